Source: an optimization exercise on an open RTL-to-GDS flow (aim: small area, a short achievable clock period and few clock cycles). Production flows keep margins and buffers that such runs may drop. At most, simulation tests tie the RTL to the original design; equivalence was not proved. Runs are listed by start time; runs that overlapped did not see each other's results, and the first one shown may already differ from the original design. Not every run is shown, and edits may drop behaviour that the tests do not exercise. No functional check of the RTL was part of runs 2, 3 and 5. Power figures rest on the tool's default switching activity, not on a simulated workload.

`config.mk`:
```
export PLATFORM = sky130hd
export DESIGN_NAME = block_extent_translation_cache
export DESIGN_NICKNAME = block_extent_translation_cache
export VERILOG_FILES = /design/flow/design.v
export SDC_FILE = /design/flow/constraint.sdc
export NUM_CORES = 4
export LEC_CHECK = 0
export CAP_MARGIN = 20
export CORE_MARGIN = 2
export CORE_UTILIZATION = 40
export SLEW_MARGIN = 20
```
`constraint.sdc`:
```
create_clock -name core_clock -period 9.0 [get_ports {clk}]
set_input_delay 1.8000 -clock core_clock [delete_from_list [all_inputs] [get_ports {clk}]]
set_output_delay 1.8000 -clock core_clock [all_outputs]
set_load 0.01 [all_outputs]
```
`design.v`:
```
`timescale 1ns / 1ps
`default_nettype none
package betc_pkg;
  localparam int ENTRIES_DEFAULT = 8;
  localparam int BLK_W    = 64;
  localparam int LEN_W    = 16;
  localparam int MODE_W   = 2;
  localparam int STATUS_W = 3;
  localparam logic [MODE_W-1:0] MODE_LOOKUP = 2'd0;
  localparam logic [MODE_W-1:0] MODE_FILL   = 2'd1;
  localparam logic [MODE_W-1:0] MODE_TRUNC  = 2'd2;
  localparam logic [STATUS_W-1:0] STATUS_MISS      = 3'd0;
  localparam logic [STATUS_W-1:0] STATUS_HIT       = 3'd1;
  localparam logic [STATUS_W-1:0] STATUS_FILLED    = 3'd2;
  localparam logic [STATUS_W-1:0] STATUS_REJECTED  = 3'd3;
  localparam logic [STATUS_W-1:0] STATUS_TRUNCATED = 3'd4;
endpackage
`default_nettype wire
`timescale 1ns / 1ps
`default_nettype none
module betc_ram #(
  parameter int WIDTH = 32,
  parameter int DEPTH = 8
) (
  input  wire logic                     clk,
  input  wire logic                     wr_en,
  input  wire logic [$clog2(DEPTH)-1:0] wr_addr,
  input  wire logic [WIDTH-1:0]         wr_data,
  input  wire logic [$clog2(DEPTH)-1:0] rd_addr,
  output logic      [WIDTH-1:0]         rd_data
);
  logic [WIDTH-1:0] mem [DEPTH];
  always_ff @(posedge clk) begin
    if (wr_en) begin
      mem[wr_addr] <= wr_data;
    end
    rd_data <= mem[rd_addr];
  end
endmodule
`default_nettype wire
`timescale 1ns / 1ps
`default_nettype none
import betc_pkg::*;
module block_extent_translation_cache #(
  parameter int ENTRIES = ENTRIES_DEFAULT
) (
  input  wire logic                clk,
  input  wire logic                rst,
  input  wire logic                in_valid,
  output logic                     in_stall,
  input  wire logic [MODE_W-1:0]   mode,
  input  wire logic [BLK_W-1:0]    block_index,
  input  wire logic                create,
  input  wire logic [BLK_W-1:0]    extent_start,
  input  wire logic [BLK_W-1:0]    extent_phys,
  input  wire logic [LEN_W-1:0]    extent_count,
  input  wire logic [BLK_W-1:0]    eof_block,
  output logic                     out_valid,
  input  wire logic                out_stall,
  output logic      [STATUS_W-1:0] status,
  output logic      [BLK_W-1:0]    phys_block
);
  typedef struct packed {
    logic [BLK_W-1:0] lstart;
    logic [BLK_W-1:0] pstart;
    logic [LEN_W-1:0] len;
  } entry_t;
  typedef enum logic [2:0] {
    S_IDLE,
    S_SCAN,
    S_FILL,
    S_TRANS,
    S_FINISH
  } state_t;
  localparam int IDX_W = $clog2(ENTRIES);
  localparam int CNT_W = $clog2(ENTRIES + 1);
  localparam int ENT_W = 2 * BLK_W + LEN_W;
  localparam logic [IDX_W-1:0] LAST_IDX = IDX_W'(ENTRIES - 1);
  localparam logic [CNT_W-1:0] LAST_K   = CNT_W'(ENTRIES);
  function automatic logic in_extent(input logic [BLK_W:0] diff_ext,
                                     input logic [LEN_W-1:0] len);
    logic hi_zero;
    hi_zero = (diff_ext[BLK_W-1:LEN_W] == '0);
    in_extent = !diff_ext[BLK_W] && hi_zero && (diff_ext[LEN_W-1:0] < len);
  endfunction
  function automatic logic [IDX_W-1:0] advance(input logic [IDX_W-1:0] p);
    advance = (p == LAST_IDX) ? '0 : p + 1'b1;
  endfunction
  state_t state, state_next;
  logic [MODE_W-1:0] op_mode;
  logic [BLK_W-1:0]  op_blk;
  logic              op_create;
  logic [BLK_W-1:0]  op_xstart;
  logic [BLK_W-1:0]  op_xphys;
  logic [LEN_W-1:0]  op_xcount;
  logic [BLK_W-1:0]  op_lastb;
  logic [IDX_W-1:0]   mru;
  logic [IDX_W-1:0]   victim;
  logic [ENTRIES-1:0] valid;
  logic [CNT_W-1:0] issue_k;
  logic [CNT_W-1:0] eval_k;
  logic [IDX_W-1:0] eval_addr;
  logic             eval_valid;
  logic [BLK_W-1:0]    t_pstart;
  logic [BLK_W-1:0]    t_diff;
  logic [STATUS_W-1:0] res_status;
  logic [BLK_W-1:0]    res_phys;
  logic             wr_en;
  logic [IDX_W-1:0] wr_addr;
  logic [ENT_W-1:0] wr_data;
  logic [IDX_W-1:0] rd_addr;
  logic [ENT_W-1:0] rd_data;
  logic             in_accept;
  logic [IDX_W-1:0] issue_addr;
  entry_t           entry_rd;
  logic             op_is_lookup;
  logic             skip;
  logic [BLK_W-1:0] cmp_start;
  logic [LEN_W-1:0] cmp_len;
  logic [BLK_W:0]   diff_ext;
  logic             covered;
  logic             scan_hit;
  logic             scan_last;
  logic             trunc_clear;
  logic             fill_bad;
  logic [BLK_W-1:0] trans_phys;
  logic             out_free;
  betc_ram #(
    .WIDTH (ENT_W),
    .DEPTH (ENTRIES)
  ) u_table (
    .clk     (clk),
    .wr_en   (wr_en),
    .wr_addr (wr_addr),
    .wr_data (wr_data),
    .rd_addr (rd_addr),
    .rd_data (rd_data)
  );
  always_comb begin
    in_accept    = in_valid && !in_stall;
    issue_addr   = (issue_k == '0) ? mru : IDX_W'(issue_k - 1'b1);
    entry_rd     = valid[eval_addr] ? rd_data : '0;
    op_is_lookup = (op_mode == MODE_LOOKUP);
    skip         = (eval_k != '0) && (eval_addr == mru);
    cmp_start    = (state == S_FILL) ? op_xstart : entry_rd.lstart;
    cmp_len      = (state == S_FILL) ? op_xcount : entry_rd.len;
    diff_ext     = {1'b0, op_blk} - {1'b0, cmp_start};
    covered      = in_extent(diff_ext, cmp_len);
    scan_hit     = (state == S_SCAN) && eval_valid && op_is_lookup && !skip && covered;
    scan_last    = eval_valid && (eval_k == LAST_K);
    trunc_clear  = (state == S_SCAN) && eval_valid && !op_is_lookup
                   && (op_lastb <= entry_rd.lstart);
    fill_bad     = op_create ? ((op_xphys == '0) || !covered)
                             : ((op_xphys != '0) && !covered);
    trans_phys   = (t_pstart == '0) ? '0 : t_pstart + t_diff;
    out_free     = !out_valid || !out_stall;
  end
  always_comb begin
    state_next = state;
    case (state)
      S_IDLE: begin
        if (in_valid) begin
          case (mode)
            MODE_LOOKUP: state_next = S_SCAN;
            MODE_TRUNC:  state_next = S_SCAN;
            MODE_FILL:   state_next = S_FILL;
            default:     state_next = S_FINISH;
          endcase
        end
      end
      S_SCAN: begin
        if (scan_hit) begin
          state_next = S_TRANS;
        end else if (scan_last) begin
          state_next = S_FINISH;
        end
      end
      S_FILL: begin
        state_next = fill_bad ? S_FINISH : S_TRANS;
      end
      S_TRANS: begin
        state_next = S_FINISH;
      end
      S_FINISH: begin
        if (out_free) begin
          state_next = S_IDLE;
        end
      end
      default: state_next = S_IDLE;
    endcase
  end
  always_comb begin
    in_stall = (state != S_IDLE);
    rd_addr  = issue_addr;
    wr_en    = (state == S_FILL) && !fill_bad;
    wr_addr  = victim;
    wr_data  = {op_xstart, op_xphys, op_xcount};
  end
  always_ff @(posedge clk) begin
    if (rst) begin
      state      <= S_IDLE;
      mru        <= '0;
      victim     <= '0;
      valid      <= '0;
      eval_valid <= 1'b0;
      out_valid  <= 1'b0;
    end else begin
      state <= state_next;
      if (in_accept) begin
        eval_valid <= 1'b0;
      end else if (state == S_SCAN) begin
        eval_valid <= 1'b1;
      end
      if (scan_hit) begin
        mru <= eval_addr;
        if (eval_k != '0 && eval_addr == victim) begin
          victim <= advance(victim);
        end
      end
      if (trunc_clear) begin
        valid[eval_addr] <= 1'b0;
      end
      if (state == S_FILL && !fill_bad) begin
        valid[victim] <= 1'b1;
        mru           <= victim;
        victim        <= advance(victim);
      end
      if (state == S_TRANS && op_is_lookup && op_create && trans_phys == '0) begin
        victim <= mru;
      end
      if (state == S_FINISH && out_free) begin
        out_valid <= 1'b1;
      end else if (out_valid && !out_stall) begin
        out_valid <= 1'b0;
      end
    end
  end
  always_ff @(posedge clk) begin
    if (in_accept) begin
      op_mode    <= mode;
      op_blk     <= block_index;
      op_create  <= create;
      op_xstart  <= extent_start;
      op_xphys   <= extent_phys;
      op_xcount  <= extent_count;
      op_lastb   <= eof_block;
      issue_k    <= '0;
      eval_k     <= '0;
      eval_addr  <= '0;
      res_status <= (mode == MODE_TRUNC) ? STATUS_TRUNCATED : STATUS_MISS;
      res_phys   <= '0;
    end
    if (state == S_SCAN) begin
      eval_k    <= issue_k;
      eval_addr <= issue_addr;
      if (issue_k != LAST_K) begin
        issue_k <= issue_k + 1'b1;
      end
    end
    if (scan_hit) begin
      t_pstart   <= entry_rd.pstart;
      t_diff     <= diff_ext[BLK_W-1:0];
      res_status <= STATUS_HIT;
    end
    if (state == S_FILL) begin
      t_pstart   <= op_xphys;
      t_diff     <= diff_ext[BLK_W-1:0];
      res_status <= fill_bad ? STATUS_REJECTED : STATUS_FILLED;
    end
    if (state == S_TRANS) begin
      res_phys <= trans_phys;
    end
    if (state == S_FINISH && out_free) begin
      status     <= res_status;
      phys_block <= res_phys;
    end
  end
endmodule
`default_nettype wire
```
`run.sh`:
```
#!/bin/bash
# synth_recipe.tcl (not shown) runs the flow's synth.tcl, then flattens the netlist and writes it again
# the make line also repeats each setting of config.mk as NAME=value (left out here)
make -C /OpenROAD-flow-scripts/flow DESIGN_CONFIG=/design/flow/config.mk WORK_HOME=/design/flow/orfs CLKGATE_MAP_FILE= SYNTH_SCRIPT=/design/flow/synth_recipe.tcl finish
```
==> impl_metrics.ini, run 1 <==
[grt]
grt_max_degree = 155
overflow = 0
grt_usage = 0.211
grt_pass1_vias = 43400
antenna_found_initial = 9
grt_pass1_wl_um = 306000

[pwr]
p_leak_nw = 29.7
peakVddDrop_mv = 0.356
power_density_nw_per_um2 = 283
power_mw = 25.6

[route]
dr.first_iter.drc_count = 4686
wl_um = 211000
drc = 0
vias = 44200
ant_nets = 0
wire_per_inst_um = 26.9
drtPass1Iterations = 5
vias_per_cell = 5.62

[timing]
worstMarginPinSlew_ps = 1100
rsz0062_at_grt = false
fin_crit_ps = 8580
fin_worst_skew_ps = 33.4
maxSlewViolCount = 0
relSlewSlack = 0.259
fmax_mhz = 117
setup_violations = 0
fin_crit_sh = 0.953
finalHoldViolCount = 0

[run]
drv_cap = 0

[floorplanning]
start_util = 0.403
coreArea_um2 = 193000
dieHeight_um = 444
dieArea_um2 = 198000
std_cell_rows = 161
ios = 348
die_width_um = 444

[cts]
cts_tree = built
cts.sinks = 1863
cts_hold_buffers = 0
cts_made_buffers = 188
cts_buffer_depth = 3
clkLatencyLatePin_ps = 840
cts_root_buffer = clkbuf_16
clk_pin_slew_ps = 60
cts_resized = 0
h-tree-depth = 4
post_cts_buffers = 0

[placed_design]
port_buffers = 347
gp_congestion = 0.958
placed_area_um2 = 84300
dp_hpwl_um = 143000

[synthesis]
ys_top_cells_by_area = edfxtp_1 (66%), mux4_2 (8.4%), dfxtp_1 (4.3%), ha_1 (3.5%), mux2_2 (2.1%)
synth_top_area_share = 0.656
ys_ff_latch = 1863
synth_ff_type = edfxtp_1
syn_area_um2 = 77600
ys_types = 96
avgSynthCellArea_um2 = 16.2
synth_warnings = 2
synth-edff-count = 1696
synth.yosys.seq_area_share = 0.699
synth.largest_area_cell = edfxtp_1
syn_nets = 5277
netlist_instances = 4780
synthArstFlopShare = 0

[final_layout]
final_area_um2 = 90500
drive_gt1_frac = 0.159
final_cell_mix = edfxtp_1 (1696), nand2_1 (376), clkdlybuf4s50_1 (347)
layout_commonest_cell = edfxtp_1
area_growth_pct = 16.6
fin_nets = 5662
ff_latch_area_um2 = 54300
multi_input_area_um2 = 22400
fillers = 16400

[worst_setup_path]
ff2ff_path_depth = 25
required_ps = 9510
timing.critical_path.buf_inv = 3
reg2reg_to = t_pstart[27]
cp-end-kind = flip-flop
cp_top_family = simple AND/OR/NAND/NOR gates
r2r_start = eval_addr[0]
path_class = reg2reg
cpMostUsedCell = ha_1
worst_ep_arrival_time_ps = 9090
cpPeakStageDelay_ps = 620
critPathSlowestCell = nor4_4
reg2reg_setup_slack_ps = 420
critPathMaxFanout = 43
cp-start-kind = flip-flop

[worst_hold_path]
hp-start = res_phys[54]
hp-class = reg2reg
min_path_cells = 0
hold_end = phys_block[54]

[outcome]
outcome = timing/DRC/antenna clean
-- routing by layer --
layer / GRT usage / vias up / share of wire
met3: 0.0373 / 285 / 0.058
li1: - / 19700 / -
met5: 0 / - / 0.000062
met2: 0.331 / 1469 / 0.47
met4: 0.0620 / 2 / 0.027
met1: 0.302 / 22700 / 0.45
-- Yosys cell counts (33+ instances only) --
cell type and count:
and2_1 33, nand2_1 379, nor4_1 61, inv_1 61
mux2_2 147, o21ai_0 124, nand3_1 111, a21oi_1 286
nor2_1 246, xor2_1 48, nor3_1 51, edfxtp_1 1696
xnor2_1 69, a21o_1 82, nand4_1 81, clkbuf_1 127
buf_1 41, mux4_2 290, ha_1 216, dfxtp_1 167
buf_2 34
-- metrics by stage --
stage | utilization | TNS, ps | hold WS [ps] | setup WS [ps] | cells
2_1_floorplan | - | -594990 | 400 | -702 | 4780
3_3_place_gp | 0.438 | 0 | 404 | 771 | 7501
3_5_place_dp | 0.438 | 0 | 405 | 600 | 7501
4_1_cts | 0.470 | 0 | 413 | 561 | 7856
5_1_grt | 0.470 | 0 | 423 | 99.0 | 7859
6_report | 0.470 | 0 | 412 | 421 | 7861
-- state kept, by name, summed over array words and instances, names as in the netlist, 4 cells and up --
register,count
phys_block,64
issue_k,4
op_lastb,64
op_xcount,16
u_table.mem,1152
eval_k,4
u_table.rd_data,144
op_blk,64
res_phys,64
t_diff,64
op_xphys,64
t_pstart,64
op_xstart,64
valid,8
-- cell type report --
cell class,instances,area share
clock buffers,269,0.0582
multi-input cells,2647,0.248
clock inverters,86,0.00988
inverters,61,0.00270
flip-flops and latches,1863,0.600
repair buffers,404,0.0464
diodes,5,0.000138
well taps,2526,0.0349
-- worst max path at each step --
stage            startpoint  cells past startpoint           endpoint
6_report       eval_addr[0]                     25       t_pstart[27]
5_1_grt        eval_addr[0]                     25       t_pstart[27]
4_1_cts        eval_addr[0]                     25       t_pstart[24]
3_5_place_dp   eval_addr[0]                     25       t_pstart[20]
3_3_place_gp   eval_addr[0]                     25       t_pstart[23]
2_1_floorplan  eval_addr[0]                     29  u_table.mem[3][0]
-- report_power, final --
| group | internal [mW] | switching, mW |
|---|---|---|
| clock network | 4.46 | 3.29 |
| registers | 10.5 | 0.652 |
| logic | 3.29 | 3.44 |
-- worst reg2reg max path, delay by kind of cell (launching register included) --
family / cells / cell delay (ps)
simple gates: 8 / 2950
compound gates: 7 / 1470
xor+xnor: 1 / 260
mux: 3 / 1310
fa+ha+maj: 3 / 750
flops: 1 / 610
buf+inv: 3 / 880
-- cell families after synthesis --
kind of cell | after synthesis | share of synthesized area
DFF | 1863 | 0.699
and+or+nand+nor | 1118 | 0.0696
AOI/OAI and AO/OA | 747 | 0.0616
muxes | 447 | 0.107
buffers and inverters | 270 | 0.0140
adders and majority gates | 218 | 0.0353
xor gates and xnor gates | 117 | 0.0132
Testbench counts, summed over its fixed seeds: cycles 152,248.
==> inputs of run 2 (changes only) <==
==> design.v (replaced) <==
`timescale 1ns / 1ps
`default_nettype none
package betc_pkg;
  localparam int ENTRIES_DEFAULT = 8;
  localparam int BLK_W    = 64;
  localparam int LEN_W    = 16;
  localparam int MODE_W   = 2;
  localparam int STATUS_W = 3;
  localparam logic [MODE_W-1:0] MODE_LOOKUP = 2'd0;
  localparam logic [MODE_W-1:0] MODE_FILL   = 2'd1;
  localparam logic [MODE_W-1:0] MODE_TRUNC  = 2'd2;
  localparam logic [STATUS_W-1:0] STATUS_MISS      = 3'd0;
  localparam logic [STATUS_W-1:0] STATUS_HIT       = 3'd1;
  localparam logic [STATUS_W-1:0] STATUS_FILLED    = 3'd2;
  localparam logic [STATUS_W-1:0] STATUS_REJECTED  = 3'd3;
  localparam logic [STATUS_W-1:0] STATUS_TRUNCATED = 3'd4;
endpackage
`default_nettype wire
`timescale 1ns / 1ps
`default_nettype none
module betc_ram #(
  parameter int WIDTH = 32,
  parameter int DEPTH = 8
) (
  input  wire logic                     clk,
  input  wire logic [DEPTH-1:0]         wr_sel,
  input  wire logic [WIDTH-1:0]         wr_data,
  output logic      [DEPTH*WIDTH-1:0]   rd_data
);
  logic [WIDTH-1:0] mem [DEPTH];
  always_ff @(posedge clk) begin
    for (int i = 0; i < DEPTH; i++) begin
      if (wr_sel[i]) begin
        mem[i] <= wr_data;
      end
    end
  end
  always_comb begin
    for (int i = 0; i < DEPTH; i++) begin
      rd_data[i*WIDTH +: WIDTH] = mem[i];
    end
  end
endmodule
`default_nettype wire
`timescale 1ns / 1ps
`default_nettype none
import betc_pkg::*;
module block_extent_translation_cache #(
  parameter int ENTRIES = ENTRIES_DEFAULT
) (
  input  wire logic                clk,
  input  wire logic                rst,
  input  wire logic                in_valid,
  output logic                     in_stall,
  input  wire logic [MODE_W-1:0]   mode,
  input  wire logic [BLK_W-1:0]    block_index,
  input  wire logic                create,
  input  wire logic [BLK_W-1:0]    extent_start,
  input  wire logic [BLK_W-1:0]    extent_phys,
  input  wire logic [LEN_W-1:0]    extent_count,
  input  wire logic [BLK_W-1:0]    eof_block,
  output logic                     out_valid,
  input  wire logic                out_stall,
  output logic      [STATUS_W-1:0] status,
  output logic      [BLK_W-1:0]    phys_block
);
  localparam int N     = ENTRIES;
  localparam int ENT_W = 2 * BLK_W + LEN_W + 1;
  function automatic logic covers(input logic [BLK_W-1:0] b,
                                  input logic [BLK_W-1:0] start,
                                  input logic [LEN_W-1:0] len);
    logic [BLK_W:0] d;
    d = {1'b0, b} - {1'b0, start};
    covers = !d[BLK_W] && (d[BLK_W-1:LEN_W] == '0) && (d[LEN_W-1:0] < len);
  endfunction
  logic stall;
  logic fire;
  logic              v1;
  logic [MODE_W-1:0] m1;
  logic              cr1;
  logic [BLK_W-1:0]  x1;
  logic [BLK_W-1:0]  xs1;
  logic [BLK_W-1:0]  xp1;
  logic [LEN_W-1:0]  xc1;
  logic [N-1:0]       valid;
  logic [N-1:0]       mru;      
  logic [N-1:0]       victim;   
  logic [N-1:0]       wr_sel;
  logic [ENT_W-1:0]   wr_data;
  logic [N*ENT_W-1:0] tbl;
  logic [BLK_W-1:0]   e_ls [N];
  logic [BLK_W-1:0]   e_nd [N];
  logic [LEN_W-1:0]   e_len [N];
  logic [N-1:0]       e_hole;
  logic                v2;
  logic [STATUS_W-1:0] st2;
  logic                z2;
  logic [BLK_W-1:0]    b2;
  logic [BLK_W-1:0]    nd2;
  logic [N-1:0]     cov;
  logic [N-1:0]     clr;
  logic             hit_mru;
  logic [N-1:0]     others;
  logic [N-1:0]     first;
  logic [N-1:0]     hit_oh;
  logic             hit;
  logic [BLK_W-1:0] nd_sel;
  logic             hole_sel;
  logic             zero;
  logic             fcov;
  logic             fill_bad;
  logic [BLK_W-1:0] new_nd;
  logic             new_hole;
  logic [N-1:0]     victim_adv;
  logic [N-1:0]     lk_victim;
  betc_ram #(
    .WIDTH (ENT_W),
    .DEPTH (N)
  ) u_table (
    .clk     (clk),
    .wr_sel  (wr_sel),
    .wr_data (wr_data),
    .rd_data (tbl)
  );
  always_comb begin
    for (int i = 0; i < N; i++) begin
      {e_ls[i], e_nd[i], e_len[i], e_hole[i]} = tbl[i*ENT_W +: ENT_W];
    end
  end
  assign stall    = out_valid && out_stall;
  assign in_stall = stall;
  assign fire     = v1 && !stall;
  always_comb begin
    for (int i = 0; i < N; i++) begin
      cov[i] = valid[i] && covers(x1, e_ls[i], e_len[i]);
      clr[i] = (x1 <= e_ls[i]);
    end
    hit_mru  = |(cov & mru);
    others   = cov & ~mru;
    first    = others & (~others + 1'b1);
    hit_oh   = hit_mru ? mru : first;
    hit      = |cov;
    nd_sel   = '0;
    for (int i = 0; i < N; i++) begin
      nd_sel = nd_sel | (e_nd[i] & {BLK_W{hit_oh[i]}});
    end
    hole_sel = |(hit_oh & e_hole);
    zero     = hole_sel || (x1 == nd_sel);
    victim_adv = {victim[N-2:0], victim[N-1]};
    lk_victim  = (!hit_mru && |(first & victim)) ? victim_adv : victim;
    if (cr1 && zero) begin
      lk_victim = hit_oh;
    end
    fcov     = covers(x1, xs1, xc1);
    new_hole = (xp1 == '0);
    fill_bad = cr1 ? (new_hole || !fcov) : (!new_hole && !fcov);
    new_nd   = xs1 - xp1;
    wr_data = {xs1, new_nd, xc1, new_hole};
    wr_sel  = (fire && m1 == MODE_FILL && !fill_bad) ? victim : '0;
  end
  always_ff @(posedge clk) begin
    if (rst) begin
      v1     <= 1'b0;
      v2     <= 1'b0;
      valid  <= '0;
      mru    <= N'(1);
      victim <= N'(1);
    end else if (!stall) begin
      v1 <= in_valid;
      v2 <= v1;
      if (v1) begin
        case (m1)
          MODE_LOOKUP: begin
            if (hit) begin
              mru    <= hit_oh;
              victim <= lk_victim;
            end
          end
          MODE_FILL: begin
            if (!fill_bad) begin
              valid  <= valid | victim;
              mru    <= victim;
              victim <= victim_adv;
            end
          end
          MODE_TRUNC: begin
            valid <= valid & ~clr;
          end
          default: ;
        endcase
      end
    end
  end
  always_ff @(posedge clk) begin
    if (!stall) begin
      m1  <= mode;
      cr1 <= create;
      x1  <= (mode == MODE_TRUNC) ? eof_block : block_index;
      xs1 <= extent_start;
      xp1 <= extent_phys;
      xc1 <= extent_count;
      case (m1)
        MODE_LOOKUP: begin
          st2 <= hit ? STATUS_HIT : STATUS_MISS;
          z2  <= !hit || hole_sel;
        end
        MODE_FILL: begin
          st2 <= fill_bad ? STATUS_REJECTED : STATUS_FILLED;
          z2  <= fill_bad || new_hole;
        end
        MODE_TRUNC: begin
          st2 <= STATUS_TRUNCATED;
          z2  <= 1'b1;
        end
        default: begin
          st2 <= STATUS_MISS;
          z2  <= 1'b1;
        end
      endcase
      b2  <= x1;
      nd2 <= (m1 == MODE_FILL) ? new_nd : nd_sel;
    end
  end
  assign out_valid  = v2;
  assign status     = st2;
  assign phys_block = z2 ? '0 : (b2 - nd2);
endmodule
`default_nettype wire
==> run 2 against run 1 <==
Compared with the run above: now fails the layout checks on setup timing; utilization up 6.2 points; power down 10%; global-route usage up 19 points; largest cell class is now multi-input combinational cells; highest routed layer unchanged; clock skew up 76 ps; clock-buffer cell count down 73; final area up 52%; final cell count up 110%; maximum frequency down 11%; sequential share of layout area down 27 points.
==> impl_metrics.ini, run 2 <==
[grt]
grt_util_met1 = 0.491
antenna_found_initial = 101
grt_use_met3 = 0.0793
grt_pass1_vias = 99100
grt_pass1_wl_um = 745000
overflow = 0
top_usage_layer = met2
grt_usage = 0.401
grt_max_degree = 128
gr-usage-met2 = 0.623

[synthesis]
synth.most_common_cell = edfxtp_1
yosys.area_share.xor_xnor = 0.0381
netlist_instances = 10700
synth_top_area_share = 0.434
synthArstFlopShare = 0
synthSimpleGateAreaFrac = 0.141
avgSynthCellArea_um2 = 9.75
synth_common_cells = edfxtp_1 (1503), inv_1 (1076), a21oi_1 (897)
synth-compound-area-share = 0.203
synth_fa_ha_area_frac = 0.103
synth.area.mux_share = 0.0224
synth.yosys.seq_area_share = 0.439
ys_top_cells_by_area = edfxtp_1 (43%), ha_1 (10%), a21oi_1 (4.3%), inv_1 (3.9%), nand2_1 (2.8%)
synth.largest_area_cell = edfxtp_1
ys_ff_latch = 1529
synth_ff_type = edfxtp_1
syn_area_um2 = 104000
synth_comb_area_leader = compound AO/OA/AOI/OAI gates
syn_nets = 11800
synth-edff-count = 1503
synth_warnings = 6
ys_types = 106

[worst_setup_path]
critPathSlowestCell = a2111o_1
worst_ep_arrival_time_ps = 10440
timing.critical_path.buf_inv = 16
critPathMaxFanout = 8
ff2ff_path_depth = 43
path_depth = 43
required_ps = 9760
cpMostUsedCell = buf_4
cp-start-kind = flip-flop
r2r_start = x1[10]
critPathLaunch = x1[10]
path_class = reg2reg
cp-end-kind = flip-flop
cp_top_family = simple AND/OR/NAND/NOR gates
cpPeakStageDelay_ps = 570

[timing]
fin_crit_sh = 1.08
hold_ws_ps = 450
setup_violations = 8
fmax_mhz = 103
maxSlewViolCount = 0
rsz0062_at_grt = true
relSlewSlack = 0.160
fin_crit_ps = 9680
finalHoldViolCount = 0
worstMarginPinSlew_ps = 1250
fin_worst_skew_ps = 109
final.setup.worst_slack_ps = -678

[final_layout]
area_growth_pct = 32.5
fin_nets = 14300
final_util = 0.531
layout_commonest_cell = buf_4
largest_reg_flops = 1160
drive_gt1_frac = 0.236
final_cell_mix = buf_4 (2233), edfxtp_1 (1503), inv_1 (1073)
largest-register = u_table.mem

[cts]
cts_root_buffer = clkbuf_16
cts.sinks = 1529
cts_buffer_depth = 3
cts_made_buffers = 175
h-tree-depth = 4
cts_tree = built
clk_pin_slew_ps = 60
clkLatencyLatePin_ps = 940

[floorplanning]
start_util = 0.401
coreArea_um2 = 259000
ios = 348
dieArea_um2 = 264000
die_width_um = 514
std_cell_rows = 187
dieHeight_um = 514

[placed_design]
port_buffers = 347
dp_hpwl_um = 420000
gp_congestion = 1.03

[pwr]
p_leak_nw = 57.8
peakVddDrop_mv = 0.213
power_density_nw_per_um2 = 167

[route]
wire_per_inst_um = 32.4
vias_per_cell = 6.14
drc = 0
dr.first_iter.drc_count = 13000
vias = 103000
drtPass1Iterations = 10
wl_um = 546000
ant_nets = 0

[worst_hold_path]
hp-class = reg2reg
hp-start = x1[0]
min_path_cells = 0

[outcome]
outcome = finished with violations
so_faults = setup timing

[run]
drv_cap = 0
run 2: kinds of logic after synthesis:
group	Yosys count
buffers and inverters	1461
XOR/XNOR	452
adder cells (fa/ha/maj)	852
AO/OA/AOI/OAI	3166
flip-flops	1529
multiplexers	217
AND/OR/NAND/NOR	2983
run 2: worst paths after layout:
path,slack [ps],to
max reg2reg,-680,victim[6]
max,-680,victim[6]
min,450,b2[0]
min reg2reg,450,b2[0]
run 2: layout make-up:
class,count,area [µm²]
Antenna cell,104,260
Clock inverter,134,1690
Inverter,1077,4050
Fill cell,23400,121000
Multi-Input combinational cell,7670,54300
Timing Repair Buffer,2728,23000
Sequential cell,1529,45700
Tap cell,3402,4260
Clock buffer,196,4490
run 2: per-layer routing:
| metal | vias up | routed length (µm) |
|---|---|---|
| met5 | - | 135 |
| met4 | 22 | 45700 |
| met3 | 1378 | 51400 |
| met2 | 6049 | 243000 |
| met1 | 50700 | 206000 |
| li1 | 45200 | - |
run 2: power by group:
part	internal (mW)	total [mW]	leakage, nW	switching (mW)
sequential	8.16	8.30	14.3	0.145
combinational	2.72	7.02	40.6	4.30
clock	4.29	7.72	2.95	3.43
run 2: what timing repair did:
item	4_1_cts	5_1_grt
setup buffers	62	33
resized for setup	206	137
pin swaps	136	127
hold buffers	0	0
endpoints found under the setup margin	30	360
run 2: stage by stage:
step	power, mW	instance area (µm²)	setup WS (ps)	TNS (ps)	std cells
after floorplan	11.5	104000	599	0	10700
after global placement	15.0	129000	-1570	-12280	16300
after detailed placement	15.0	129000	-1550	-12330	16300
after CTS	22.8	136000	-392	-2970	16700
after global routing	23.7	137000	-955	-7960	16700
final	23.0	138000	-678	-5020	16800
==> inputs of run 3 (changes only) <==
==> design.v (replaced) <==
`timescale 1ns / 1ps
`default_nettype none
package betc_pkg;
  localparam int ENTRIES_DEFAULT = 8;
  localparam int BLK_W    = 64;
  localparam int LEN_W    = 16;
  localparam int MODE_W   = 2;
  localparam int STATUS_W = 3;
  localparam logic [MODE_W-1:0] MODE_LOOKUP = 2'd0;
  localparam logic [MODE_W-1:0] MODE_FILL   = 2'd1;
  localparam logic [MODE_W-1:0] MODE_TRUNC  = 2'd2;
  localparam logic [STATUS_W-1:0] STATUS_MISS      = 3'd0;
  localparam logic [STATUS_W-1:0] STATUS_HIT       = 3'd1;
  localparam logic [STATUS_W-1:0] STATUS_FILLED    = 3'd2;
  localparam logic [STATUS_W-1:0] STATUS_REJECTED  = 3'd3;
  localparam logic [STATUS_W-1:0] STATUS_TRUNCATED = 3'd4;
endpackage
`default_nettype wire
`timescale 1ns / 1ps
`default_nettype none
module betc_ram #(
  parameter int WIDTH = 32,
  parameter int DEPTH = 8
) (
  input  wire logic                     clk,
  input  wire logic [DEPTH-1:0]         wr_sel,
  input  wire logic [WIDTH-1:0]         wr_data,
  output logic      [DEPTH*WIDTH-1:0]   rd_data
);
  logic [WIDTH-1:0] mem [DEPTH];
  always_ff @(posedge clk) begin
    for (int i = 0; i < DEPTH; i++) begin
      if (wr_sel[i]) begin
        mem[i] <= wr_data;
      end
    end
  end
  always_comb begin
    for (int i = 0; i < DEPTH; i++) begin
      rd_data[i*WIDTH +: WIDTH] = mem[i];
    end
  end
endmodule
`default_nettype wire
`timescale 1ns / 1ps
`default_nettype none
import betc_pkg::*;
module block_extent_translation_cache #(
  parameter int ENTRIES = ENTRIES_DEFAULT
) (
  input  wire logic                clk,
  input  wire logic                rst,
  input  wire logic                in_valid,
  output logic                     in_stall,
  input  wire logic [MODE_W-1:0]   mode,
  input  wire logic [BLK_W-1:0]    block_index,
  input  wire logic                create,
  input  wire logic [BLK_W-1:0]    extent_start,
  input  wire logic [BLK_W-1:0]    extent_phys,
  input  wire logic [LEN_W-1:0]    extent_count,
  input  wire logic [BLK_W-1:0]    eof_block,
  output logic                     out_valid,
  input  wire logic                out_stall,
  output logic      [STATUS_W-1:0] status,
  output logic      [BLK_W-1:0]    phys_block
);
  localparam int N     = ENTRIES;
  localparam int HI_W  = BLK_W - LEN_W;
  localparam int END_W = LEN_W + 1;
  localparam int ENT_W = 2 * BLK_W + END_W + 1;
  function automatic logic covers(input logic [BLK_W-1:0] b,
                                  input logic [HI_W-1:0]  bm1_hi,
                                  input logic             bnz,
                                  input logic [BLK_W-1:0] start,
                                  input logic [END_W-1:0] lend);
    logic lo_lt;
    logic hi_eq;
    logic hi_p1;
    lo_lt  = (b[LEN_W-1:0] < start[LEN_W-1:0]);
    hi_eq  = (b[BLK_W-1:LEN_W] == start[BLK_W-1:LEN_W]);
    hi_p1  = bnz && (bm1_hi == start[BLK_W-1:LEN_W]);
    covers = lo_lt ? (hi_p1 && ({1'b1, b[LEN_W-1:0]} < lend))
                   : (hi_eq && ({1'b0, b[LEN_W-1:0]} < lend));
  endfunction
  logic stall;
  logic              v1;
  logic [MODE_W-1:0] m1;
  logic              cr1;
  logic [BLK_W-1:0]  x1;
  logic [BLK_W-1:0]  xs1;
  logic [BLK_W-1:0]  xp1;
  logic [LEN_W-1:0]  xc1;
  logic              v2;
  logic [MODE_W-1:0] m2;
  logic              cr2;
  logic [BLK_W-1:0]  x2;
  logic [BLK_W-1:0]  xs2;
  logic [BLK_W-1:0]  nd2;
  logic [END_W-1:0]  end2;
  logic              hole2;
  logic              ok2;      
  logic [N-1:0]      cov2;
  logic [N-1:0]      clr2;
  logic              covf2;    
  logic              clrf2;
  logic                v3;
  logic [STATUS_W-1:0] st3;
  logic                z3;     
  logic [BLK_W-1:0]    b3;
  logic [BLK_W-1:0]    nd3;
  logic [N-1:0]        pend3;  
  logic                v4;
  logic [STATUS_W-1:0] st4;
  logic [BLK_W-1:0]    ph4;
  logic [N-1:0]       valid;
  logic [N-1:0]       mru;       
  logic [N-1:0]       victim;    
  logic [N-1:0]       last_wr;   
  logic [N-1:0]       wr_sel;
  logic [ENT_W-1:0]   wr_data;
  logic [N*ENT_W-1:0] tbl;
  logic [BLK_W-1:0]   e_ls  [N];
  logic [BLK_W-1:0]   e_nd  [N];
  logic [END_W-1:0]   e_end [N];
  logic [N-1:0]       e_hole;
  logic [HI_W-1:0]  xm1_hi;
  logic             xnz;
  logic [N-1:0]     c_cov;
  logic [N-1:0]     c_clr;
  logic [END_W-1:0] c_end;
  logic             c_ok;
  logic             c_hole;
  logic [N-1:0]     cov;
  logic [N-1:0]     clr;
  logic             hit_mru;
  logic [N-1:0]     others;
  logic [N-1:0]     first;
  logic [N-1:0]     hit_oh;
  logic             hit;
  logic [BLK_W-1:0] nd_sel;
  logic             zero3;
  logic [N-1:0]     victim_eff;
  logic [N-1:0]     victim_adv;
  logic [N-1:0]     victim_next;
  logic [N-1:0]     mru_next;
  logic [N-1:0]     valid_next;
  betc_ram #(
    .WIDTH (ENT_W),
    .DEPTH (N)
  ) u_table (
    .clk     (clk),
    .wr_sel  (wr_sel),
    .wr_data (wr_data),
    .rd_data (tbl)
  );
  always_comb begin
    for (int i = 0; i < N; i++) begin
      {e_ls[i], e_nd[i], e_end[i], e_hole[i]} = tbl[i*ENT_W +: ENT_W];
    end
  end
  assign stall    = v4 && out_stall;
  assign in_stall = stall;
  always_comb begin
    xm1_hi = x1[BLK_W-1:LEN_W] - 1'b1;
    xnz    = (x1[BLK_W-1:LEN_W] != '0);
    for (int i = 0; i < N; i++) begin
      c_cov[i] = covers(x1, xm1_hi, xnz, e_ls[i], e_end[i]);
      c_clr[i] = (x1 <= e_ls[i]);
    end
    c_end  = {1'b0, xs1[LEN_W-1:0]} + {1'b0, xc1};
    c_hole = (xp1 == '0);
    c_ok   = covers(x1, xm1_hi, xnz, xs1, c_end);
    c_ok   = cr1 ? (!c_hole && c_ok) : (c_hole || c_ok);
  end
  always_comb begin
    zero3      = z3 || (b3 == nd3);
    victim_eff = (|pend3 && zero3) ? pend3 : victim;
    victim_adv = {victim_eff[N-2:0], victim_eff[N-1]};
    for (int i = 0; i < N; i++) begin
      cov[i] = valid[i] && (last_wr[i] ? covf2 : cov2[i]);
      clr[i] = last_wr[i] ? clrf2 : clr2[i];
    end
    hit_mru = |(cov & mru);
    others  = cov & ~mru;
    first   = others & (~others + 1'b1);
    hit_oh  = hit_mru ? mru : first;
    hit     = |cov;
    nd_sel  = '0;
    for (int i = 0; i < N; i++) begin
      nd_sel = nd_sel | (e_nd[i] & {BLK_W{hit_oh[i]}});
    end
    victim_next = victim_eff;
    mru_next    = mru;
    valid_next  = valid;
    wr_sel      = '0;
    if (v2) begin
      case (m2)
        MODE_LOOKUP: begin
          if (hit) begin
            mru_next = hit_oh;
            if (!hit_mru && |(first & victim_eff)) begin
              victim_next = victim_adv;
            end
          end
        end
        MODE_FILL: begin
          if (ok2) begin
            wr_sel      = victim_eff;
            valid_next  = valid | victim_eff;
            mru_next    = victim_eff;
            victim_next = victim_adv;
          end
        end
        MODE_TRUNC: begin
          valid_next = valid & ~clr;
        end
        default: ;
      endcase
    end
    if (stall) begin
      wr_sel = '0;
    end
    wr_data = {xs2, nd2, end2, hole2};
  end
  always_ff @(posedge clk) begin
    if (rst) begin
      v1      <= 1'b0;
      v2      <= 1'b0;
      v3      <= 1'b0;
      v4      <= 1'b0;
      valid   <= '0;
      mru     <= N'(1);
      victim  <= N'(1);
      last_wr <= '0;
      pend3   <= '0;
    end else if (!stall) begin
      v1      <= in_valid;
      v2      <= v1;
      v3      <= v2;
      v4      <= v3;
      valid   <= valid_next;
      mru     <= mru_next;
      victim  <= victim_next;
      last_wr <= wr_sel;
      pend3   <= (v2 && m2 == MODE_LOOKUP && cr2 && hit) ? hit_oh : '0;
    end
  end
  always_ff @(posedge clk) begin
    if (!stall) begin
      m1  <= mode;
      cr1 <= create;
      x1  <= (mode == MODE_TRUNC) ? eof_block : block_index;
      xs1 <= extent_start;
      xp1 <= extent_phys;
      xc1 <= extent_count;
      m2    <= m1;
      cr2   <= cr1;
      x2    <= x1;
      xs2   <= xs1;
      nd2   <= xs1 - xp1;
      end2  <= c_end;
      hole2 <= c_hole;
      ok2   <= c_ok;
      cov2  <= c_cov;
      clr2  <= c_clr;
      covf2 <= covers(x1, xm1_hi, xnz, xs2, end2);
      clrf2 <= (x1 <= xs2);
      case (m2)
        MODE_LOOKUP: begin
          st3 <= hit ? STATUS_HIT : STATUS_MISS;
          z3  <= !hit || |(hit_oh & e_hole);
        end
        MODE_FILL: begin
          st3 <= ok2 ? STATUS_FILLED : STATUS_REJECTED;
          z3  <= !ok2 || hole2;
        end
        MODE_TRUNC: begin
          st3 <= STATUS_TRUNCATED;
          z3  <= 1'b1;
        end
        default: begin
          st3 <= STATUS_MISS;
          z3  <= 1'b1;
        end
      endcase
      b3  <= x2;
      nd3 <= (m2 == MODE_FILL) ? nd2 : nd_sel;
      st4 <= st3;
      ph4 <= z3 ? '0 : (b3 - nd3);
    end
  end
  assign out_valid  = v4;
  assign status     = st4;
  assign phys_block = ph4;
endmodule
`default_nettype wire
==> run 3 against run 2 <==
Compared with the run above: the run now finishes clean; non-clock buffer count decreased by 2196; maximum frequency increased by 64%; global-route usage decreased by 12 points; flip-flop and latch count increased by 325; register-to-register slack improved by 3800 ps; wire length decreased by 36%; utilization decreased by 6.4 points; critical path depth decreased by 32; sequential power increased by 28%; power decreased by 3.0%; first-iteration DRC count decreased by 39%; critical endpoint is now cov2[4]; largest cell class is now sequential cells; highest routed layer unchanged.
==> impl_metrics.ini, run 3 <==
[placed_design]
dp_cells = 11200
port_buffers = 347
dp_hpwl_um = 256000
gp_congestion = 1.05
placed_area_um2 = 104000

[floorplanning]
std_cell_rows = 179
dieArea_um2 = 244000
die_width_um = 494
ios = 348
dieHeight_um = 494
start_util = 0.403
coreArea_um2 = 238000

[final_layout]
layout_commonest_cell = edfxtp_1
fin_nets = 9444
final_cell_mix = edfxtp_1 (1810), inv_1 (991), ha_1 (887)
fillers = 21300
largest-register = u_table.mem
final_area_um2 = 111000
largest_reg_flops = 1168
drive_gt1_frac = 0.0778
area_growth_pct = 16.2
fin_cells = 11600

[synthesis]
synth_warnings = 6
synth-edff-count = 1810
netlist_instances = 7718
ys_top_cells_by_area = edfxtp_1 (57%), ha_1 (12%), xnor2_1 (4.9%), inv_1 (3.9%), a21oi_1 (2.6%)
synth_top_area_share = 0.567
synth_ff_type = edfxtp_1
ys_types = 90
synthArstFlopShare = 0
synth_common_cells = edfxtp_1 (1810), inv_1 (992), ha_1 (888)
avgSynthCellArea_um2 = 12.4
synth.yosys.seq_area_share = 0.576
ys_ff_latch = 1854
syn_nets = 8888
synth.largest_area_cell = edfxtp_1
syn_area_um2 = 95900
synth.most_common_cell = edfxtp_1

[pwr]
p_leak_nw = 43.9
power.share.clock = 0.391
p_sw_mw = 6.11
power_mw = 22.4
internal_power_mw = 16.3
peakVddDrop_mv = 0.200
switching_share = 0.273
power_density_nw_per_um2 = 201
seqPwrFrac = 0.472
power_frac_comb = 0.137

[worst_setup_path]
worst_ep_arrival_time_ps = 6630
path_class = reg2reg
cp-start-kind = flip-flop
cp-end-kind = flip-flop
required_ps = 9740
critPathMaxFanout = 15

[cts]
cts_resized = 0
clkLatencyLatePin_ps = 890
cts_root_buffer = clkbuf_16
post_cts_buffers = 0
cts_made_buffers = 205
h-tree-depth = 4
cts_buffer_depth = 3
cts_hold_buffers = 0
clk_pin_slew_ps = 70
cts_tree = built
cts.sinks = 1854

[grt]
grt_usage = 0.282
antenna_found_initial = 32
grt_pass1_vias = 65200
grt_max_degree = 159
overflow = 0
grt_pass1_wl_um = 488000

[timing]
relSlewSlack = 0.116
maxSlewViolCount = 0
fmax_mhz = 170
tns_ps = 0
worstMarginPinSlew_ps = 1310
fin_crit_sh = 0.654
finalHoldViolCount = 0
rsz0062_at_grt = false
fin_crit_ps = 5890
fin_worst_skew_ps = 64.1
setup_violations = 0

[route]
drc = 0
vias = 66700
wl_um = 349000
wire_per_inst_um = 30.0
drtPass1Iterations = 8
dr.first_iter.drc_count = 7890
vias_per_cell = 5.73
ant_nets = 0

[worst_hold_path]
hp-class = reg2reg

[run]
drv_cap = 0

[outcome]
outcome = timing/DRC/antenna clean
-- run 3: changes by cell type in the layout (fill, tap and decap cells not counted), moves of 292 or more --
| cell | before | now |
|---|---|---|
| buf_4 | 2233 | 177 |
| a21oi_1 | 877 | 491 |
| edfxtp_1 | 1503 | 1810 |
| nand2_1 | 781 | 332 |
| nor2_1 | 746 | 256 |
| o21ai_0 | 515 | 223 |
-- run 3: power groups by stage --
stage                     combinational (mW)  clock, mW  sequential, mW
after global routing                    3.32       9.17            10.6
after CTS                               3.04       8.85            10.6
after floorplan                         1.68          0            10.5
after global placement                  2.98          0            10.7
final                                   3.07       8.74            10.6
after detailed placement                3.01          0            10.7
-- run 3: critical path, stage by stage, from the launching register on --
cell       delay, ps
edfxtp_1         730
nor4_1           510
nand4b_2         590
nor4_1           590
nand2_1          240
xor2_1           920
o2111ai_1        170
or4_1            650
a2111oi_2        470
nand4_1          280
a2111o_1         480
nand2_1           80
-- run 3: routing by layer --
| layer | vias to the layer above | part of all wire | global-route usage |
|---|---|---|---|
| li1 | 29700 | - | - |
| met1 | 33400 | 0.42 | 0.384 |
| met2 | 2908 | 0.45 | 0.436 |
| met3 | 602 | 0.080 | 0.0512 |
| met4 | 10 | 0.053 | 0.135 |
| met5 | - | 0.00019 | 0 |
-- run 3: through the flow --
step	setup WS [ps]	hold slack, ps	utilization
after floorplan	0.873	400	-
after global placement	3280	406	0.438
after detailed placement	3190	405	0.438
after CTS	3230	408	0.468
after global routing	2880	418	0.468
final	3110	416	0.468
-- run 3: cells by family after synthesis --
| kind of cell | synth area share |
|---|---|
| simple gates | 0.0852 |
| fa+ha+maj | 0.117 |
| mux | 0.0105 |
| xor+xnor | 0.0616 |
| buf+inv | 0.0462 |
| compound gates | 0.104 |
| flops | 0.576 |
-- run 3: layout make-up --
type                            instances  area [µm²]  share of cell area
Inverter                              992        3730              0.0335
Antenna cell                            7        17.5            0.000157
Sequential cell                      1854       55200               0.496
Multi-Input combinational cell       4689       36400               0.327
Timing Repair Buffer                  532        4960              0.0446
Clock inverter                        140        1630              0.0146
Clock buffer                          243        5380              0.0483
Tap cell                             3167        3960              0.0356
-- run 3: final timing paths --
| path | slack, ps | cells after the start | from | end |
|---|---|---|---|---|
| setup / recovery | 3110 | 11 | x1[21] | cov2[4] |
| hold / removal | 420 | 0 | x2[11] | b3[11] |
| hold reg to reg | 420 | 0 | x2[11] | b3[11] |
| setup reg to reg | 3110 | 11 | x1[21] | cov2[4] |
==> inputs of run 4 (changes only) <==
--- a/design.v
+++ b/design.v
@@ -69,3 +69,3 @@
   localparam int END_W = LEN_W + 1;
-  localparam int ENT_W = 2 * BLK_W + END_W + 1;
+  localparam int ENT_W = 2 * BLK_W + END_W + 2;
   function automatic logic covers(input logic [BLK_W-1:0] b,
@@ -84,2 +84,12 @@
   endfunction
+  function automatic logic at_or_below(input logic [BLK_W-1:0] e,
+                                       input logic [BLK_W-1:0] start);
+    logic lo_le;
+    logic hi_eq;
+    logic hi_lt;
+    lo_le = (e[LEN_W-1:0] <= start[LEN_W-1:0]);
+    hi_eq = (e[BLK_W-1:LEN_W] == start[BLK_W-1:LEN_W]);
+    hi_lt = (e[BLK_W-1:LEN_W] < start[BLK_W-1:LEN_W]);
+    at_or_below = hi_lt || (hi_eq && lo_le);
+  endfunction
   logic stall;
@@ -89,5 +99,9 @@
   logic [BLK_W-1:0]  x1;
+  logic [HI_W-1:0]   xm1_hi;
+  logic              xnz;
   logic [BLK_W-1:0]  xs1;
   logic [BLK_W-1:0]  xp1;
-  logic [LEN_W-1:0]  xc1;
+  logic [END_W-1:0]  end1;
+  logic              hole1;
+  logic              zin1;
   logic              v2;
@@ -96,6 +110,2 @@
   logic [BLK_W-1:0]  x2;
-  logic [BLK_W-1:0]  xs2;
-  logic [BLK_W-1:0]  nd2;
-  logic [END_W-1:0]  end2;
-  logic              hole2;
   logic              ok2;      
@@ -103,4 +113,3 @@
   logic [N-1:0]      clr2;
-  logic              covf2;    
-  logic              clrf2;
+  logic [N-1:0]      zc2;      
   logic                v3;
@@ -110,3 +119,2 @@
   logic [BLK_W-1:0]    nd3;
-  logic [N-1:0]        pend3;  
   logic                v4;
@@ -114,2 +122,7 @@
   logic [BLK_W-1:0]    ph4;
+  logic                vs;
+  logic [STATUS_W-1:0] sts;
+  logic [BLK_W-1:0]    phs;
+  logic [BLK_W-1:0]    res_ph;
+  logic                r4_free;
   logic [N-1:0]       valid;
@@ -117,3 +130,2 @@
   logic [N-1:0]       victim;    
-  logic [N-1:0]       last_wr;   
   logic [N-1:0]       wr_sel;
@@ -125,11 +137,10 @@
   logic [N-1:0]       e_hole;
-  logic [HI_W-1:0]  xm1_hi;
-  logic             xnz;
+  logic [N-1:0]       e_zin;
   logic [N-1:0]     c_cov;
   logic [N-1:0]     c_clr;
-  logic [END_W-1:0] c_end;
+  logic [N-1:0]     c_zc;
+  logic [BLK_W-1:0] c_nd;
   logic             c_ok;
-  logic             c_hole;
+  logic             c_write;
   logic [N-1:0]     cov;
-  logic [N-1:0]     clr;
   logic             hit_mru;
@@ -139,5 +150,4 @@
   logic             hit;
+  logic [N-1:0]     sel_oh;
   logic [BLK_W-1:0] nd_sel;
-  logic             zero3;
-  logic [N-1:0]     victim_eff;
   logic [N-1:0]     victim_adv;
@@ -157,27 +167,23 @@
     for (int i = 0; i < N; i++) begin
-      {e_ls[i], e_nd[i], e_end[i], e_hole[i]} = tbl[i*ENT_W +: ENT_W];
+      {e_ls[i], e_nd[i], e_end[i], e_hole[i], e_zin[i]} = tbl[i*ENT_W +: ENT_W];
     end
   end
-  assign stall    = v4 && out_stall;
-  assign in_stall = stall;
+  assign stall    = vs;
+  assign in_stall = vs;
+  assign r4_free  = !v4 || !out_stall;
   always_comb begin
-    xm1_hi = x1[BLK_W-1:LEN_W] - 1'b1;
-    xnz    = (x1[BLK_W-1:LEN_W] != '0);
     for (int i = 0; i < N; i++) begin
       c_cov[i] = covers(x1, xm1_hi, xnz, e_ls[i], e_end[i]);
-      c_clr[i] = (x1 <= e_ls[i]);
+      c_clr[i] = at_or_below(x1, e_ls[i]);
+      c_zc[i]  = e_hole[i] || (e_zin[i] && (x1[LEN_W-1:0] == e_nd[i][LEN_W-1:0]));
     end
-    c_end  = {1'b0, xs1[LEN_W-1:0]} + {1'b0, xc1};
-    c_hole = (xp1 == '0);
-    c_ok   = covers(x1, xm1_hi, xnz, xs1, c_end);
-    c_ok   = cr1 ? (!c_hole && c_ok) : (c_hole || c_ok);
+    c_nd    = xs1 - xp1;
+    c_ok    = covers(x1, xm1_hi, xnz, xs1, end1);
+    c_ok    = cr1 ? (!hole1 && c_ok) : (hole1 || c_ok);
+    c_write = v1 && (m1 == MODE_FILL) && c_ok && !stall;
+    wr_data = {xs1, c_nd, end1, hole1, zin1};
   end
   always_comb begin
-    zero3      = z3 || (b3 == nd3);
-    victim_eff = (|pend3 && zero3) ? pend3 : victim;
-    victim_adv = {victim_eff[N-2:0], victim_eff[N-1]};
-    for (int i = 0; i < N; i++) begin
-      cov[i] = valid[i] && (last_wr[i] ? covf2 : cov2[i]);
-      clr[i] = last_wr[i] ? clrf2 : clr2[i];
-    end
+    victim_adv = {victim[N-2:0], victim[N-1]};
+    cov     = valid & cov2;
     hit_mru = |(cov & mru);
@@ -187,10 +193,5 @@
     hit     = |cov;
-    nd_sel  = '0;
-    for (int i = 0; i < N; i++) begin
-      nd_sel = nd_sel | (e_nd[i] & {BLK_W{hit_oh[i]}});
-    end
-    victim_next = victim_eff;
+    victim_next = victim;
     mru_next    = mru;
     valid_next  = valid;
-    wr_sel      = '0;
     if (v2) begin
@@ -200,5 +201,8 @@
             mru_next = hit_oh;
-            if (!hit_mru && |(first & victim_eff)) begin
+            if (!hit_mru && |(first & victim)) begin
               victim_next = victim_adv;
             end
+            if (cr2 && |(hit_oh & zc2)) begin
+              victim_next = hit_oh;
+            end
           end
@@ -207,5 +211,3 @@
           if (ok2) begin
-            wr_sel      = victim_eff;
-            valid_next  = valid | victim_eff;
-            mru_next    = victim_eff;
+            mru_next    = victim;
             victim_next = victim_adv;
@@ -214,3 +216,3 @@
         MODE_TRUNC: begin
-          valid_next = valid & ~clr;
+          valid_next = valid & ~clr2;
         end
@@ -219,6 +221,9 @@
     end
-    if (stall) begin
-      wr_sel = '0;
+    wr_sel = c_write ? victim_next : '0;
+    valid_next = valid_next | wr_sel;
+    sel_oh = (m2 == MODE_FILL) ? victim : hit_oh;
+    nd_sel = '0;
+    for (int i = 0; i < N; i++) begin
+      nd_sel = nd_sel | (e_nd[i] & {BLK_W{sel_oh[i]}});
     end
-    wr_data = {xs2, nd2, end2, hole2};
   end
@@ -226,21 +231,15 @@
     if (rst) begin
-      v1      <= 1'b0;
-      v2      <= 1'b0;
-      v3      <= 1'b0;
-      v4      <= 1'b0;
-      valid   <= '0;
-      mru     <= N'(1);
-      victim  <= N'(1);
-      last_wr <= '0;
-      pend3   <= '0;
+      v1     <= 1'b0;
+      v2     <= 1'b0;
+      v3     <= 1'b0;
+      valid  <= '0;
+      mru    <= N'(1);
+      victim <= N'(1);
     end else if (!stall) begin
-      v1      <= in_valid;
-      v2      <= v1;
-      v3      <= v2;
-      v4      <= v3;
-      valid   <= valid_next;
-      mru     <= mru_next;
-      victim  <= victim_next;
-      last_wr <= wr_sel;
-      pend3   <= (v2 && m2 == MODE_LOOKUP && cr2 && hit) ? hit_oh : '0;
+      v1     <= in_valid;
+      v2     <= v1;
+      v3     <= v2;
+      valid  <= valid_next;
+      mru    <= mru_next;
+      victim <= victim_next;
     end
@@ -252,17 +251,18 @@
       x1  <= (mode == MODE_TRUNC) ? eof_block : block_index;
+      xm1_hi <= block_index[BLK_W-1:LEN_W] - 1'b1;
+      xnz    <= (block_index[BLK_W-1:LEN_W] != '0);
       xs1 <= extent_start;
       xp1 <= extent_phys;
-      xc1 <= extent_count;
-      m2    <= m1;
-      cr2   <= cr1;
-      x2    <= x1;
-      xs2   <= xs1;
-      nd2   <= xs1 - xp1;
-      end2  <= c_end;
-      hole2 <= c_hole;
-      ok2   <= c_ok;
-      cov2  <= c_cov;
-      clr2  <= c_clr;
-      covf2 <= covers(x1, xm1_hi, xnz, xs2, end2);
-      clrf2 <= (x1 <= xs2);
+      end1  <= {1'b0, extent_start[LEN_W-1:0]} + {1'b0, extent_count};
+      hole1 <= (extent_phys == '0);
+      zin1  <= (extent_phys[BLK_W-1:LEN_W] == '1) && (extent_phys[LEN_W-1:0] != '0)
+               && ((END_W'(1) << LEN_W) - {1'b0, extent_phys[LEN_W-1:0]}
+                   < {1'b0, extent_count});
+      m2   <= m1;
+      cr2  <= cr1;
+      x2   <= x1;
+      ok2  <= c_ok;
+      cov2 <= c_cov;
+      clr2 <= c_clr;
+      zc2  <= c_zc;
       case (m2)
@@ -274,3 +274,3 @@
           st3 <= ok2 ? STATUS_FILLED : STATUS_REJECTED;
-          z3  <= !ok2 || hole2;
+          z3  <= !ok2 || |(victim & e_hole);
         end
@@ -286,5 +286,25 @@
       b3  <= x2;
-      nd3 <= (m2 == MODE_FILL) ? nd2 : nd_sel;
-      st4 <= st3;
-      ph4 <= z3 ? '0 : (b3 - nd3);
+      nd3 <= nd_sel;
+    end
+  end
+  assign res_ph = z3 ? '0 : (b3 - nd3);
+  always_ff @(posedge clk) begin
+    if (rst) begin
+      v4 <= 1'b0;
+      vs <= 1'b0;
+    end else if (r4_free) begin
+      v4 <= vs || v3;
+      vs <= 1'b0;
+    end else if (!vs && v3) begin
+      vs <= 1'b1;
+    end
+  end
+  always_ff @(posedge clk) begin
+    if (r4_free) begin
+      st4 <= vs ? sts : st3;
+      ph4 <= vs ? phs : res_ph;
+    end
+    if (!vs) begin
+      sts <= st3;
+      phs <= res_ph;
     end
==> run 4 against run 3 <==
Compared with the run above: combinational power down 15%; worst hold slack worse by 2.1 ps; synthesized cell count fell by 4.6%; non-clock buffer count grew 21; wire length decreased by 2.2%; clock skew is 14 ps lower; highest routed layer unchanged; sequential power down 7%; largest power group unchanged; setup slack better by 87 ps; die area down 3.0%; largest cell class unchanged; flip-flop and latch count down 28; sequential share of layout area grew 0.29 points.
==> impl_metrics.ini, run 4 <==
[outcome]
outcome = timing/DRC/antenna clean

[worst_setup_path]
worst_ep_arrival_time_ps = 6260
crit_chain = buf_4, xor2_1, nor4_1, nand4_1, nor4_1, nand4_1, mux2i_1, a221o_1, nand4_1, buf_4, nor2_4, buf_4
cp-start-kind = flip-flop
cpPeakStageDelay_ps = 780
path_class = reg2reg
required_ps = 9460
cp-end-kind = flip-flop
critPathMaxFanout = 49
critPathSlowestCell = buf_4

[synthesis]
synth.largest_area_cell = edfxtp_1
synth_common_cells = edfxtp_1 (1730), inv_1 (882), ha_1 (821)
synth_ff_type = edfxtp_1
ys_top_cells_by_area = edfxtp_1 (56%), ha_1 (11%), inv_1 (3.6%), xnor2_1 (3.6%), xor2_1 (3.2%)
ys_ff_latch = 1826
netlist_instances = 7361
syn_nets = 8464
synth.most_common_cell = edfxtp_1
avgSynthCellArea_um2 = 12.6
synth_warnings = 6
synth-edff-count = 1730
synthArstFlopShare = 0
synth.yosys.seq_area_share = 0.579
ys_types = 97
synth_top_area_share = 0.559
syn_area_um2 = 93000

[floorplanning]
dieHeight_um = 486
dieArea_um2 = 236000
die_width_um = 486
coreArea_um2 = 231000
std_cell_rows = 176
ios = 348
start_util = 0.403

[final_layout]
final_util = 0.468
layout_commonest_cell = edfxtp_1
fillers = 20600
drive_gt1_frac = 0.0816
multi_input_area_um2 = 35200
area_growth_pct = 16.1
final_cell_mix = edfxtp_1 (1730), inv_1 (881), ha_1 (821)
ff_latch_area_um2 = 53900
largest-register = u_table.mem
final_area_um2 = 108000
largest_reg_flops = 1176
fin_nets = 9022

[cts]
clkLatencyLatePin_ps = 880
cts_made_buffers = 199
clk_pin_slew_ps = 60
cts_resized = 0
cts_tree = built
cts_root_buffer = clkbuf_16
cts_buffer_depth = 3
cts_hold_buffers = 0
h-tree-depth = 4
cts.sinks = 1826
post_cts_buffers = 0

[timing]
worstMarginPinSlew_ps = 1230
setup_violations = 0
hold_ws_ps = 414
fin_worst_skew_ps = 49.7
fin_crit_ps = 5800
maxSlewViolCount = 0
relSlewSlack = 0.171
finalHoldViolCount = 0
fin_crit_sh = 0.645
fmax_mhz = 172
rsz0062_at_grt = false

[route]
dr.first_iter.drc_count = 6722
vias_per_cell = 5.75
drtPass1Iterations = 6
drc = 0
vias = 63900
wire_per_inst_um = 30.7
ant_nets = 0
wl_um = 341000

[worst_hold_path]
hp-class = reg2reg

[run]
drv_cap = 0

[placed_design]
gp_congestion = 1.05
port_buffers = 347
dp_hpwl_um = 250000
placed_area_um2 = 101000

[grt]
antenna_found_initial = 33
overflow = 0
grt_pass1_vias = 62700
grt_max_degree = 133
grt_pass1_wl_um = 473000
grt_usage = 0.284

[pwr]
p_leak_nw = 42.3
peakVddDrop_mv = 0.180
power_mw = 20.8
power_density_nw_per_um2 = 192
[run 4: critical path: cells and delay by family, from the launching register on]
family	cells	cell delay [ps]
flip-flops	1	370
AND/OR/NAND/NOR	6	2760
multiplexers	1	300
buffers and inverters	3	1270
AO/OA/AOI/OAI	1	340
XOR/XNOR	1	200
[run 4: stage by stage]
| stage | setup TNS [ps] | setup WS, ps | std cells |
|---|---|---|---|
| 6_report | 0 | 3200 | 11100 |
| 5_1_grt | 0 | 3230 | 11100 |
| 4_1_cts | 0 | 3320 | 11100 |
| 3_5_place_dp | 0 | 2820 | 10700 |
| 3_3_place_gp | 0 | 2710 | 10700 |
| 2_1_floorplan | -1531760 | -1890 | 7361 |
[run 4: cells by family after synthesis]
kind of cell	count (synthesis)	synth area share
buffers and inverters	1079	0.0437
AOI/OAI and AO/OA	1505	0.110
adders and majority gates	824	0.111
muxes	108	0.0128
DFF	1826	0.579
and+or+nand+nor	1306	0.0757
xor gates and xnor gates	713	0.0672
[run 4: area by class of cell]
type	instances	area share
inverter	883	0.0307
timing repair buffer	553	0.0479
multi-input combinational	4456	0.326
clock inverter	114	0.0111
clock buffer	257	0.0504
antenna	3	0.0000695
sequential	1826	0.499
tap	3026	0.0351
[run 4: power by group]
part / total (mW) / internal, mW / switching, mW / leakage [nW]
combinational: 2.62 / 0.919 / 1.70 / 21.8
sequential: 9.82 / 9.63 / 0.193 / 17.4
clock: 8.34 / 4.80 / 3.54 / 3.23
[run 4: worst paths after layout]
path | end | startpoint | cells after the start | slack (ps)
setup / recovery | u_table.mem[4][114] | xm1_hi[41] | 12 | 3200
setup reg to reg | u_table.mem[4][114] | xm1_hi[41] | 12 | 3200
hold / removal | b3[36] | x2[36] | 0 | 410
hold reg to reg | b3[36] | x2[36] | 0 | 410
[run 4: layer usage]
layer,share of wire,wire length (µm),global-route usage
met1,0.42,142000,0.379
met4,0.064,21800,0.155
met5,0.00060,204,0
met3,0.079,26900,0.0530
met2,0.44,150000,0.436
Testbench counts for the RTL of run 4, summed over its fixed seeds: cycles 20,032.
==> inputs of run 5 (changes only) <==
--- a/design.v
+++ b/design.v
@@ -111,2 +111,10 @@
   logic              ok2;      
+  logic [BLK_W-1:0]  xs2;
+  logic [BLK_W-1:0]  nd2;
+  logic [END_W-1:0]  end2;
+  logic              hole2;
+  logic              zin2;
+  logic              covf2;    
+  logic              clrf2;
+  logic              zcf2;
   logic [N-1:0]      cov2;
@@ -130,2 +138,3 @@
   logic [N-1:0]       victim;    
+  logic [N-1:0]       last_wr;   
   logic [N-1:0]       wr_sel;
@@ -143,4 +152,5 @@
   logic             c_ok;
-  logic             c_write;
   logic [N-1:0]     cov;
+  logic [N-1:0]     clr;
+  logic [N-1:0]     zc;
   logic             hit_mru;
@@ -150,3 +160,2 @@
   logic             hit;
-  logic [N-1:0]     sel_oh;
   logic [BLK_W-1:0] nd_sel;
@@ -182,4 +191,2 @@
     c_ok    = cr1 ? (!hole1 && c_ok) : (hole1 || c_ok);
-    c_write = v1 && (m1 == MODE_FILL) && c_ok && !stall;
-    wr_data = {xs1, c_nd, end1, hole1, zin1};
   end
@@ -187,3 +194,7 @@
     victim_adv = {victim[N-2:0], victim[N-1]};
-    cov     = valid & cov2;
+    for (int i = 0; i < N; i++) begin
+      cov[i] = valid[i] && (last_wr[i] ? covf2 : cov2[i]);
+      clr[i] = last_wr[i] ? clrf2 : clr2[i];
+      zc[i]  = last_wr[i] ? zcf2 : zc2[i];
+    end
     hit_mru = |(cov & mru);
@@ -204,3 +215,3 @@
             end
-            if (cr2 && |(hit_oh & zc2)) begin
+            if (cr2 && |(hit_oh & zc)) begin
               victim_next = hit_oh;
@@ -211,2 +222,3 @@
           if (ok2) begin
+            valid_next  = valid | victim;
             mru_next    = victim;
@@ -216,3 +228,3 @@
         MODE_TRUNC: begin
-          valid_next = valid & ~clr2;
+          valid_next = valid & ~clr;
         end
@@ -221,8 +233,7 @@
     end
-    wr_sel = c_write ? victim_next : '0;
-    valid_next = valid_next | wr_sel;
-    sel_oh = (m2 == MODE_FILL) ? victim : hit_oh;
+    wr_sel  = (v2 && m2 == MODE_FILL && ok2 && !stall) ? victim : '0;
+    wr_data = {xs2, nd2, end2, hole2, zin2};
     nd_sel = '0;
     for (int i = 0; i < N; i++) begin
-      nd_sel = nd_sel | (e_nd[i] & {BLK_W{sel_oh[i]}});
+      nd_sel = nd_sel | (e_nd[i] & {BLK_W{hit_oh[i]}});
     end
@@ -237,3 +248,5 @@
       victim <= N'(1);
+      last_wr <= '0;
     end else if (!stall) begin
+      last_wr <= wr_sel;
       v1     <= in_valid;
@@ -267,2 +280,10 @@
       zc2  <= c_zc;
+      xs2   <= xs1;
+      nd2   <= c_nd;
+      end2  <= end1;
+      hole2 <= hole1;
+      zin2  <= zin1;
+      covf2 <= covers(x1, xm1_hi, xnz, xs2, end2);
+      clrf2 <= at_or_below(x1, xs2);
+      zcf2  <= hole2 || (zin2 && (x1[LEN_W-1:0] == nd2[LEN_W-1:0]));
       case (m2)
@@ -274,3 +295,3 @@
           st3 <= ok2 ? STATUS_FILLED : STATUS_REJECTED;
-          z3  <= !ok2 || |(victim & e_hole);
+          z3  <= !ok2 || hole2;
         end
@@ -286,3 +307,3 @@
       b3  <= x2;
-      nd3 <= nd_sel;
+      nd3 <= (m2 == MODE_FILL) ? nd2 : nd_sel;
     end
--- a/config.mk
+++ b/config.mk
@@ -10,2 +10,3 @@
 export CORE_UTILIZATION = 40
+export SETUP_SLACK_MARGIN = 5
 export SLEW_MARGIN = 20
==> run 5 against run 4 <==
Compared with the run above: combinational power is 4% higher; register-to-register slack better by 1900 ps; setup slack improved by 1600 ps; synthesized cell count increased by 8.9%; highest routed layer unchanged.
==> impl_metrics.ini, run 5 <==
[timing]
relSlewSlack = 0.190
setup_violations = 0
fmax_mhz = 236
rsz0062_at_grt = true
fin_worst_skew_ps = 63.2
maxSlewViolCount = 0
worstMarginPinSlew_ps = 1210
fin_crit_ps = 4250
finalHoldViolCount = 0
fin_crit_sh = 0.472

[grt]
overflow = 0
grt_usage = 0.265
grt_pass1_wl_um = 488000
grt_max_degree = 163
antenna_found_initial = 36
grt_pass1_vias = 67800

[final_layout]
final_area_um2 = 118000
largest-register = u_table.mem
fin_cells = 12200
drive_gt1_frac = 0.0876
fin_nets = 9800
final_cell_mix = edfxtp_1 (1880), inv_1 (1026), ha_1 (894)
ff_latch_area_um2 = 58500
fillers = 22400
area_growth_pct = 16.9
multi_input_area_um2 = 38400
layout_commonest_cell = edfxtp_1
largest_reg_flops = 1176

[route]
ant_nets = 0
vias_per_cell = 5.64
wire_per_inst_um = 28.8
vias = 68600
drtPass1Iterations = 5
dr.first_iter.drc_count = 6701
wl_um = 350000
drc = 0

[synthesis]
synthSimpleGateAreaFrac = 0.0740
synth-edff-count = 1880
synth_common_cells = edfxtp_1 (1880), inv_1 (1030), ha_1 (904)
syn_nets = 9205
ys_top_cells_by_area = edfxtp_1 (56%), ha_1 (11%), inv_1 (3.8%), xor2_1 (3.7%), xnor2_1 (3.2%)
syn_area_um2 = 101000
synth_top_area_share = 0.560
synth-compound-area-share = 0.105
synth.largest_area_cell = edfxtp_1
synth_comb_area_leader = adder cells
synth_fa_ha_area_frac = 0.113
synthArstFlopShare = 0
synth_ff_type = edfxtp_1
synth_warnings = 6
ys_types = 78
netlist_instances = 8019
avgSynthCellArea_um2 = 12.6
synth.most_common_cell = edfxtp_1
synth.area.mux_share = 0.0121
synth.yosys.seq_area_share = 0.581
yosys.area_share.xor_xnor = 0.0693
ys_ff_latch = 1984

[worst_setup_path]
ff2ff_path_depth = 8
required_ps = 9620
critPathLaunch = block_index[30]
reg2reg_setup_slack_ps = 5110
critPathMaxFanout = 4
worst_ep_arrival_time_ps = 4870
cp-start-kind = input pin
cp-end-kind = flip-flop
path_class = in2reg
r2r_start = x1[42]
reg2reg_to = clr2[3]
endpoint = xm1_hi[42]

[cts]
cts.sinks = 1984
cts_buffer_depth = 3
clk_pin_slew_ps = 60
cts_tree = built
cts_made_buffers = 216
cts_root_buffer = clkbuf_16
cts_hold_buffers = 0
clkLatencyLatePin_ps = 910
h-tree-depth = 4

[placed_design]
dp_hpwl_um = 251000
placed_area_um2 = 109000
dp_cells = 11700
port_buffers = 347
gp_congestion = 0.965

[floorplanning]
dieHeight_um = 506
std_cell_rows = 184
die_width_um = 506
dieArea_um2 = 256000
start_util = 0.402
ios = 348
coreArea_um2 = 251000

[run]
drv_cap = 0

[pwr]
peakVddDrop_mv = 0.218
power_density_nw_per_um2 = 197
p_leak_nw = 46.8

[outcome]
outcome = timing/DRC/antenna clean

[worst_hold_path]
hp-class = reg2reg
min_path_cells = 0
==> run 5: final cells by class <==
type                            instances  area share
Sequential cell                      1984       0.497
Multi-Input combinational cell       4816       0.326
Clock buffer                          269      0.0484
Timing Repair Buffer                  566      0.0451
Tap cell                             3348      0.0356
Inverter                             1030      0.0328
Clock inverter                        138      0.0151
Antenna cell                           12    0.000255
==> run 5: cell families after synthesis <==
kind of cell,Yosys count
adder cells (fa/ha/maj),907
XOR/XNOR,797
multiplexers,111
AND/OR/NAND/NOR,1396
AO/OA/AOI/OAI,1599
buffers and inverters,1225
flip-flops,1984
==> run 5: worst min path at each step <==
stage                      start  endpoint
after floorplan            x2[0]     b3[0]
after global placement     x2[0]     b3[0]
after detailed placement   x2[1]     b3[1]
after CTS                  x2[3]     b3[3]
after global routing      x2[13]    b3[13]
final                      x2[3]     b3[3]
==> run 5: per-layer routing <==
layer | vias up | wire length (µm) | GRT usage
met5 | - | 13 | 0
met2 | 2843 | 162000 | 0.424
li1 | 30900 | - | -
met3 | 668 | 24500 | 0.0365
met4 | 2 | 21700 | 0.146
met1 | 34300 | 142000 | 0.349
==> run 5: per-stage QoR <==
| step | hold slack [ps] | setup TNS, ps | setup slack, ps | power (mW) | utilization |
|---|---|---|---|---|---|
| after floorplan | 400 | -1065320 | -1670 | 12.6 | - |
| after global placement | 401 | 0 | 2790 | 13.9 | 0.436 |
| after detailed placement | 405 | 0 | 3070 | 13.9 | 0.436 |
| after CTS | 414 | 0 | 4560 | 23.3 | 0.468 |
| after global routing | 422 | 0 | 4700 | 23.9 | 0.469 |
| final | 414 | 0 | 4750 | 23.2 | 0.469 |
==> run 5: repair_timing <==
action | in CTS | in global routing
cloned | 1 | 6
hold endpoints to repair | 0 | 0
resized for setup | 120 | 58
pin swaps | 28 | 33
setup buffers | 21 | 14
setup endpoints to repair | 174 | 422
==> run 5: critical path, cell delays in order <==
cell	delay [ps]
buf_6	90
or4_4	530
or3_4	350
or4_4	530
nor4_4	180
nand2_2	100
or4_4	480
or4_4	490
buf_6	160
nor2_4	80
xor2_1	80
==> run 5: report_power, final <==
group	leakage [nW]	total (mW)	switching, mW	internal (mW)
clock network	3.59	9.34	3.92	5.43
logic	24.2	2.72	1.65	1.07
registers	19.1	11.1	0.490	10.6
==> inputs of run 6 (changes only) <==
==> design.v: back to that of run 4 <==
--- a/config.mk
+++ b/config.mk
@@ -10,3 +10,3 @@
 export CORE_UTILIZATION = 40
-export SETUP_SLACK_MARGIN = 5
+export SETUP_SLACK_MARGIN = 4.5
 export SLEW_MARGIN = 20
==> run 6 against run 5 <==
Compared with the run above: power shrank 10%; sequential power shrank 12%; clock-buffer cell count is 12 lower; final cell count fell by 8.0%; synthesized area fell by 7.7%.
==> impl_metrics.ini, run 6 <==
[floorplanning]
std_cell_rows = 176
coreArea_um2 = 231000
dieArea_um2 = 236000
start_util = 0.403
die_width_um = 486
ios = 348
dieHeight_um = 486

[route]
vias = 64400
drtPass1Iterations = 7
ant_nets = 0
dr.first_iter.drc_count = 7257
wl_um = 347000
drc = 0
vias_per_cell = 5.76
wire_per_inst_um = 31.0

[final_layout]
layout_commonest_cell = edfxtp_1
fillers = 20500
drive_gt1_frac = 0.0941
final_area_um2 = 109000
fin_nets = 9091
largest_reg_flops = 1176
area_growth_pct = 17.4
final_util = 0.473
final_cell_mix = edfxtp_1 (1730), inv_1 (881), ha_1 (821)
largest-register = u_table.mem

[placed_design]
dp_hpwl_um = 250000
gp_congestion = 1.05
placed_area_um2 = 101000
port_buffers = 347

[worst_setup_path]
r2r_start = xs1[18]
required_ps = 9460
reg2reg_setup_slack_ps = 4480
path_class = reg2reg
cp-start-kind = flip-flop
cp_top_family = simple AND/OR/NAND/NOR gates
critPathMaxFanout = 80
cpPeakStageDelay_ps = 520
crit_chain = buf_4, xnor2_1, nand4_1, nor4_2, nand4_1, mux2i_1, a221o_1, nand4_1, buf_4, nor2_4, buf_16
cp-end-kind = flip-flop
critPathSlowestCell = nor4_2
cpMostUsedCell = nand4_1
worst_ep_arrival_time_ps = 4990
timing.critical_path.buf_inv = 3
critPathLaunch = xs1[18]

[timing]
tns_ps = 0
worstMarginPinSlew_ps = 1280
fin_crit_ps = 4520
fin_worst_skew_ps = 40.3
maxSlewViolCount = 0
finalHoldViolCount = 0
setup_violations = 0
relSlewSlack = 0.146
fmax_mhz = 221
fin_crit_sh = 0.503
rsz0062_at_grt = true

[cts]
cts_buffer_depth = 3
cts_tree = built
cts_root_buffer = clkbuf_16
clk_pin_slew_ps = 60
cts_made_buffers = 199
clkLatencyLatePin_ps = 870
cts.sinks = 1826
h-tree-depth = 4

[synthesis]
synth_warnings = 6
netlist_instances = 7361
synth.most_common_cell = edfxtp_1
syn_area_um2 = 93000
synth_common_cells = edfxtp_1 (1730), inv_1 (882), ha_1 (821)
syn_nets = 8464
synth_top_area_share = 0.559
synth-edff-count = 1730
synth.largest_area_cell = edfxtp_1
ys_ff_latch = 1826
ys_top_cells_by_area = edfxtp_1 (56%), ha_1 (11%), inv_1 (3.6%), xnor2_1 (3.6%), xor2_1 (3.2%)
avgSynthCellArea_um2 = 12.6
synthArstFlopShare = 0
synth.yosys.seq_area_share = 0.579
ys_types = 97
synth_ff_type = edfxtp_1

[grt]
grt_max_degree = 133
grt_pass1_vias = 62900
grt_usage = 0.287
grt_util_met1 = 0.385
overflow = 0
grt_pass1_wl_um = 477000
gr-usage-met2 = 0.448
grt_use_met3 = 0.0505
antenna_found_initial = 25
top_usage_layer = met2

[pwr]
power_frac_comb = 0.130
peakVddDrop_mv = 0.182
power_mw = 20.8
switching_share = 0.262
power.share.clock = 0.401
seqPwrFrac = 0.470
internal_power_mw = 15.4
power_density_nw_per_um2 = 191
p_sw_mw = 5.46
p_leak_nw = 42.9

[outcome]
outcome = timing/DRC/antenna clean

[worst_hold_path]
hp-start = x2[36]
hp-class = reg2reg

[run]
drv_cap = 0
[run 6: area by class of cell]
type / instances / area, µm² / share of cell area
clock buffers: 257 / 5450 / 0.0499
clock inverters: 114 / 1200 / 0.0110
diodes: 5 / 12.5 / 0.000115
inverters: 883 / 3320 / 0.0304
repair buffers: 619 / 6000 / 0.0549
well taps: 3026 / 3790 / 0.0347
multi-input cells: 4459 / 35500 / 0.325
flip-flops and latches: 1826 / 53900 / 0.494
[run 6: cell families after synthesis]
kind of cell,count (synthesis),synth area share
AOI/OAI and AO/OA,1505,0.110
xor gates and xnor gates,713,0.0672
adders and majority gates,824,0.111
buffers and inverters,1079,0.0437
DFF,1826,0.579
muxes,108,0.0128
and+or+nand+nor,1306,0.0757
[run 6: timing repair]
| item | 4_1_cts | 5_1_grt |
|---|---|---|
| pin swaps | 13 | 9 |
| endpoints found under the setup margin | 1335 | 695 |
| setup buffers | 32 | 26 |
| cloned | 7 | 3 |
| gates resized for setup | 53 | 20 |
| hold buffers | 0 | 0 |
[run 6: worst register-to-register path: cells and delay by family, from the launching register on]
| family | cells | cell delay [ps] |
|---|---|---|
| AOI/OAI and AO/OA | 1 | 320 |
| DFF | 1 | 390 |
| and+or+nand+nor | 5 | 1650 |
| buffers and inverters | 3 | 830 |
| muxes | 1 | 260 |
| xor gates and xnor gates | 1 | 360 |
[run 6: worst paths after layout]
kind / end / cells after the start
worst max-delay path: u_table.mem[5][115] / 11
worst min-delay path: b3[36] / 0
worst max register to register: u_table.mem[5][115] / 11
worst min register to register: b3[36] / 0
[run 6: layer usage]
metal  vias up  part of all wire
met3       594             0.080
met2      2870              0.45
met1     32200              0.41
met5         -           0.00033
met4        18             0.059
li1      28700                 -
[run 6: stage by stage]
stage / cells / worst slack [ps] / hold slack (ps)
detailed placement: 10700 / 2820 / 405
global placement: 10700 / 2710 / 401
CTS: 11200 / 4510 / 417
global route: 11200 / 4400 / 416
floorplan: 7361 / -1890 / 400
finish: 11200 / 4480 / 413
[run 6: power groups by stage]
stage | sequential, mW | clock, mW | combinational [mW]
2_1_floorplan | 9.95 | 0 | 1.39
3_3_place_gp | 10.0 | 0 | 2.52
3_5_place_dp | 10.0 | 0 | 2.56
4_1_cts | 9.81 | 8.46 | 2.62
5_1_grt | 9.81 | 8.77 | 2.89
6_report | 9.79 | 8.35 | 2.70
Testbench counts for the RTL of run 6, summed over its fixed seeds: cycles 20,032.
==> inputs of run 7 (changes only) <==
--- a/config.mk
+++ b/config.mk
@@ -9,4 +9,4 @@
 export CORE_MARGIN = 2
-export CORE_UTILIZATION = 40
-export SETUP_SLACK_MARGIN = 4.5
+export CORE_UTILIZATION = 55
+export SETUP_SLACK_MARGIN = 5
 export SLEW_MARGIN = 20
==> run 7 against run 6 <==
Compared with the run above: highest routed layer unchanged; non-clock buffer count increased by 310; largest power group unchanged; combinational power increased by 6%; sequential power about the same; still clean; clock-buffer cell count decreased by 18; synthesized area unchanged; via count increased by 8.0%; final area increased by 4.5%; maximum frequency increased by 5.0%; power decreased by 0.84%; worst hold slack improved by 3.1 ps; critical endpoint is now u_table.mem[2][124]; synthesized cell count unchanged.
==> impl_metrics.ini, run 7 <==
[route]
vias = 69500
wl_um = 371000
ant_nets = 0
wire_per_inst_um = 34.8
drtPass1Iterations = 8
vias_per_cell = 6.52
dr.first_iter.drc_count = 11100
drc = 0

[final_layout]
final_cell_mix = edfxtp_1 (1730), inv_1 (879), ha_1 (818)
fin_nets = 9391
multi_input_area_um2 = 35900
final_util = 0.680
largest_reg_flops = 1176
area_growth_pct = 22.6
largest-register = u_table.mem
fillers = 12100
layout_commonest_cell = edfxtp_1
ff_latch_area_um2 = 53900
drive_gt1_frac = 0.132

[worst_setup_path]
critPathLaunch = xs1[42]
required_ps = 9570
cp_top_family = simple AND/OR/NAND/NOR gates
critPathMaxFanout = 11
crit_chain = buf_4, xor2_1, nor4_2, nand4_1, mux2i_1, a221o_1, nand4_1, buf_4, buf_12, buf_12, nor2_4, buf_12, buf_4, clkbuf_16
path_class = reg2reg
cpPeakStageDelay_ps = 690
worst_ep_arrival_time_ps = 4880
endpoint = u_table.mem[2][124]
path_depth = 14
timing.critical_path.buf_inv = 7
cp-end-kind = flip-flop
reg2reg_setup_slack_ps = 4690
reg2reg_to = u_table.mem[2][124]
ff2ff_path_depth = 14
critPathSlowestCell = nor4_2
r2r_start = xs1[42]
cp-start-kind = flip-flop

[synthesis]
avgSynthCellArea_um2 = 12.6
synth_ff_type = edfxtp_1
synth_top_area_share = 0.559
netlist_instances = 7361
synth.most_common_cell = edfxtp_1
synth.area.mux_share = 0.0128
synth_common_cells = edfxtp_1 (1730), inv_1 (882), ha_1 (821)
synth_comb_area_leader = adder cells
yosys.area_share.xor_xnor = 0.0672
syn_nets = 8464
ys_top_cells_by_area = edfxtp_1 (56%), ha_1 (11%), inv_1 (3.6%), xnor2_1 (3.6%), xor2_1 (3.2%)
syn_area_um2 = 93000
synth_fa_ha_area_frac = 0.111
synthSimpleGateAreaFrac = 0.0757
synth-compound-area-share = 0.110
synth-edff-count = 1730
synth.yosys.seq_area_share = 0.579
synth_warnings = 6
synth.largest_area_cell = edfxtp_1
synthArstFlopShare = 0
ys_ff_latch = 1826
ys_types = 97

[cts]
cts_made_buffers = 192
cts_root_buffer = clkbuf_16
clk_pin_slew_ps = 60
clkLatencyLatePin_ps = 870
cts_hold_buffers = 0
h-tree-depth = 4
cts.sinks = 1826
cts_tree = built
cts_buffer_depth = 3

[grt]
antenna_found_initial = 30
grt_pass1_wl_um = 478000
grt_pass1_vias = 64100
grt_util_met1 = 0.535
overflow = 0
grt_usage = 0.396
top_usage_layer = met2
grt_max_degree = 168
gr-usage-met2 = 0.599
grt_use_met3 = 0.0810

[floorplanning]
die_width_um = 415
ios = 348
dieArea_um2 = 172000
coreArea_um2 = 168000
std_cell_rows = 150
start_util = 0.555
dieHeight_um = 415

[outcome]
outcome = timing/DRC/antenna clean

[placed_design]
gp_congestion = 1.05
port_buffers = 347
dp_hpwl_um = 237000

[timing]
tns_ps = 0
fin_worst_skew_ps = 57.3
relSlewSlack = 0.113
fmax_mhz = 232
setup_violations = 0
fin_crit_sh = 0.479
worstMarginPinSlew_ps = 1320
finalHoldViolCount = 0
fin_crit_ps = 4310
rsz0062_at_grt = true
maxSlewViolCount = 0

[run]
drv_cap = 0

[pwr]
p_sw_mw = 5.50
seqPwrFrac = 0.473
power_density_nw_per_um2 = 181
peakVddDrop_mv = 0.185
power_frac_comb = 0.138
power.share.clock = 0.390
switching_share = 0.266
p_leak_nw = 45.5
internal_power_mw = 15.2
power_mw = 20.7

[worst_hold_path]
hp-class = reg2reg
run 7: cell counts after synthesis:
No cell type changed its count.
run 7: how the worst min path moves through the flow:
stage | start | endpoint | slack (ps) | cells after the start
after floorplan | x2[0] | b3[0] | 400 | 0
after global placement | x2[12] | b3[12] | 400 | 0
after detailed placement | x2[13] | b3[13] | 400 | 0
after CTS | x2[44] | b3[44] | 420 | 0
after global routing | x2[8] | b3[8] | 430 | 0
final | x2[13] | b3[13] | 420 | 0
run 7: cell families (layout without fill, tap and decap cells):
| family | count (synthesis) | count (layout) |
|---|---|---|
| other cells | 0 | 13 |
| simple gates | 1306 | 1306 |
| flops | 1826 | 1826 |
| mux | 108 | 108 |
| compound gates | 1505 | 1505 |
| xor+xnor | 713 | 713 |
| fa+ha+maj | 824 | 824 |
| buf+inv | 1079 | 2168 |
run 7: through the flow:
stage	instance area, µm²	hold slack, ps	worst slack [ps]	std cells
floorplan	93100	400	-1890	7361
global route	114000	425	4800	10700
detailed placement	100000	405	3080	9928
CTS	110000	417	4920	10500
global placement	100000	401	3050	9927
finish	114000	416	4690	10700
run 7: what timing repair did:
action / in CTS / in global routing
setup endpoints to repair: 1497 / 1380
cloned: 39 / 117
pin swaps: 34 / 38
setup buffers: 143 / 71
resized for setup: 212 / 189
run 7: power by group through the flow:
stage	Combinational (mW)	Clock, mW	Sequential [mW]
3_3_place_gp	2.47	0	9.99
2_1_floorplan	1.39	0	9.95
5_1_grt	2.99	8.37	9.78
4_1_cts	2.69	8.05	9.77
6_report	2.85	8.05	9.77
3_5_place_dp	2.52	0	10.0
run 7: layer usage:
metal	share of wire	vias to the layer above
li1	-	29400
met1	0.37	34200
met2	0.43	4884
met3	0.13	1053
met4	0.073	18
met5	0.00082	-
run 7: final cells by class:
class,instances,share of cell area
repair buffers,929,0.103
flip-flops and latches,1826,0.473
inverters,883,0.0291
well taps,2204,0.0242
diodes,13,0.000285
multi-input cells,4456,0.315
clock buffers,239,0.0451
clock inverters,117,0.0101
==> inputs of run 8 (changes only) <==
--- a/config.mk
+++ b/config.mk
@@ -9,4 +9,5 @@
 export CORE_MARGIN = 2
-export CORE_UTILIZATION = 55
-export SETUP_SLACK_MARGIN = 5
+export CORE_UTILIZATION = 40
+export CTS_BUF_LIST = sky130_fd_sc_hd__clkbuf_4 sky130_fd_sc_hd__clkbuf_8
+export SETUP_SLACK_MARGIN = 4.5
 export SLEW_MARGIN = 20
==> run 8 against run 7 <==
Compared with the run above: non-clock buffer count fell by 302; utilization shrank 21 points; synthesized cell count stayed put; maximum frequency is 4.1% lower; global-route usage shrank 11 points; critical endpoint is now clr2[4]; largest power group unchanged.
==> impl_metrics.ini, run 8 <==
[final_layout]
fin_cells = 11400
area_growth_pct = 17.1
final_cell_mix = edfxtp_1 (1730), inv_1 (880), ha_1 (821)
fillers = 20700
fin_nets = 9236
final_util = 0.472
largest_reg_flops = 1176
drive_gt1_frac = 0.116
layout_commonest_cell = edfxtp_1
multi_input_area_um2 = 35500
final_area_um2 = 109000
ff_latch_area_um2 = 53900
largest-register = u_table.mem

[placed_design]
port_buffers = 347
placed_area_um2 = 101000
place_ws_ps = 2820
gp_congestion = 1.05
dp_cells = 10700
dp_hpwl_um = 250000

[floorplanning]
dieArea_um2 = 236000
start_util = 0.403
die_width_um = 486
ios = 348
coreArea_um2 = 231000
dieHeight_um = 486
std_cell_rows = 176

[timing]
fin_crit_ps = 4500
rsz0062_at_grt = false
worstMarginPinSlew_ps = 1250
fin_crit_sh = 0.499
hold_ws_ps = 406
final.setup.worst_slack_ps = 4500
relSlewSlack = 0.164
tns_ps = 0
maxSlewViolCount = 0
fin_worst_skew_ps = 95.2
fmax_mhz = 222
setup_violations = 0
finalHoldViolCount = 0

[route]
dr_wl_met2_um = 156000
drc = 0
drtPass1Iterations = 6
wl_met3_um = 27400
drt-met1-wl_um = 144000
vias_per_cell = 5.74
wire_per_inst_um = 30.7
dr.max_layer_used = met5
dr.first_iter.drc_count = 7136
ant_nets = 0
wl_um = 349000
vias = 65400

[cts]
cts_tree = built
cts.sinks = 1826
cts_root_buffer = clkbuf_8
clkLatencyLatePin_ps = 1110
h-tree-depth = 5
cts_buffer_depth = 4
clk_pin_slew_ps = 60
cts_made_buffers = 336

[synthesis]
synth.yosys.seq_area_share = 0.579
synth.area.mux_share = 0.0128
ys_ff_latch = 1826
synth-compound-area-share = 0.110
synth_warnings = 6
ys_top_cells_by_area = edfxtp_1 (56%), ha_1 (11%), inv_1 (3.6%), xnor2_1 (3.6%), xor2_1 (3.2%)
synth_ff_type = edfxtp_1
synth.largest_area_cell = edfxtp_1
avgSynthCellArea_um2 = 12.6
synth-edff-count = 1730
yosys.area_share.xor_xnor = 0.0672
synth_comb_area_leader = adder cells
netlist_instances = 7361
synth_top_area_share = 0.559
syn_nets = 8464
synth_fa_ha_area_frac = 0.111
syn_area_um2 = 93000
synthSimpleGateAreaFrac = 0.0757
synthArstFlopShare = 0
ys_types = 97
synth_common_cells = edfxtp_1 (1730), inv_1 (882), ha_1 (821)
synth.most_common_cell = edfxtp_1

[pwr]
power_mw = 20.3
power_frac_comb = 0.133
peakVddDrop_mv = 0.147
internal_power_mw = 14.8
seqPwrFrac = 0.483
switching_share = 0.270
power_density_nw_per_um2 = 186
p_sw_mw = 5.47
power.share.clock = 0.384
p_leak_nw = 43.1

[run]
drv_cap = 0

[grt]
grt_pass1_wl_um = 483000
grt_usage = 0.290
grt_max_degree = 133
grt_pass1_vias = 64100
antenna_found_initial = 20
overflow = 0

[worst_setup_path]
critPathMaxFanout = 10
ff2ff_path_depth = 11
cp-start-kind = flip-flop
r2r_start = x1[62]
reg2reg_to = clr2[4]
cp-end-kind = flip-flop
reg2reg_setup_slack_ps = 4500
path_class = reg2reg
worst_ep_arrival_time_ps = 5290
required_ps = 9790

[outcome]
outcome = timing/DRC/antenna clean

[worst_hold_path]
hp-class = reg2reg
hold_end = b3[15]
hp-start = x2[15]
min_path_cells = 0
[run 8: layout make-up]
type,count,area share
diodes,9,0.000207
clock buffers,453,0.0513
clock inverters,114,0.00670
inverters,883,0.0305
multi-input cells,4459,0.326
flip-flops and latches,1826,0.495
well taps,3026,0.0348
repair buffers,627,0.0559
[run 8: how the worst max path moves through the flow]
stage | slack (ps) | cells after the start | from | end
after floorplan | -1890 | 5 | vs | u_table.mem[0][0]
after global placement | 2710 | 10 | block_index[35] | xm1_hi[39]
after detailed placement | 2820 | 10 | block_index[35] | xm1_hi[39]
after CTS | 4500 | 11 | cov2[2] | u_table.mem[5][126]
after global routing | 4500 | 14 | xm1_hi[43] | u_table.mem[1][40]
final | 4500 | 11 | x1[62] | clr2[4]
[run 8: cell families after synthesis]
logic type | Yosys count
muxes | 108
AOI/OAI and AO/OA | 1505
DFF | 1826
adders and majority gates | 824
buffers and inverters | 1079
xor gates and xnor gates | 713
and+or+nand+nor | 1306
[run 8: power groups by stage]
stage,clock (mW),combinational [mW],sequential [mW]
2_1_floorplan,0,1.39,9.95
3_3_place_gp,0,2.52,10.0
3_5_place_dp,0,2.56,10.0
4_1_cts,7.90,2.61,9.82
5_1_grt,8.25,2.89,9.82
6_report,7.78,2.70,9.80
[run 8: what timing repair did]
action / 4_1_cts / 5_1_grt
resized for setup: 53 / 20
hold buffers: 0 / 0
gates cloned: 8 / 1
setup buffers: 31 / 37
setup endpoints to repair: 1324 / 974
pin swaps: 13 / 10
[run 8: layer usage]
layer / global-route usage / vias to the layer above
li1: - / 29000
met1: 0.386 / 32600
met2: 0.451 / 3031
met3: 0.0510 / 728
met4: 0.157 / 16
met5: 0 / -
[run 8: worst max-delay path: stages (launching register included)]
cell,delay (ps)
edfxtp_1,360
buf_4,230
ha_1,320
nand4_1,400
nor4_4,570
nand2_1,190
or3_1,500
or3_1,600
a211oi_2,430
a2111oi_1,110
buf_4,210
a22o_1,210
==> inputs of run 9 (changes only) <==
--- a/design.v
+++ b/design.v
@@ -122,7 +122,2 @@
   logic [BLK_W-1:0]    ph4;
-  logic                vs;
-  logic [STATUS_W-1:0] sts;
-  logic [BLK_W-1:0]    phs;
-  logic [BLK_W-1:0]    res_ph;
-  logic                r4_free;
   logic [N-1:0]       valid;
@@ -170,5 +165,4 @@
   end
-  assign stall    = vs;
-  assign in_stall = vs;
-  assign r4_free  = !v4 || !out_stall;
+  assign stall    = v4 && out_stall;
+  assign in_stall = stall;
   always_comb begin
@@ -234,2 +228,3 @@
       v3     <= 1'b0;
+      v4     <= 1'b0;
       valid  <= '0;
@@ -241,2 +236,3 @@
       v3     <= v2;
+      v4     <= v3;
       valid  <= valid_next;
@@ -287,24 +283,4 @@
       nd3 <= nd_sel;
-    end
-  end
-  assign res_ph = z3 ? '0 : (b3 - nd3);
-  always_ff @(posedge clk) begin
-    if (rst) begin
-      v4 <= 1'b0;
-      vs <= 1'b0;
-    end else if (r4_free) begin
-      v4 <= vs || v3;
-      vs <= 1'b0;
-    end else if (!vs && v3) begin
-      vs <= 1'b1;
-    end
-  end
-  always_ff @(posedge clk) begin
-    if (r4_free) begin
-      st4 <= vs ? sts : st3;
-      ph4 <= vs ? phs : res_ph;
-    end
-    if (!vs) begin
-      sts <= st3;
-      phs <= res_ph;
+      st4 <= st3;
+      ph4 <= z3 ? '0 : (b3 - nd3);
     end
--- a/config.mk
+++ b/config.mk
@@ -10,3 +10,2 @@
 export CORE_UTILIZATION = 40
-export CTS_BUF_LIST = sky130_fd_sc_hd__clkbuf_4 sky130_fd_sc_hd__clkbuf_8
 export SETUP_SLACK_MARGIN = 4.5
==> run 9 against run 8 <==
Compared with the run above: via count decreased by 1.6%; register-to-register slack got worse by 100 ps; synthesized cell count decreased by 1.4%; first-iteration DRC count increased by 7.2%; combinational power increased by 17%; sequential power decreased by 2.3%.
==> impl_metrics.ini, run 9 <==
[route]
vias_per_cell = 5.84
drc = 0
wl_um = 354000
drtPass1Iterations = 8
ant_nets = 0
dr.first_iter.drc_count = 7647
vias = 64400
wire_per_inst_um = 32.1

[pwr]
power.share.clock = 0.392
p_leak_nw = 42.3
switching_share = 0.274
internal_power_mw = 15.2
power_density_nw_per_um2 = 196
p_sw_mw = 5.73
power_frac_comb = 0.151
seqPwrFrac = 0.458
peakVddDrop_mv = 0.193

[cts]
cts_root_buffer = clkbuf_16
cts_buffer_depth = 3
cts_made_buffers = 195
cts.sinks = 1758
clkLatencyLatePin_ps = 880
clk_pin_slew_ps = 60
cts_tree = built
h-tree-depth = 4

[outcome]
outcome = timing/DRC/antenna clean

[worst_setup_path]
cpMostUsedCell = buf_12
cp-end-kind = flip-flop
cp_top_family = simple AND/OR/NAND/NOR gates
path_depth = 10
path_class = reg2reg
reg2reg_to = u_table.mem[3][135]
worst_ep_arrival_time_ps = 5090
timing.critical_path.buf_inv = 2
cp-start-kind = flip-flop
endpoint = u_table.mem[3][135]
critPathSlowestCell = edfxtp_1
required_ps = 9490
crit_chain = xor2_1, nor4_1, nand4_1, nor4_4, a32oi_1, o31ai_4, nand3_4, nor3_4, buf_12, buf_12
cpPeakStageDelay_ps = 740
r2r_start = xs1[20]
ff2ff_path_depth = 10
critPathMaxFanout = 82
reg2reg_setup_slack_ps = 4400
critPathLaunch = xs1[20]

[final_layout]
final_util = 0.471
final_area_um2 = 107000
final_cell_mix = edfxtp_1 (1730), inv_1 (876), ha_1 (821)
largest_reg_flops = 1176
fin_nets = 8953
drive_gt1_frac = 0.0878
area_growth_pct = 17.2
layout_commonest_cell = edfxtp_1
largest-register = u_table.mem
fillers = 20300

[worst_hold_path]
min_path_cells = 0
hp-class = reg2reg

[floorplanning]
ios = 348
dieArea_um2 = 232000
start_util = 0.402
std_cell_rows = 175
dieHeight_um = 481
die_width_um = 481
coreArea_um2 = 227000

[placed_design]
placed_area_um2 = 99500
place_ws_ps = 3080
gp_congestion = 1.04
dp_hpwl_um = 264000
port_buffers = 347

[synthesis]
synth_common_cells = edfxtp_1 (1730), inv_1 (876), ha_1 (821)
synthArstFlopShare = 0
ys_ff_latch = 1758
ys_top_cells_by_area = edfxtp_1 (57%), ha_1 (11%), xnor2_1 (4.2%), inv_1 (3.6%), xor2_1 (2.8%)
synth.most_common_cell = edfxtp_1
synth_ff_type = edfxtp_1
synth.largest_area_cell = edfxtp_1
synth_warnings = 6
synth-edff-count = 1730
syn_nets = 8358
avgSynthCellArea_um2 = 12.6
netlist_instances = 7255
synth_top_area_share = 0.570
ys_types = 81
synth.yosys.seq_area_share = 0.576
syn_area_um2 = 91100

[timing]
finalHoldViolCount = 0
fin_crit_ps = 4600
setup_violations = 0
fin_crit_sh = 0.511
fmax_mhz = 217
final.setup.worst_slack_ps = 4400
tns_ps = 0
rsz0062_at_grt = true
fin_worst_skew_ps = 38.0
relSlewSlack = 0.157
maxSlewViolCount = 0
worstMarginPinSlew_ps = 1260

[grt]
grt_max_degree = 134
grt_pass1_wl_um = 485000
grt_usage = 0.301
antenna_found_initial = 21
overflow = 0
grt_pass1_vias = 61700

[run]
drv_cap = 0
## run 9: cell count changes in the layout (fill, tap and decap cells not counted), moves of 34 or more
cell       previous run  this run
a21o_1              251       217
a21oi_1             279       319
a222oi_1              6       135
a22oi_1             271        74
clkbuf_16             1       196
clkbuf_4            104         0
clkbuf_8            349         3
dfxtp_1              95        28
nand3_1              81       156
nand4_1             297       252
nor2_1              184       267
xnor2_1             367       431
xor2_1              331       290
## run 9: metrics by stage
stage	total power, mW	cells	hold WS, ps
after detailed placement	12.8	10600	405
final	20.9	11000	404
after CTS	21.0	11000	409
after floorplan	11.4	7255	400
after global routing	21.6	11000	411
after global placement	12.7	10600	402
## run 9: layout make-up
| cell class | instances | area, µm² | area share |
|---|---|---|---|
| sequential | 1758 | 52500 | 0.492 |
| multi-input combinational | 4418 | 35000 | 0.328 |
| timing repair buffer | 600 | 5660 | 0.0530 |
| clock buffer | 228 | 5020 | 0.0471 |
| tap | 3009 | 3760 | 0.0353 |
| inverter | 877 | 3300 | 0.0310 |
| clock inverter | 130 | 1440 | 0.0135 |
| antenna | 5 | 12.5 | 0.000117 |
## run 9: layer usage
metal	up-vias	track usage	wire length (µm)	share of wire
met1	32400	0.423	150000	0.42
met4	6	0.138	19200	0.054
met5	-	0	41	0.00012
met3	581	0.0402	28100	0.079
met2	3146	0.463	157000	0.44
li1	28300	-	-	-
## run 9: power by group through the flow
stage               logic (mW)  registers, mW  clock network [mW]
floorplan                 1.67           9.72                   0
global placement          2.97           9.77                   0
detailed placement        3.00           9.78                   0
CTS                       3.07           9.59                8.30
global route              3.37           9.59                8.61
finish                    3.15           9.57                8.19
## run 9: kinds of logic after synthesis
family | share of synthesized area
multiplexers | 0.0119
AO/OA/AOI/OAI | 0.105
AND/OR/NAND/NOR | 0.0782
XOR/XNOR | 0.0704
buffers and inverters | 0.0446
flip-flops | 0.576
adder cells (fa/ha/maj) | 0.113
## run 9: worst min-delay path by stage
stage,start,to,slack (ps)
floorplan,x2[0],b3[0],400
global placement,x2[7],b3[7],400
detailed placement,x2[8],b3[8],400
CTS,x2[13],b3[13],410
global route,x2[13],b3[13],410
finish,x2[13],b3[13],400
## run 9: repair_timing
item / in CTS / in global routing
hold buffers: 0 / 0
setup buffers: 28 / 20
resized for setup: 45 / 27
pin swaps: 4 / 7
endpoints found under the setup margin: 1501 / 715
cloned: 2 / 0
endpoints found under the hold margin: 0 / 0
Testbench counts for the RTL of run 9, summed over its fixed seeds: cycles 20,032.
==> inputs of run 10 (changes only) <==
--- a/config.mk
+++ b/config.mk
@@ -9,3 +9,3 @@
 export CORE_MARGIN = 2
-export CORE_UTILIZATION = 40
+export CORE_UTILIZATION = 50
 export SETUP_SLACK_MARGIN = 4.5
==> run 10 against run 9 <==
Compared with the run above: clock power decreased by 3.2%; first-iteration DRC count increased by 15%; global-route usage increased by 6.0 points; clock-buffer cell count increased by 9; utilization increased by 11 points; final area decreased by 0.91%; flip-flop and latch count unchanged; register-to-register slack improved by 30 ps; synthesized cell count unchanged; power decreased by 1.4%; critical endpoint is now u_table.mem[6][13]; largest power group unchanged.
==> impl_metrics.ini, run 10 <==
[worst_setup_path]
required_ps = 9510
r2r_start = xs1[48]
critPathLaunch = xs1[48]
cp-end-kind = flip-flop
worst_ep_arrival_time_ps = 5080
critPathMaxFanout = 40
path_class = reg2reg
cp-start-kind = flip-flop

[route]
drc = 0
drtPass1Iterations = 8
vias_per_cell = 6.21
wl_um = 339000
dr.first_iter.drc_count = 8784
wire_per_inst_um = 32.7
ant_nets = 0
vias = 64400

[worst_hold_path]
hp-class = reg2reg
hp-start = x2[17]

[synthesis]
netlist_instances = 7255
synth_warnings = 6
synth.largest_area_cell = edfxtp_1
synthArstFlopShare = 0
synth_common_cells = edfxtp_1 (1730), inv_1 (876), ha_1 (821)
synth_top_area_share = 0.570
syn_area_um2 = 91100
synth.most_common_cell = edfxtp_1
synth_ff_type = edfxtp_1
ys_top_cells_by_area = edfxtp_1 (57%), ha_1 (11%), xnor2_1 (4.2%), inv_1 (3.6%), xor2_1 (2.8%)
synth.yosys.seq_area_share = 0.576
avgSynthCellArea_um2 = 12.6
ys_types = 81
synth-edff-count = 1730
syn_nets = 8358
ys_ff_latch = 1758

[final_layout]
fin_nets = 8946
drive_gt1_frac = 0.0851
largest-register = u_table.mem
area_growth_pct = 16.1
largest_reg_flops = 1176
layout_commonest_cell = edfxtp_1
fin_cells = 10400
final_cell_mix = edfxtp_1 (1730), inv_1 (876), ha_1 (821)

[cts]
clk_pin_slew_ps = 60
clkLatencyLatePin_ps = 860
cts_root_buffer = clkbuf_16
h-tree-depth = 4
cts_buffer_depth = 3
cts.sinks = 1758
cts_tree = built
cts_made_buffers = 190
cts_hold_buffers = 0

[timing]
fmax_mhz = 219
worstMarginPinSlew_ps = 1220
finalHoldViolCount = 0
fin_crit_sh = 0.508
maxSlewViolCount = 0
setup_violations = 0
relSlewSlack = 0.179
fin_worst_skew_ps = 47.2
rsz0062_at_grt = false
tns_ps = 0
fin_crit_ps = 4570

[grt]
grt_usage = 0.361
overflow = 0
antenna_found_initial = 20
grt_max_degree = 161
grt_pass1_wl_um = 469000
grt_pass1_vias = 61600

[floorplanning]
start_util = 0.504
dieHeight_um = 431
die_width_um = 431
dieArea_um2 = 186000
std_cell_rows = 156
coreArea_um2 = 181000
ios = 348

[run]
drv_cap = 0

[outcome]
outcome = timing/DRC/antenna clean

[pwr]
peakVddDrop_mv = 0.188
p_leak_nw = 42.2
power_density_nw_per_um2 = 195

[placed_design]
gp_congestion = 1.05
dp_cells = 9956
port_buffers = 347
dp_hpwl_um = 249000
run 10: changes by cell type in the layout (fill, tap and decap cells not counted), sizes merged:
| cell | delta |
|---|---|
| inv | +2 |
| clkinvlp | -4 |
| buf | -5 |
| bufbuf | +3 |
| diode | -1 |
| bufinv | -8 |
| clkbuf | +9 |
| clkinv | -3 |
run 10: power breakdown:
part / switching [mW] / internal, mW / total (mW)
sequential: 0.222 / 9.40 / 9.62
clock: 3.46 / 4.47 / 7.93
combinational: 1.99 / 1.08 / 3.07
run 10: layout make-up:
type | instances | area [µm²]
tap | 2370 | 2970
antenna | 4 | 10.0
clock inverter | 117 | 1200
multi-input combinational | 4418 | 35000
timing repair buffer | 598 | 5730
fill | 14700 | 75100
clock buffer | 237 | 5040
inverter | 877 | 3300
sequential | 1758 | 52500
run 10: routing by layer:
layer | vias up | part of all wire | GRT usage
li1 | 28300 | - | -
met1 | 32100 | 0.41 | 0.505
met2 | 3488 | 0.44 | 0.544
met3 | 572 | 0.090 | 0.0545
met4 | 8 | 0.063 | 0.193
met5 | - | 0.00017 | 0
run 10: metrics by stage:
step                      utilization  hold slack (ps)  area [µm²]  power [mW]  setup WS [ps]
after detailed placement        0.545              405       98600        12.7           3130
after CTS                       0.583              419      106000        20.6           4500
after floorplan                     -              400       91300        11.4           2670
after global placement          0.545              401       98600        12.7           3150
final                           0.585              416      106000        20.6           4430
after global routing            0.585              425      106000        21.2           4510
run 10: final timing paths:
check | to | slack, ps | cells after the start
worst min register to register | b3[17] | 420 | 0
worst min-delay path | b3[17] | 420 | 0
worst max register to register | u_table.mem[6][13] | 4430 | 9
worst max-delay path | u_table.mem[6][13] | 4430 | 9
run 10: timing repair:
item	in CTS	in global routing
setup buffers	37	23
gates cloned	5	0
gates resized for setup	50	21
pin swaps	6	6
endpoints found under the setup margin	1521	678
run 10: critical path, stage by stage (launching register included):
cell and delay (ps):
edfxtp_1 880, xnor2_1 200, nand4_1 160, nor4_1 470, nand4_1 540, o31ai_4 480, nand3_4 310, nor3_4 240
buf_12 300, bufbuf_16 490
run 10: logic make-up (layout without fill, tap and decap cells):
kind of cell	after synthesis	after routing	share of synthesized area
compound gates	1404	1404	0.105
fa+ha+maj	824	824	0.113
flops	1758	1758	0.576
buf+inv	1081	1829	0.0446
simple gates	1357	1359	0.0782
xor+xnor	732	732	0.0704
other cells	0	4	0
mux	99	99	0.0119
==> inputs of run 11 (changes only) <==
--- a/config.mk
+++ b/config.mk
@@ -9,3 +9,3 @@
 export CORE_MARGIN = 2
-export CORE_UTILIZATION = 50
+export CORE_UTILIZATION = 60
 export SETUP_SLACK_MARGIN = 4.5
==> run 11 against run 10 <==
Compared with the run above: still clean; first-iteration DRC count grew 13%; utilization grew 11 points; sequential share of layout area grew 0.36 points; flip-flop and latch count is the same; clock-buffer cell count shrank 32; non-clock buffer count shrank 24; global-route usage grew 5.4 points.
==> impl_metrics.ini, run 11 <==
[outcome]
outcome = timing/DRC/antenna clean

[worst_setup_path]
required_ps = 9510
cp-end-kind = flip-flop
critPathSlowestCell = o41ai_1
reg2reg_setup_slack_ps = 4350
ff2ff_path_depth = 7
cpMostUsedCell = nand2_1
timing.critical_path.buf_inv = 0
cpPeakStageDelay_ps = 900
worst_ep_arrival_time_ps = 5160
path_class = reg2reg
r2r_start = x1[63]
reg2reg_to = cov2[2]
crit_chain = ha_1, nand4_1, nor2_1, nand2_1, nor3_2, nand2_1, o41ai_1
critPathMaxFanout = 10
cp_top_family = simple AND/OR/NAND/NOR gates
cp-start-kind = flip-flop

[route]
vias = 65500
wl_um = 326000
drt-met1-wl_um = 123000
drtPass1Iterations = 10
ant_nets = 0
dr.max_layer_used = met5
vias_per_cell = 6.56
drc = 0
wire_per_inst_um = 32.6
dr.first_iter.drc_count = 9907
dr_wl_met2_um = 142000
wl_met3_um = 39900

[synthesis]
ys_top_cells_by_area = edfxtp_1 (57%), ha_1 (11%), xnor2_1 (4.2%), inv_1 (3.6%), xor2_1 (2.8%)
syn_nets = 8358
synth.most_common_cell = edfxtp_1
synth.largest_area_cell = edfxtp_1
synth_common_cells = edfxtp_1 (1730), inv_1 (876), ha_1 (821)
syn_area_um2 = 91100
synth_ff_type = edfxtp_1
synth_top_area_share = 0.570
ys_types = 81
synth_fa_ha_area_frac = 0.113
synth_comb_area_leader = adder cells
synth.area.mux_share = 0.0119
synthSimpleGateAreaFrac = 0.0782
synth_warnings = 6
ys_ff_latch = 1758
synth-compound-area-share = 0.105
synthArstFlopShare = 0
synth-edff-count = 1730
synth.yosys.seq_area_share = 0.576
netlist_instances = 7255
yosys.area_share.xor_xnor = 0.0704
avgSynthCellArea_um2 = 12.6

[timing]
maxSlewViolCount = 0
tns_ps = 0
fmax_mhz = 215
fin_worst_skew_ps = 44.9
finalHoldViolCount = 0
final.setup.worst_slack_ps = 4350
fin_crit_ps = 4650
worstMarginPinSlew_ps = 1200
setup_violations = 0
relSlewSlack = 0.179
hold_ws_ps = 415
rsz0062_at_grt = true
fin_crit_sh = 0.517

[floorplanning]
die_width_um = 394
dieArea_um2 = 155000
ios = 348
dieHeight_um = 394
start_util = 0.602
coreArea_um2 = 151000
std_cell_rows = 143

[cts]
cts_root_buffer = clkbuf_16
cts_made_buffers = 178
h-tree-depth = 4
cts_tree = built
cts_buffer_depth = 3
clk_pin_slew_ps = 70
clkLatencyLatePin_ps = 850
cts_hold_buffers = 0
cts.sinks = 1758

[final_layout]
fin_cells = 9989
layout_commonest_cell = edfxtp_1
largest-register = u_table.mem
largest_reg_flops = 1176
fin_nets = 8911
drive_gt1_frac = 0.0856
final_cell_mix = edfxtp_1 (1730), inv_1 (875), ha_1 (820)
area_growth_pct = 15.3
multi_input_area_um2 = 35100
ff_latch_area_um2 = 52500
fillers = 10600

[pwr]
peakVddDrop_mv = 0.197
power_mw = 20.4
power_density_nw_per_um2 = 194
p_leak_nw = 42.0

[grt]
antenna_found_initial = 12
grt_max_degree = 100
grt_usage = 0.415
overflow = 0
grt_pass1_vias = 63100
grt_pass1_wl_um = 456000

[run]
drv_cap = 0

[worst_hold_path]
hp-class = reg2reg
min_path_cells = 0
hold_end = b3[11]
hp-start = x2[11]

[placed_design]
gp_congestion = 1.07
dp_hpwl_um = 240000
dp_cells = 9595
port_buffers = 347
place_ws_ps = 2760
[run 11: what timing repair did]
action                     in CTS  in global routing
setup buffers                  15                 43
setup endpoints to repair    1461                622
cloned                          5                  0
gates resized for setup        52                 24
pin swaps                      13                 14
[run 11: area by class of cell]
cell class                 instances  area share
sequential                      1758       0.500
multi-input combinational       4419       0.334
timing repair buffer             574      0.0525
clock buffer                     205      0.0440
inverter                         877      0.0315
tap                             2030      0.0242
clock inverter                   123      0.0137
antenna                            3   0.0000715
[run 11: cell families (layout without fill, tap and decap cells)]
family	count (synthesis)	count (layout)
multiplexers	99	99
XOR/XNOR	732	732
adder cells (fa/ha/maj)	824	824
buffers and inverters	1081	1779
flip-flops	1758	1758
AO/OA/AOI/OAI	1404	1404
other	0	3
AND/OR/NAND/NOR	1357	1360
[run 11: worst max-delay path by stage]
stage | start | end | cells after the start
2_1_floorplan | out_stall | u_table.mem[0][0] | 6
3_5_place_dp | out_stall | u_table.mem[2][78] | 7
4_1_cts | out_stall | in_stall | 4
3_3_place_gp | extent_phys[0] | zin1 | 14
5_1_grt | xs1[0] | u_table.mem[0][67] | 12
6_report | x1[63] | cov2[2] | 7
[run 11: layer usage]
| layer | vias up | global-route usage |
|---|---|---|
| met5 | - | 0.00123 |
| met3 | 738 | 0.102 |
| met1 | 32300 | 0.562 |
| met4 | 8 | 0.220 |
| met2 | 4308 | 0.622 |
| li1 | 28200 | - |
[run 11: power by group]
part	switching [mW]	internal (mW)	leakage (nW)	total, mW
clock network	3.41	4.32	2.93	7.73
logic	1.96	1.07	22.3	3.03
registers	0.220	9.39	16.8	9.61
[run 11: metrics by stage]
step	util	cell area, µm²
after detailed placement	0.647	98000
final	0.694	105000
after global routing	0.694	105000
after CTS	0.691	105000
after global placement	0.647	98000
after floorplan	-	91300

## afterwards: timing with drivers on the ports
In the flow no input, the clock included, has a driving cell. The finished layouts below were timed again as built, in two steps.
Step 1: set_driving_cell puts a clkbuf_16 on clk and a buf_2 on each other input, an assumption about the parent block.
Step 2, shift: input delay + t, output delay - t, t = (earliest + latest rising clock arrival at the registers) / 2. This alone moves slack from input paths to output paths.
Slacks: ideal / step 1 / step 2; pairs: ideal / step 1.
run | shift t [ns] | slack for setup (ns) | worst slew at a driven data input, ns
run 1 | 0.904 | 0.421 / 0.421 / 0.421 | 0.14
run 2 | 0.985 | -0.678 / -0.678 / -0.678 | 0.11
run 3 | 0.954 | 3.111 / 3.111 / 3.111 | 0.09
run 4 | 0.940 | 3.199 / 3.199 / 2.867 | 0.09
run 5 | 0.974 | 4.754 / 4.819 / 3.845 | 0.18
run 6 | 0.942 | 4.476 / 4.476 / 3.817 | 0.09
run 7 | 0.937 | 4.689 / 4.689 / 4.172 | 0.12
run 8 | 1.150 | 4.505 / 4.505 / 3.574 | 0.09
run 9 | 0.958 | 4.400 / 4.400 / 3.779 | 0.10
run 10 | 0.932 | 4.431 / 4.431 / 3.756 | 0.08
run 11 | 0.913 | 4.347 / 4.347 / 3.680 | 0.06
The setup slack of run 8, which loses most, moves by 0.000 ns with the drivers and by -0.931 ns with both steps.
